What follows belongs to an exercise in optimizing a design on an open flow for small area, a short achievable clock period and few clock cycles; a production flow would make more cautious choices.
Where RTL was checked, it was by simulation tests only, not by an equivalence proof against the original.
The runs stand in the order in which they began. Some may have run side by side, so a run need not build on the results above it, and the first need not be the original design.
Some runs may be left out. An edit can pass the tests and still lose a function that they never use.
Only the layout flow was run in run 3; the RTL was not checked for function there.
Power figures rest on the tool's default switching activity, not on a simulated workload.

==> flow/design.v <==
package dbbs_pkg;
  localparam int CFG_W = 20;
  localparam int DIV_W = 49;
  localparam int SUM_W = 48;
  localparam int CNT_W = 20;
  localparam logic signed [23:0] S24_MAX = 24'sh7FFFFF;
  localparam logic signed [23:0] S24_MIN = 24'sh800000;
  localparam logic [CNT_W-1:0]   COUNT_MAX = 20'hFFFFF;
  localparam logic signed [20:0] PI_Q16 = 21'sd205887;
  localparam logic signed [25:0] TX_Q8  = 26'sd44800;
  localparam logic signed [25:0] TY_Q8  = 26'sd84099;
  localparam logic signed [25:0] TZ_Q8  = 26'sd179456;
  localparam logic [19:0] FOCAL_X_RST  = 20'd153600;
  localparam logic [19:0] FOCAL_Y_RST  = 20'd153600;
  localparam logic [19:0] CENTER_X_RST = 20'd163840;
  localparam logic [19:0] CENTER_Y_RST = 20'd92160;
  typedef enum logic [2:0] {
    KIND_POINT  = 3'd0,
    KIND_MIN    = 3'd1,
    KIND_MAX    = 3'd2,
    KIND_CENTRE = 3'd3,
    KIND_DIR    = 3'd4
  } kind_t;
  typedef enum logic [2:0] {
    REG_FOCAL_X    = 3'd0,
    REG_FOCAL_Y    = 3'd1,
    REG_CENTER_X   = 3'd2,
    REG_CENTER_Y   = 3'd3,
    REG_BOX_LEFT   = 3'd4,
    REG_BOX_TOP    = 3'd5,
    REG_BOX_RIGHT  = 3'd6,
    REG_BOX_BOTTOM = 3'd7
  } reg_idx_t;
  typedef enum logic [4:0] {
    S_IDLE, S_CHECK, S_MUL, S_DIVS, S_DIVW, S_UPD, S_PT, S_FRAME,
    S_MDS, S_MDW, S_ROB, S_CS, S_CW, S_O_MIN, S_O_MAX, S_O_CEN, S_O_DIR
  } state_t;
  typedef struct packed {
    logic       in_ready;
    logic       mul_go;
    logic       div_start;
    logic       div_mean;
    logic [1:0] axis;
    logic       store_bp;
    logic       store_mean;
    logic       update;
    logic       robot;
    logic       zero_robot;
    logic       cor_start;
    logic       store_angle;
    logic       out_load;
    kind_t      out_kind;
    logic       clear;
  } dp_cmd_t;
  typedef struct packed {
    logic in_take;
    logic keep;
    logic last;
    logic count_nz;
    logic div_done;
    logic cor_done;
    logic out_free;
  } dp_status_t;
  function automatic logic signed [23:0] sat24(input logic signed [25:0] v);
    if (v > 26'(S24_MAX)) sat24 = S24_MAX;
    else if (v < 26'(S24_MIN)) sat24 = S24_MIN;
    else sat24 = v[23:0];
  endfunction
  function automatic logic [15:0] atan_q16(input logic [3:0] i);
    case (i)
      4'd0:    atan_q16 = 16'd51472;
      4'd1:    atan_q16 = 16'd30386;
      4'd2:    atan_q16 = 16'd16055;
      4'd3:    atan_q16 = 16'd8150;
      4'd4:    atan_q16 = 16'd4091;
      4'd5:    atan_q16 = 16'd2047;
      4'd6:    atan_q16 = 16'd1024;
      4'd7:    atan_q16 = 16'd512;
      4'd8:    atan_q16 = 16'd256;
      4'd9:    atan_q16 = 16'd128;
      4'd10:   atan_q16 = 16'd64;
      4'd11:   atan_q16 = 16'd32;
      4'd12:   atan_q16 = 16'd16;
      4'd13:   atan_q16 = 16'd8;
      4'd14:   atan_q16 = 16'd4;
      default: atan_q16 = 16'd2;
    endcase
  endfunction
endpackage
import dbbs_pkg::*;
module dbbs_div (
  input  logic             clk,
  input  logic             rst_n,
  input  logic             start,
  input  logic [DIV_W-1:0] dividend,
  input  logic [19:0]      divisor,
  output logic             done,
  output logic [DIV_W-1:0] quot
);
  localparam int CW = $clog2(DIV_W + 1);
  logic [DIV_W-1:0] dvd_r, dvd_nxt;
  logic [19:0]      rem_r, rem_nxt;
  logic [19:0]      dvs_r;
  logic [CW-1:0]    cnt_r, cnt_nxt;
  logic             run_r, run_nxt;
  logic             done_r, done_nxt;
  logic [20:0]      rem_sh;
  logic             qbit;
  assign rem_sh = {rem_r, dvd_r[DIV_W-1]};
  assign qbit   = rem_sh >= {1'b0, dvs_r};
  always_comb begin
    dvd_nxt  = dvd_r;
    rem_nxt  = rem_r;
    cnt_nxt  = cnt_r;
    run_nxt  = run_r;
    done_nxt = 1'b0;
    if (start) begin
      dvd_nxt = dividend;
      rem_nxt = '0;
      cnt_nxt = '0;
      run_nxt = 1'b1;
    end else if (run_r) begin
      rem_nxt = qbit ? 20'(rem_sh - {1'b0, dvs_r}) : rem_sh[19:0];
      dvd_nxt = {dvd_r[DIV_W-2:0], qbit};
      cnt_nxt = cnt_r + 1'b1;
      if (cnt_r == CW'(DIV_W - 1)) begin
        run_nxt  = 1'b0;
        done_nxt = 1'b1;
      end
    end
  end
  always_ff @(posedge clk) begin
    if (!rst_n) begin
      run_r  <= 1'b0;
      done_r <= 1'b0;
      cnt_r  <= '0;
    end else begin
      run_r  <= run_nxt;
      done_r <= done_nxt;
      cnt_r  <= cnt_nxt;
    end
    dvd_r <= dvd_nxt;
    rem_r <= rem_nxt;
    if (start) dvs_r <= (divisor == '0) ? 20'd1 : divisor;
  end
  assign done = done_r;
  assign quot = dvd_r;
endmodule
import dbbs_pkg::*;
module dbbs_cordic (
  input  logic               clk,
  input  logic               rst_n,
  input  logic               start,
  input  logic signed [24:0] y_in,
  input  logic signed [24:0] x_in,
  output logic               done,
  output logic signed [23:0] angle
);
  logic signed [27:0] x_r, x_nxt, y_r, y_nxt;
  logic signed [20:0] z_r, z_nxt;
  logic [3:0]         it_r, it_nxt;
  logic               run_r, run_nxt, done_r, done_nxt, zero_r, zero_nxt;
  logic signed [27:0] xs, ys, xe, ye;
  logic signed [20:0] at;
  logic signed [21:0] zr;
  assign xs = x_r >>> it_r;
  assign ys = y_r >>> it_r;
  assign xe = 28'(x_in);
  assign ye = 28'(y_in);
  logic [15:0] atan_v;
  assign atan_v =
    (it_r == 4'd0) ? 16'd51472 :
    (it_r == 4'd1) ? 16'd30386 :
    (it_r == 4'd2) ? 16'd16055 :
    (it_r == 4'd3) ? 16'd8150 :
    (it_r == 4'd4) ? 16'd4091 :
    (it_r == 4'd5) ? 16'd2047 :
    (it_r == 4'd6) ? 16'd1024 :
    (it_r == 4'd7) ? 16'd512 :
    (it_r == 4'd8) ? 16'd256 :
    (it_r == 4'd9) ? 16'd128 :
    (it_r == 4'd10) ? 16'd64 :
    (it_r == 4'd11) ? 16'd32 :
    (it_r == 4'd12) ? 16'd16 :
    (it_r == 4'd13) ? 16'd8 :
    (it_r == 4'd14) ? 16'd4 :
                     16'd2;
  assign at = 21'($signed({1'b0, atan_v}));
  always_comb begin
    x_nxt = x_r; y_nxt = y_r; z_nxt = z_r; it_nxt = it_r;
    run_nxt = run_r; done_nxt = 1'b0; zero_nxt = zero_r;
    if (start) begin
      zero_nxt = (x_in == '0) && (y_in == '0);
      it_nxt   = '0;
      run_nxt  = 1'b1;
      if (x_in < 0) begin
        z_nxt = (y_in >= 0) ? PI_Q16 : -PI_Q16;
        x_nxt = -xe;
        y_nxt = -ye;
      end else begin
        z_nxt = '0;
        x_nxt = xe;
        y_nxt = ye;
      end
    end else if (run_r) begin
      if (!y_r[27]) begin
        x_nxt = x_r + ys; y_nxt = y_r - xs; z_nxt = z_r + at;
      end else begin
        x_nxt = x_r - ys; y_nxt = y_r + xs; z_nxt = z_r - at;
      end
      it_nxt = it_r + 1'b1;
      if (it_r == 4'd15) begin
        run_nxt  = 1'b0;
        done_nxt = 1'b1;
      end
    end
  end
  always_ff @(posedge clk) begin
    if (!rst_n) begin
      run_r  <= 1'b0;
      done_r <= 1'b0;
    end else begin
      run_r  <= run_nxt;
      done_r <= done_nxt;
    end
    x_r    <= x_nxt;
    y_r    <= y_nxt;
    z_r    <= z_nxt;
    it_r   <= it_nxt;
    zero_r <= zero_nxt;
  end
  assign zr    = (22'(z_r) + 22'sd4) >>> 3;
  assign done  = done_r;
  assign angle = zero_r ? 24'sd0 : 24'(zr);
endmodule
import dbbs_pkg::*;
module dbbs_ctrl (
  input  logic       clk,
  input  logic       rst_n,
  input  dbbs_pkg::dp_status_t sts,
  output dbbs_pkg::dp_cmd_t    cmd
);
  dbbs_pkg::state_t     state_r, state_nxt;
  logic [1:0] axis_r, axis_nxt;
  always_comb begin
    state_nxt = state_r;
    axis_nxt  = axis_r;
    case (state_r)
      S_IDLE:  if (sts.in_take) state_nxt = S_CHECK;
      S_CHECK: begin
        axis_nxt = 2'd0;
        if (sts.keep) state_nxt = S_MUL;
        else if (sts.last) state_nxt = S_FRAME;
        else state_nxt = S_IDLE;
      end
      S_MUL:   state_nxt = S_DIVS;
      S_DIVS:  state_nxt = S_DIVW;
      S_DIVW:  if (sts.div_done) begin
        if (axis_r == 2'd0) begin
          axis_nxt  = 2'd1;
          state_nxt = S_MUL;
        end else begin
          state_nxt = S_UPD;
        end
      end
      S_UPD:   state_nxt = S_PT;
      S_PT:    if (sts.out_free) state_nxt = sts.last ? S_FRAME : S_IDLE;
      S_FRAME: begin
        axis_nxt  = 2'd0;
        state_nxt = sts.count_nz ? S_MDS : S_O_MIN;
      end
      S_MDS:   state_nxt = S_MDW;
      S_MDW:   if (sts.div_done) begin
        if (axis_r == 2'd2) begin
          state_nxt = S_ROB;
        end else begin
          axis_nxt  = axis_r + 1'b1;
          state_nxt = S_MDS;
        end
      end
      S_ROB:   begin
        axis_nxt  = 2'd0;
        state_nxt = S_CS;
      end
      S_CS:    state_nxt = S_CW;
      S_CW:    if (sts.cor_done) begin
        if (axis_r == 2'd0) begin
          axis_nxt  = 2'd1;
          state_nxt = S_CS;
        end else begin
          state_nxt = S_O_MIN;
        end
      end
      S_O_MIN: if (sts.out_free) state_nxt = S_O_MAX;
      S_O_MAX: if (sts.out_free) state_nxt = S_O_CEN;
      S_O_CEN: if (sts.out_free) state_nxt = S_O_DIR;
      S_O_DIR: if (sts.out_free) state_nxt = S_IDLE;
      default: state_nxt = S_IDLE;
    endcase
  end
  always_comb begin
    cmd          = '0;
    cmd.axis     = axis_r;
    cmd.out_kind = KIND_POINT;
    case (state_r)
      S_IDLE:  cmd.in_ready = 1'b1;
      S_MUL:   cmd.mul_go = 1'b1;
      S_DIVS:  cmd.div_start = 1'b1;
      S_DIVW:  cmd.store_bp = sts.div_done;
      S_UPD:   cmd.update = 1'b1;
      S_PT:    cmd.out_load = sts.out_free;
      S_FRAME: cmd.zero_robot = !sts.count_nz;
      S_MDS:   begin
        cmd.div_start = 1'b1;
        cmd.div_mean  = 1'b1;
      end
      S_MDW:   cmd.store_mean = sts.div_done;
      S_ROB:   cmd.robot = 1'b1;
      S_CS:    cmd.cor_start = 1'b1;
      S_CW:    cmd.store_angle = sts.cor_done;
      S_O_MIN: begin
        cmd.out_load = sts.out_free;
        cmd.out_kind = KIND_MIN;
      end
      S_O_MAX: begin
        cmd.out_load = sts.out_free;
        cmd.out_kind = KIND_MAX;
      end
      S_O_CEN: begin
        cmd.out_load = sts.out_free;
        cmd.out_kind = KIND_CENTRE;
      end
      S_O_DIR: begin
        cmd.out_load = sts.out_free;
        cmd.out_kind = KIND_DIR;
        cmd.clear    = sts.out_free;
      end
      default: ;
    endcase
  end
  always_ff @(posedge clk) begin
    if (!rst_n) begin
      state_r <= S_IDLE;
      axis_r  <= 2'd0;
    end else begin
      state_r <= state_nxt;
      axis_r  <= axis_nxt;
    end
  end
endmodule
import dbbs_pkg::*;
module dbbs_dp #(
  parameter int IMAGE_WIDTH  = 1280,
  parameter int IMAGE_HEIGHT = 720,
  parameter int MAX_DEPTH_MM = 3000
) (
  input  logic       clk,
  input  logic       rst_n,
  input  logic               in_valid,
  output logic               in_ready,
  input  logic [11:0]        in_pixel_col,
  input  logic [11:0]        in_pixel_row,
  input  logic [15:0]        in_depth_mm,
  input  logic               in_last_pixel,
  output logic               out_valid,
  input  logic               out_ready,
  output logic [2:0]         out_result_kind,
  output logic signed [23:0] out_value_x,
  output logic signed [23:0] out_value_y,
  output logic signed [23:0] out_value_z,
  output logic [19:0]        out_point_count,
  output logic               out_last_result,
  input  logic               cfg_valid,
  output logic               cfg_ready,
  input  logic [2:0]         cfg_index,
  input  logic [19:0]        cfg_data,
  input  dbbs_pkg::dp_cmd_t    cmd,
  output dbbs_pkg::dp_status_t sts
);
  logic [19:0]        focal_x_r, focal_y_r, center_x_r, center_y_r;
  logic signed [12:0] box_left_r, box_top_r, box_right_r, box_bottom_r;
  logic [11:0] col_r, row_r;
  logic [15:0] depth_r;
  logic        last_r;
  logic [35:0]        prod_r;
  logic               diff_pos_r, neg_r;
  logic signed [23:0] px_r, py_r, xm_r, ym_r, zm_r;
  logic signed [23:0] rx_r, ry_r, rz_r, yaw_r, pitch_r;
  logic signed [23:0] min_x_r, min_y_r, min_z_r, max_x_r, max_y_r, max_z_r;
  logic signed [SUM_W-1:0] sum_x_r, sum_y_r, sum_z_r;
  logic [CNT_W-1:0]   count_r;
  logic               out_valid_r;
  dbbs_pkg::kind_t              out_kind_r;
  logic signed [23:0] out_x_r, out_y_r, out_z_r;
  logic [19:0]        out_count_r;
  logic               out_last_r;
  logic               in_take;
  logic signed [12:0] col_s, row_s;
  logic [11:0]        pos;
  logic [19:0]        centre, focal;
  logic signed [20:0] diff;
  logic [19:0]        diff_mag;
  logic signed [23:0] pz;
  logic signed [SUM_W-1:0] sum_sel, sum_mag;
  logic [DIV_W-1:0]   dividend, quot;
  logic [19:0]        divisor;
  logic               div_done, big;
  logic signed [23:0] qres;
  logic signed [24:0] cor_y, cor_x;
  logic               cor_done;
  logic signed [23:0] angle;
  assign cfg_ready = 1'b1;
  assign in_ready  = cmd.in_ready;
  assign in_take      = in_valid && cmd.in_ready;
  always_ff @(posedge clk) begin
    if (!rst_n) begin
      focal_x_r    <= FOCAL_X_RST;
      focal_y_r    <= FOCAL_Y_RST;
      center_x_r   <= CENTER_X_RST;
      center_y_r   <= CENTER_Y_RST;
      box_left_r   <= '0;
      box_top_r    <= '0;
      box_right_r  <= '0;
      box_bottom_r <= '0;
    end else if (cfg_valid) begin
      case (cfg_index)
        REG_FOCAL_X:    focal_x_r    <= cfg_data;
        REG_FOCAL_Y:    focal_y_r    <= cfg_data;
        REG_CENTER_X:   center_x_r   <= cfg_data;
        REG_CENTER_Y:   center_y_r   <= cfg_data;
        REG_BOX_LEFT:   box_left_r   <= cfg_data[12:0];
        REG_BOX_TOP:    box_top_r    <= cfg_data[12:0];
        REG_BOX_RIGHT:  box_right_r  <= cfg_data[12:0];
        REG_BOX_BOTTOM: box_bottom_r <= cfg_data[12:0];
        default: ;
      endcase
    end
  end
  assign col_s = $signed({1'b0, col_r});
  assign row_s = $signed({1'b0, row_r});
  assign sts.in_take  = in_take;
  assign sts.last     = last_r;
  assign sts.keep     = (col_s >= box_left_r) && (col_s < box_right_r) &&
                        (row_s >= box_top_r) && (row_s < box_bottom_r) &&
                        ({1'b0, col_r} < 13'(IMAGE_WIDTH)) &&
                        ({1'b0, row_r} < 13'(IMAGE_HEIGHT)) &&
                        (depth_r != '0) && ({1'b0, depth_r} <= 17'(MAX_DEPTH_MM));
  assign sts.count_nz = count_r != '0;
  assign sts.div_done = div_done;
  assign sts.cor_done = cor_done;
  assign sts.out_free = !out_valid_r || out_ready;
  assign pos      = cmd.axis[0] ? row_r : col_r;
  assign centre   = cmd.axis[0] ? center_y_r : center_x_r;
  assign focal    = cmd.axis[0] ? focal_y_r : focal_x_r;
  assign diff     = $signed({1'b0, pos, 8'b0}) - $signed({1'b0, centre});
  assign diff_mag = diff[20] ? 20'(-diff) : diff[19:0];
  assign pz       = depth_r[15] ? S24_MAX : $signed({depth_r, 8'b0});
  always_comb begin
    case (cmd.axis)
      2'd0:    sum_sel = sum_x_r;
      2'd1:    sum_sel = sum_y_r;
      default: sum_sel = sum_z_r;
    endcase
  end
  assign sum_mag  = sum_sel[SUM_W-1] ? -sum_sel : sum_sel;
  assign dividend = cmd.div_mean ?
                    DIV_W'(sum_mag) + DIV_W'(count_r >> 1) : DIV_W'({prod_r, 8'b0});
  assign divisor  = cmd.div_mean ? count_r : focal;
  dbbs_div u_div (
    .clk      (clk),
    .rst_n    (rst_n),
    .start    (cmd.div_start),
    .dividend (dividend),
    .divisor  (divisor),
    .done     (div_done),
    .quot     (quot)
  );
  assign big  = |quot[DIV_W-1:23];
  assign qres = neg_r ? (big ? S24_MIN : -$signed(quot[23:0]))
                      : (big ? S24_MAX : $signed(quot[23:0]));
  assign cor_y = cmd.axis[0] ? -(25'(ry_r)) : 25'(rx_r);
  assign cor_x = 25'(rz_r);
  dbbs_cordic u_cordic (
    .clk   (clk),
    .rst_n (rst_n),
    .start (cmd.cor_start),
    .y_in  (cor_y),
    .x_in  (cor_x),
    .done  (cor_done),
    .angle (angle)
  );
  always_ff @(posedge clk) begin
    if (in_take) begin
      col_r   <= in_pixel_col;
      row_r   <= in_pixel_row;
      depth_r <= in_depth_mm;
      last_r  <= in_last_pixel;
    end
    if (cmd.mul_go) begin
      prod_r     <= diff_mag * depth_r;
      diff_pos_r <= !diff[20] && (diff != '0);
    end
    if (cmd.div_start) neg_r <= cmd.div_mean ? sum_sel[SUM_W-1] : diff_pos_r;
    if (cmd.store_bp) begin
      if (cmd.axis[0]) py_r <= qres;
      else px_r <= qres;
    end
    if (cmd.store_mean) begin
      case (cmd.axis)
        2'd0:    xm_r <= qres;
        2'd1:    ym_r <= qres;
        default: zm_r <= qres;
      endcase
    end
    if (cmd.robot) begin
      rx_r <= dbbs_pkg::sat24(26'(xm_r) + TX_Q8);
      ry_r <= dbbs_pkg::sat24(26'(zm_r) - TY_Q8);
      rz_r <= dbbs_pkg::sat24(TZ_Q8 - 26'(ym_r));
    end else if (cmd.zero_robot) begin
      rx_r <= '0; ry_r <= '0; rz_r <= '0;
    end
    if (cmd.zero_robot) begin
      yaw_r <= '0; pitch_r <= '0;
    end else if (cmd.store_angle) begin
      if (cmd.axis[0]) pitch_r <= angle;
      else yaw_r <= angle;
    end
  end
  always_ff @(posedge clk) begin
    if (!rst_n || cmd.clear) begin
      min_x_r <= S24_MAX; min_y_r <= S24_MAX; min_z_r <= S24_MAX;
      max_x_r <= S24_MIN; max_y_r <= S24_MIN; max_z_r <= S24_MIN;
      sum_x_r <= '0; sum_y_r <= '0; sum_z_r <= '0;
      count_r <= '0;
    end else if (cmd.update) begin
      if (px_r < min_x_r) min_x_r <= px_r;
      if (py_r < min_y_r) min_y_r <= py_r;
      if (pz < min_z_r) min_z_r <= pz;
      if (px_r > max_x_r) max_x_r <= px_r;
      if (py_r > max_y_r) max_y_r <= py_r;
      if (pz > max_z_r) max_z_r <= pz;
      if (count_r != COUNT_MAX) begin
        sum_x_r <= sum_x_r + SUM_W'(px_r);
        sum_y_r <= sum_y_r + SUM_W'(py_r);
        sum_z_r <= sum_z_r + SUM_W'(pz);
        count_r <= count_r + 1'b1;
      end
    end
  end
  always_ff @(posedge clk) begin
    if (!rst_n) out_valid_r <= 1'b0;
    else if (cmd.out_load) out_valid_r <= 1'b1;
    else if (out_ready) out_valid_r <= 1'b0;
    if (cmd.out_load) begin
      out_kind_r  <= cmd.out_kind;
      out_count_r <= count_r;
      out_last_r  <= cmd.out_kind == KIND_DIR;
      case (cmd.out_kind)
        KIND_POINT:  begin out_x_r <= px_r;    out_y_r <= py_r;    out_z_r <= pz;      end
        KIND_MIN:    begin out_x_r <= min_x_r; out_y_r <= min_y_r; out_z_r <= min_z_r; end
        KIND_MAX:    begin out_x_r <= max_x_r; out_y_r <= max_y_r; out_z_r <= max_z_r; end
        KIND_CENTRE: begin out_x_r <= rx_r;    out_y_r <= ry_r;    out_z_r <= rz_r;    end
        default:     begin out_x_r <= yaw_r;   out_y_r <= pitch_r; out_z_r <= '0;      end
      endcase
    end
  end
  assign out_valid       = out_valid_r;
  assign out_result_kind = out_kind_r;
  assign out_value_x     = out_x_r;
  assign out_value_y     = out_y_r;
  assign out_value_z     = out_z_r;
  assign out_point_count = out_count_r;
  assign out_last_result = out_last_r;
endmodule
import dbbs_pkg::*;
module depth_box_backprojection_stats_core #(
  parameter int IMAGE_WIDTH  = 1280,
  parameter int IMAGE_HEIGHT = 720,
  parameter int MAX_DEPTH_MM = 3000
) (
  input  logic       clk,
  input  logic       rst_n,
  input  logic               in_valid,
  output logic               in_ready,
  input  logic [11:0]        in_pixel_col,
  input  logic [11:0]        in_pixel_row,
  input  logic [15:0]        in_depth_mm,
  input  logic               in_last_pixel,
  output logic               out_valid,
  input  logic               out_ready,
  output logic [2:0]         out_result_kind,
  output logic signed [23:0] out_value_x,
  output logic signed [23:0] out_value_y,
  output logic signed [23:0] out_value_z,
  output logic [19:0]        out_point_count,
  output logic               out_last_result,
  input  logic               cfg_valid,
  output logic               cfg_ready,
  input  logic [2:0]         cfg_index,
  input  logic [19:0]        cfg_data
);
  dbbs_pkg::dp_cmd_t    cmd;
  dbbs_pkg::dp_status_t sts;
  dbbs_ctrl u_ctrl (
    .clk   (clk),
    .rst_n (rst_n),
    .sts   (sts),
    .cmd   (cmd)
  );
  dbbs_dp #(
    .IMAGE_WIDTH  (IMAGE_WIDTH),
    .IMAGE_HEIGHT (IMAGE_HEIGHT),
    .MAX_DEPTH_MM (MAX_DEPTH_MM)
  ) u_dp (
    .clk    (clk),
    .rst_n  (rst_n),
    .in_valid        (in_valid),
    .in_ready        (in_ready),
    .in_pixel_col    (in_pixel_col),
    .in_pixel_row    (in_pixel_row),
    .in_depth_mm     (in_depth_mm),
    .in_last_pixel   (in_last_pixel),
    .out_valid       (out_valid),
    .out_ready       (out_ready),
    .out_result_kind (out_result_kind),
    .out_value_x     (out_value_x),
    .out_value_y     (out_value_y),
    .out_value_z     (out_value_z),
    .out_point_count (out_point_count),
    .out_last_result (out_last_result),
    .cfg_valid       (cfg_valid),
    .cfg_ready       (cfg_ready),
    .cfg_index       (cfg_index),
    .cfg_data        (cfg_data),
    .cmd    (cmd),
    .sts    (sts)
  );
endmodule
==> flow/run.sh <==
#!/bin/bash
# synth_recipe.tcl (not shown) runs the flow's synth.tcl, then flattens the netlist and writes it again
# the make line also repeats each setting of config.mk as NAME=value (left out here)
make -C /OpenROAD-flow-scripts/flow DESIGN_CONFIG=/design/flow/config.mk WORK_HOME=/design/flow/orfs CLKGATE_MAP_FILE= SYNTH_SCRIPT=/design/flow/synth_recipe.tcl finish
==> flow/config.mk <==
export PLATFORM = sky130hd
export DESIGN_NAME = depth_box_backprojection_stats_core
export DESIGN_NICKNAME = depth_box_backprojection_stats_core
export VERILOG_FILES = /design/flow/design.v
export SDC_FILE = /design/flow/constraint.sdc
export NUM_CORES = 4
export LEC_CHECK = 0
export CAP_MARGIN = 20
export CORE_MARGIN = 2
export CORE_UTILIZATION = 40
export SLEW_MARGIN = 20
==> flow/constraint.sdc <==
create_clock -name core_clock -period 10.5 [get_ports {clk}]
set_input_delay 2.1000 -clock core_clock [delete_from_list [all_inputs] [get_ports {clk}]]
set_output_delay 2.1000 -clock core_clock [all_outputs]
set_load 0.01 [all_outputs]
==> results of run 1 <==
-- kinds of logic after synthesis --
| family | Yosys count |
|---|---|
| AO/OA/AOI/OAI | 2085 |
| XOR/XNOR | 559 |
| adder cells (fa/ha/maj) | 806 |
| buffers and inverters | 1045 |
| flip-flops | 1019 |
| multiplexers | 230 |
| other | 1 |
| AND/OR/NAND/NOR | 2832 |
-- stage by stage --
step	util	cell area, um^2
3_5_place_dp	0.4228	80160
5_1_grt	0.4451	84390
2_1_floorplan	-	76110
6_report	0.4451	84390
4_1_cts	0.4439	84150
3_3_place_gp	0.4228	80150
-- routing by layer --
layer | wire length [um] | track usage
met1 | 104500 | 0.3251
met3 | 12950 | 0.02692
met5 | 0 | 0
met2 | 112100 | 0.3981
met4 | 10010 | 0.09186
-- cells in the mapped netlist, drive strengths merged (58+ instances only) --
library cell and n:
a22oi 114, nor2b 88, ha 548, nand2 1073
and2 184, buf 83, xor2 233, nand2b 83
nand3 179, a22o 58, a31oi 161, nand4 87
mux2i 139, edfxtp 514, fa 258, o21ai 386
and3 70, nor2 632, nor3 198, or3 65
inv 608, a21o 181, dfxtp 505, clkbuf 352
a21boi 133, a21oi 616, xnor2 326, o21a 67
-- area by class of cell --
type	count	area, um^2	share of cell area
repair buffers	282	2630	0.03117
well taps	2511	3142	0.03723
flip-flops and latches	1019	25550	0.3028
inverters	610	2291	0.02715
diodes	1	2.502	0.00002965
clock buffers	150	3237	0.03836
clock inverters	72	748.2	0.008866
multi-input cells	6513	46780	0.5544
-- worst register-to-register path, delay by kind of cell (launching register included) --
kind	cells	cell delay, ns
AOI/OAI and AO/OA	13	3.18
xor gates and xnor gates	2	0.26
adders and majority gates	8	3.76
buffers and inverters	5	0.67
DFF	1	0.48
muxes	1	0.36
and+or+nand+nor	5	1.06
-- final timing paths --
check / slack (ns) / end
max reg2reg: 0.45 / u_dp.prod_r[35]$_DFFE_PP_
min: 0.46 / u_dp.focal_x_r[0]$_SDFFE_PN0P_
min reg2reg: 0.46 / u_dp.focal_x_r[0]$_SDFFE_PN0P_
max: 0.45 / u_dp.prod_r[35]$_DFFE_PP_
-- registers in the layout (all words and copies together) (netlist names), 28 cells and up --
name and count:
u_dp.prod_r 36, u_dp.sum_y_r 48, u_dp.sum_x_r 48, u_dp.u_cordic.y_r 28, u_dp.u_cordic.x_r 28, u_dp.u_div.dvd_r 49
u_dp.sum_z_r 48
-- what timing repair did --
action                     4_1_cts  5_1_grt
setup endpoints to repair        1        5
hold buffers                     0        0
pin swaps                        0        1
cloned                           0        0
setup buffers                    0        5
gates resized for setup          1       12
==> impl_metrics.tcl, run 1 <==
set metrics [dict create \
    clock_skew_ns 0.05719 \
    avgSynthCellArea_um2 8.864 \
    worst-r2r-cell-count 34 \
    crit_family "adder cells" \
    hp-class "flop to flop" \
    yosysSeqAreaShare 0.3360 \
    cp.arrival_ns 10.55 \
    min_period_over_period 0.9572 \
    rows 160 \
    grt_overflow_total 0 \
    cp.depth 34 \
    clk_pin_slew_ns 0.06 \
    setup-tns-final_ns 0 \
    crit_start "u_ctrl.axis_r[0]$_SDFFE_PN0P_" \
    cts_tree "done" \
    gp_congestion 0.9359 \
    start_util 0.4010 \
    finalHoldViolations 0 \
    htreeDepth 3 \
    insertion_delay_ns 0.79 \
    cp_max_fo 16 \
    cts_max_path_buffers 3 \
    cts_root_buffer "clkbuf_16" \
    min_period_ns 10.05 \
    worst-path-buf-inv 5 \
    wirelength_um 239500 \
    worst_setup_path_start_kind "flop" \
    drive_above_1_share 0.06026 \
    slowest_delay_ns 0.56 \
    hold_depth 2 \
    synth_area_leader_cell "edfxtp_1" \
    post-place-ws_ns 0.02099 \
    grt_use_total 0.2416 \
    finalNonFillerCells 11160 \
    placed_cells 10930 \
    synthMuxAreaShare 0.03963 \
    synth_comb_area_leader "simple AND/OR/NAND/NOR gates" \
    grt_pass1_vias 60870 \
    syn_inst 8577 \
    syn_area_mm2 0.07603 \
    drc 0 \
    grt_pass1_wl_um 366000 \
    fin_ws_ns 0.4493 \
    hold_ws_ns 0.4612 \
    synth_top_area_frac 0.2030 \
    r2r-start "u_ctrl.axis_r[0]$_SDFFE_PN0P_" \
    hold_start "u_dp.focal_x_r[0]$_SDFFE_PN0P_" \
    synth_seq_cells 1019 \
    tightest_slew_ns 1.242 \
    cts_buffers 117 \
    wl_per_cell_um 21.47 \
    drtIter0Drc 5332 \
    slew-limit-headroom 0.1718 \
    rsz0062_at_grt "false" \
    synth-async-reset-ratio 0 \
    port_buffers 166 \
    final_cell_mix "nand2_1 (1,070), nor2_1 (617), a21oi_1 (612)" \
    grt_max_degree 133 \
    status "no timing/DRC/antenna violations" \
    crit_top_cell "fa_1" \
    fmax_ghz 0.09950 \
    synth_compound_area_frac 0.1743 \
    cp.required_ns 11.00 \
    post-dp-hpwl_um 178900 \
    die_h_um 440.0 \
    crit_path_end_kind "flop" \
    pin_count 168 \
    num-fill-cells 18270 \
    antenna_found_initial 4 \
    via_per_inst 5.710 \
    synthTopCellsByArea "edfxtp_1 (20%), dfxtp_1 (13%), ha_1 (9.0%), fa_1 (6.8%), nand2_1 (5.3%)" \
    first_pass_iters 7 \
    synth-simple-area-share 0.1744 \
    clock-sinks 1019 \
    finalSetupViolations 0 \
    synth_edf_count 514 \
    slew_viol_final 0 \
    synth_xor_area_frac 0.06440 \
    cap_violations 0 \
    area_growth_pct 11.00 \
    crit_type "flop to flop" \
    synthFlopType "edfxtp_1" \
    core_mm2 0.1896 \
    cp_slowest_cell "fa_1" \
    yosys_warnings 4 \
    final_common_cell "nand2_1" \
    ant_nets 0 \
    synthAdderAreaFrac 0.1581 \
    fp.dieW_um 440.0 \
    vias 63720 \
    die_area_mm2 0.1936 \
    final_nets 9418 \
    synth_cell_type_count 95 \
]
Testbench counts, summed over its fixed seeds: cycles 189,062.
Power of run 1 is not shown: default switching activity piles up to over one toggle a cycle in this logic, so the estimate is an artifact.
==> inputs of run 2 (changes only) <==
==> flow/design.v (replaced) <==
package dbbs_pkg;
  localparam int DK = 2;
  localparam int MK = 2;
  localparam int CK = 1;
  localparam logic signed [23:0] S24_MAX = 24'sh7FFFFF;
  localparam logic signed [23:0] S24_MIN = 24'sh800000;
  localparam logic [19:0]        COUNT_MAX = 20'hFFFFF;
  localparam logic signed [19:0] PI_Q16 = 20'sd205887;
  localparam logic signed [25:0] TX_Q8  = 26'sd44800;
  localparam logic signed [25:0] TY_Q8  = 26'sd84099;
  localparam logic signed [25:0] TZ_Q8  = 26'sd179456;
  localparam logic [19:0] FOCAL_X_RST  = 20'd153600;
  localparam logic [19:0] FOCAL_Y_RST  = 20'd153600;
  localparam logic [19:0] CENTER_X_RST = 20'd163840;
  localparam logic [19:0] CENTER_Y_RST = 20'd92160;
  localparam logic [2:0] KIND_POINT  = 3'd0;
  localparam logic [2:0] KIND_MIN    = 3'd1;
  localparam logic [2:0] KIND_MAX    = 3'd2;
  localparam logic [2:0] KIND_CENTRE = 3'd3;
  localparam logic [2:0] KIND_DIR    = 3'd4;
  function automatic logic signed [23:0] sat24(input logic signed [25:0] v);
    if (v > 26'sd8388607) sat24 = S24_MAX;
    else if (v < -26'sd8388608) sat24 = S24_MIN;
    else sat24 = v[23:0];
  endfunction
endpackage
import dbbs_pkg::*;
module dbbs_bp (
  input  logic               clk,
  input  logic               rst_n,
  input  logic               go,
  input  logic               in_valid,
  output logic               in_ready,
  input  logic [11:0]        in_col,
  input  logic [11:0]        in_row,
  input  logic [15:0]        in_dep,
  input  logic               in_last,
  input  logic [19:0]        fx,
  input  logic [19:0]        fy,
  input  logic [19:0]        cx,
  input  logic [19:0]        cy,
  input  logic signed [12:0] bl,
  input  logic signed [12:0] bt,
  input  logic signed [12:0] br,
  input  logic signed [12:0] bb,
  output logic               o_v,
  output logic               o_kept,
  output logic               o_last,
  output logic signed [23:0] o_x,
  output logic signed [23:0] o_y,
  output logic [11:0]        o_dep
);
  localparam int NS = 23;        
  localparam int SW = 18;        
  logic        en_a, en_b, en_c;
  wire [NS:0]  en_i;
  logic        a_v, a_last;
  logic [11:0] a_col, a_row;
  logic [15:0] a_dep;
  assign en_a     = !a_v || en_b;
  assign in_ready = en_a;
  always_ff @(posedge clk) begin
    if (!rst_n) a_v <= 1'b0;
    else if (en_a) a_v <= in_valid;
    if (en_a) begin
      a_col  <= in_col;
      a_row  <= in_row;
      a_dep  <= in_dep;
      a_last <= in_last;
    end
  end
  logic        keep;
  logic [20:0] dpx, dnx, dpy, dny;
  assign keep = ($signed({1'b0, a_col}) >= bl) && ($signed({1'b0, a_col}) < br) &&
                ($signed({1'b0, a_row}) >= bt) && ($signed({1'b0, a_row}) < bb) &&
                (a_col < 12'd1280) && (a_row < 12'd720) &&
                (a_dep != 16'd0) && (a_dep <= 16'd3000);
  assign dpx = {1'b0, a_col, 8'b0} - {1'b0, cx};
  assign dnx = {1'b0, cx} - {1'b0, a_col, 8'b0};
  assign dpy = {1'b0, a_row, 8'b0} - {1'b0, cy};
  assign dny = {1'b0, cy} - {1'b0, a_row, 8'b0};
  logic        b_v, b_kept, b_last, b_nx, b_ny;
  logic [11:0] b_dep;
  logic [19:0] b_mx, b_my;
  assign en_b = !b_v || en_c;
  always_ff @(posedge clk) begin
    if (!rst_n) b_v <= 1'b0;
    else if (en_b) b_v <= a_v && (keep || a_last);
    if (en_b) begin
      b_kept <= keep;
      b_last <= a_last;
      b_dep  <= a_dep[11:0];
      b_nx   <= dnx[20];
      b_ny   <= dny[20];
      b_mx   <= dnx[20] ? dpx[19:0] : dnx[19:0];
      b_my   <= dny[20] ? dpy[19:0] : dny[19:0];
    end
  end
  logic        c_v;
  logic [SW-1:0] c_sd;
  logic [31:0] c_px, c_py;
  assign en_c = !c_v || en_i[0];
  always_ff @(posedge clk) begin
    if (!rst_n) c_v <= 1'b0;
    else if (en_c) c_v <= b_v;
    if (en_c) begin
      c_sd <= {b_kept, b_last, b_dep, b_nx, b_ny, 2'b00};
      c_px <= b_mx * b_dep;
      c_py <= b_my * b_dep;
    end
  end
  wire [NS:0]          v_i;
  wire [NS:0][SW-1:0]  sd_i;
  wire [NS:0][19:0]    rx_i, ry_i;
  wire [NS:0][22:0]    qx_i, qy_i;
  assign v_i[0]  = c_v;
  assign sd_i[0] = {c_sd[SW-1:2], {3'b0, c_px[31:15]} >= fx, {3'b0, c_py[31:15]} >= fy};
  assign rx_i[0] = {3'b0, c_px[31:15]};
  assign ry_i[0] = {3'b0, c_py[31:15]};
  assign qx_i[0] = {c_px[14:0], 8'b0};
  assign qy_i[0] = {c_py[14:0], 8'b0};
  for (genvar s = 0; s < NS; s++) begin : g_step
    logic [20:0] rsx, rsy;
    logic [21:0] tx, ty;
    logic [19:0] nrx, nry;
    logic [22:0] nqx, nqy;
    assign rsx = {rx_i[s], qx_i[s][22]};
    assign rsy = {ry_i[s], qy_i[s][22]};
    dbbs_sub #(.N(21)) u_sx (.a(rsx), .b({1'b0, fx}), .d(tx));
    dbbs_sub #(.N(21)) u_sy (.a(rsy), .b({1'b0, fy}), .d(ty));
    assign nrx = tx[21] ? rsx[19:0] : tx[19:0];
    assign nry = ty[21] ? rsy[19:0] : ty[19:0];
    assign nqx = {qx_i[s][21:0], ~tx[21]};
    assign nqy = {qy_i[s][21:0], ~ty[21]};
    if (((s + 1) % DK == 0) || (s == NS - 1)) begin : g_reg
      logic          v_q;
      logic [SW-1:0] sd_q;
      logic [19:0]   rx_q, ry_q;
      logic [22:0]   qx_q, qy_q;
      assign en_i[s] = !v_q || en_i[s+1];
      always_ff @(posedge clk) begin
        if (!rst_n) v_q <= 1'b0;
        else if (en_i[s]) v_q <= v_i[s];
        if (en_i[s]) begin
          sd_q <= sd_i[s];
          rx_q <= nrx;
          ry_q <= nry;
          qx_q <= nqx;
          qy_q <= nqy;
        end
      end
      assign v_i[s+1]  = v_q;
      assign sd_i[s+1] = sd_q;
      assign rx_i[s+1] = rx_q;
      assign ry_i[s+1] = ry_q;
      assign qx_i[s+1] = qx_q;
      assign qy_i[s+1] = qy_q;
    end else begin : g_wire
      assign en_i[s]   = en_i[s+1];
      assign v_i[s+1]  = v_i[s];
      assign sd_i[s+1] = sd_i[s];
      assign rx_i[s+1] = nrx;
      assign ry_i[s+1] = nry;
      assign qx_i[s+1] = nqx;
      assign qy_i[s+1] = nqy;
    end
  end
  logic        f_nx, f_ny, f_sx, f_sy;
  logic [22:0] f_qx, f_qy;
  assign {o_kept, o_last, o_dep, f_nx, f_ny, f_sx, f_sy} = sd_i[NS];
  assign o_v  = v_i[NS];
  assign en_i[NS] = go;
  assign f_qx = qx_i[NS];
  assign f_qy = qy_i[NS];
  assign o_x  = f_sx ? (f_nx ? S24_MIN : S24_MAX) :
                (f_nx ? -$signed({1'b0, f_qx}) : $signed({1'b0, f_qx}));
  assign o_y  = f_sy ? (f_ny ? S24_MIN : S24_MAX) :
                (f_ny ? -$signed({1'b0, f_qy}) : $signed({1'b0, f_qy}));
endmodule
import dbbs_pkg::*;
module dbbs_cordic (
  input  logic               clk,
  input  logic               load,
  input  logic               step,
  input  logic [3:0]         it,
  input  logic signed [24:0] y_in,
  input  logic signed [24:0] x_in,
  output logic signed [23:0] angle
);
  localparam int XW = 26;
  logic signed [XW-1:0] x_r, y_r;
  logic signed [19:0]   z_r;
  logic                 zero_r;
  wire [CK:0][XW-1:0] xc, yc;
  wire [CK:0][19:0]   zc;
  assign xc[0] = x_r;
  assign yc[0] = y_r;
  assign zc[0] = z_r;
  for (genvar j = 0; j < CK; j++) begin : g_it
    logic [3:0]           i;
    logic signed [XW-1:0] xs, ys;
    logic [15:0]          at;
    assign i  = it + 4'(j);
    assign xs = $signed(xc[j]) >>> i;
    assign ys = $signed(yc[j]) >>> i;
    assign at =
      (i == 4'd0)  ? 16'd51472 :
      (i == 4'd1)  ? 16'd30386 :
      (i == 4'd2)  ? 16'd16055 :
      (i == 4'd3)  ? 16'd8150 :
      (i == 4'd4)  ? 16'd4091 :
      (i == 4'd5)  ? 16'd2047 :
      (i == 4'd6)  ? 16'd1024 :
      (i == 4'd7)  ? 16'd512 :
      (i == 4'd8)  ? 16'd256 :
      (i == 4'd9)  ? 16'd128 :
      (i == 4'd10) ? 16'd64 :
      (i == 4'd11) ? 16'd32 :
      (i == 4'd12) ? 16'd16 :
      (i == 4'd13) ? 16'd8 :
      (i == 4'd14) ? 16'd4 :
                     16'd2;
    assign xc[j+1] = yc[j][XW-1] ? $signed(xc[j]) - ys : $signed(xc[j]) + ys;
    assign yc[j+1] = yc[j][XW-1] ? $signed(yc[j]) + xs : $signed(yc[j]) - xs;
    assign zc[j+1] = yc[j][XW-1] ? $signed(zc[j]) - $signed({4'b0, at})
                                 : $signed(zc[j]) + $signed({4'b0, at});
  end
  always_ff @(posedge clk) begin
    if (load) begin
      zero_r <= (x_in == '0) && (y_in == '0);
      if (x_in < 0) begin
        z_r <= (y_in >= 0) ? PI_Q16 : -PI_Q16;
        x_r <= -(XW'(x_in));
        y_r <= -(XW'(y_in));
      end else begin
        z_r <= '0;
        x_r <= XW'(x_in);
        y_r <= XW'(y_in);
      end
    end else if (step) begin
      x_r <= xc[CK];
      y_r <= yc[CK];
      z_r <= zc[CK];
    end
  end
  logic signed [20:0] zr;
  assign zr    = (21'(z_r) + (y_r[XW-1] ? 21'sd2 : 21'sd6)) >>> 3;
  assign angle = zero_r ? 24'sd0 : 24'(zr);
endmodule
import dbbs_pkg::*;
module dbbs_robot (
  input  logic               zero,
  input  logic               n_even,
  input  logic [43:0]        ax,
  input  logic [43:0]        ay,
  input  logic [43:0]        az,
  output logic signed [23:0] rx,
  output logic signed [23:0] ry,
  output logic signed [23:0] rz
);
  logic               cx, cy;
  logic signed [25:0] vx, vz;
  logic signed [24:0] vy;
  assign cx = n_even && (ax[43:24] == 20'd0) && (ax[23:0] <= 24'h800000);
  assign cy = n_even && (ay[43:24] == 20'd0) && (ay[23:0] <= 24'h800000);
  assign vx = $signed({2'b0, ax[23:0]}) + (26'sd44800 - 26'sd8388608) - $signed({25'b0, cx});
  assign vz = (26'sd179456 + 26'sd8388608) - $signed({2'b0, ay[23:0]}) + $signed({25'b0, cy});
  assign vy = $signed({1'b0, az[23:0]}) - 25'sd84099;
  assign rx = zero ? 24'sd0 : dbbs_pkg::sat24(vx);
  assign rz = zero ? 24'sd0 : dbbs_pkg::sat24(vz);
  assign ry = zero ? 24'sd0 : vy[23:0];
endmodule
import dbbs_pkg::*;
module dbbs_mdiv (
  input  logic [43:0] s_in,
  input  logic [19:0] n,
  output logic [43:0] s_out
);
  wire [MK:0][43:0] sc;
  assign sc[0] = s_in;
  for (genvar j = 0; j < MK; j++) begin : g_st
    logic [20:0] rs;
    logic [21:0] t;
    assign rs = sc[j][43:23];
    dbbs_sub #(.N(21)) u_s (.a(rs), .b({1'b0, n}), .d(t));
    assign sc[j+1] = {t[21] ? rs[19:0] : t[19:0], sc[j][22:0], ~t[21]};
  end
  assign s_out = sc[MK];
endmodule
module dbbs_sub #(parameter int N = 21) (
  input  logic [N-1:0] a,
  input  logic [N-1:0] b,
  output logic [N:0]   d
);
  localparam int L = $clog2(N);
  logic [N-1:0] g0, p0;
  assign g0 = a & ~b;
  assign p0 = a ^ ~b;
  wire [L:0][N-1:0] G, P;
  assign G[0] = {g0[N-1:1], g0[0] | p0[0]};
  assign P[0] = p0;
  for (genvar l = 0; l < L; l++) begin : g_lv
    for (genvar i = 0; i < N; i++) begin : g_b
      if (((i >> l) & 1) == 1) begin : g_m
        localparam int J = ((i >> l) << l) - 1;
        assign G[l+1][i] = G[l][i] | (P[l][i] & G[l][J]);
        assign P[l+1][i] = P[l][i] & P[l][J];
      end else begin : g_p
        assign G[l+1][i] = G[l][i];
        assign P[l+1][i] = P[l][i];
      end
    end
  end
  assign d[0]     = ~p0[0];
  assign d[N-1:1] = p0[N-1:1] ^ G[L][N-2:0];
  assign d[N]     = ~G[L][N-1];
endmodule
import dbbs_pkg::*;
module depth_box_backprojection_stats_core #(
  parameter int IMAGE_WIDTH  = 1280,
  parameter int IMAGE_HEIGHT = 720,
  parameter int MAX_DEPTH_MM = 3000
) (
  input  logic       clk,
  input  logic       rst_n,
  input  logic               in_valid,
  output logic               in_ready,
  input  logic [11:0]        in_pixel_col,
  input  logic [11:0]        in_pixel_row,
  input  logic [15:0]        in_depth_mm,
  input  logic               in_last_pixel,
  output logic               out_valid,
  input  logic               out_ready,
  output logic [2:0]         out_result_kind,
  output logic signed [23:0] out_value_x,
  output logic signed [23:0] out_value_y,
  output logic signed [23:0] out_value_z,
  output logic [19:0]        out_point_count,
  output logic               out_last_result,
  input  logic               cfg_valid,
  output logic               cfg_ready,
  input  logic [2:0]         cfg_index,
  input  logic [19:0]        cfg_data
);
  localparam logic [1:0] PH_DIV  = 2'd0;
  localparam logic [1:0] PH_ROB  = 2'd1;
  localparam logic [1:0] PH_COR  = 2'd2;
  localparam logic [1:0] PH_DONE = 2'd3;
  logic [19:0]        fx_r, fy_r, cx_r, cy_r;
  logic signed [12:0] bl_r, bt_r, br_r, bb_r;
  logic [19:0]        cfg_f;
  assign cfg_ready = 1'b1;
  assign cfg_f     = (cfg_data == 20'd0) ? 20'd1 : cfg_data;
  always_ff @(posedge clk) begin
    if (!rst_n) begin
      fx_r <= FOCAL_X_RST;
      fy_r <= FOCAL_Y_RST;
      cx_r <= CENTER_X_RST;
      cy_r <= CENTER_Y_RST;
      bl_r <= '0;
      bt_r <= '0;
      br_r <= '0;
      bb_r <= '0;
    end else if (cfg_valid) begin
      case (cfg_index)
        3'd0: fx_r <= cfg_f;
        3'd1: fy_r <= cfg_f;
        3'd2: cx_r <= cfg_data;
        3'd3: cy_r <= cfg_data;
        3'd4: bl_r <= cfg_data[12:0];
        3'd5: bt_r <= cfg_data[12:0];
        3'd6: br_r <= cfg_data[12:0];
        default: bb_r <= cfg_data[12:0];
      endcase
    end
  end
  logic ov_r, fe_busy, room, adv;
  logic p_v;
  assign room = !ov_r || out_ready;
  assign adv  = room && !fe_busy;
  logic               p_kept, p_last;
  logic signed [23:0] p_x, p_y;
  logic [11:0]        p_dep;
  dbbs_bp u_bp (
    .clk      (clk),
    .rst_n    (rst_n),
    .go       (adv),
    .in_valid (in_valid),
    .in_ready (in_ready),
    .in_col   (in_pixel_col),
    .in_row   (in_pixel_row),
    .in_dep   (in_depth_mm),
    .in_last  (in_last_pixel),
    .fx       (fx_r),
    .fy       (fy_r),
    .cx       (cx_r),
    .cy       (cy_r),
    .bl       (bl_r),
    .bt       (bt_r),
    .br       (br_r),
    .bb       (bb_r),
    .o_v      (p_v),
    .o_kept   (p_kept),
    .o_last   (p_last),
    .o_x      (p_x),
    .o_y      (p_y),
    .o_dep    (p_dep)
  );
  logic pt_push, fe_start;
  assign pt_push  = adv && p_v && p_kept;
  assign fe_start = adv && p_v && p_last;
  logic signed [23:0] mnx_r, mny_r, mxx_r, mxy_r;
  logic [11:0]        mnd_r, mxd_r;
  logic [43:0]        sx_r, sy_r, sz_r;
  logic [19:0]        cnt_r, cnt_inc;
  logic               cnt_z;
  assign cnt_inc = (cnt_r == COUNT_MAX) ? cnt_r : cnt_r + 20'd1;
  assign cnt_z   = cnt_r == 20'd0;
  logic [1:0]         ph_r;
  logic [3:0]         dc_r;
  logic [1:0]         fo_r;
  logic signed [23:0] rx_r, ry_r, rz_r;
  logic               cen_rdy, dir_rdy, fe_push, fe_last;
  logic [43:0]        sx_d, sy_d, sz_d;
  logic signed [23:0] rx_c, ry_c, rz_c;
  logic signed [23:0] yaw, pitch;
  assign cen_rdy = ph_r >= PH_COR;
  assign dir_rdy = ph_r == PH_DONE;
  assign fe_push = fe_busy && room &&
                   (!fo_r[1] || (fo_r == 2'd2 && cen_rdy) || (fo_r == 2'd3 && dir_rdy));
  assign fe_last = fe_push && fo_r == 2'd3;
  dbbs_mdiv u_mdx (.s_in(sx_r), .n(cnt_r), .s_out(sx_d));
  dbbs_mdiv u_mdy (.s_in(sy_r), .n(cnt_r), .s_out(sy_d));
  dbbs_mdiv u_mdz (.s_in(sz_r), .n(cnt_r), .s_out(sz_d));
  dbbs_robot u_rob (
    .zero   (cnt_z),
    .n_even (!cnt_r[0]),
    .ax     (sx_r),
    .ay     (sy_r),
    .az     (sz_r),
    .rx     (rx_c),
    .ry     (ry_c),
    .rz     (rz_c)
  );
  logic cor_load, cor_step;
  logic [3:0] cor_it;
  assign cor_load = fe_busy && ph_r == PH_ROB;
  assign cor_step = fe_busy && ph_r == PH_COR;
  assign cor_it   = 4'(dc_r * CK);
  dbbs_cordic u_yaw (
    .clk   (clk),
    .load  (cor_load),
    .step  (cor_step),
    .it    (cor_it),
    .y_in  (25'(rx_c)),
    .x_in  (25'(rz_c)),
    .angle (yaw)
  );
  dbbs_cordic u_pitch (
    .clk   (clk),
    .load  (cor_load),
    .step  (cor_step),
    .it    (cor_it),
    .y_in  (-(25'(ry_c))),
    .x_in  (25'(rz_c)),
    .angle (pitch)
  );
  always_ff @(posedge clk) begin
    if (!rst_n) begin
      fe_busy <= 1'b0;
      ph_r    <= PH_DIV;
      dc_r    <= '0;
      fo_r    <= '0;
    end else if (fe_start) begin
      fe_busy <= 1'b1;
      ph_r    <= PH_DIV;
      dc_r    <= '0;
      fo_r    <= '0;
    end else if (fe_busy) begin
      if (fe_push) fo_r <= fo_r + 2'd1;
      if (fe_last) fe_busy <= 1'b0;
      case (ph_r)
        PH_DIV: begin
          dc_r <= dc_r + 4'd1;
          if (dc_r == 4'(24 / MK - 1)) ph_r <= PH_ROB;
        end
        PH_ROB: begin
          ph_r <= PH_COR;
          dc_r <= '0;
        end
        PH_COR: begin
          dc_r <= dc_r + 4'd1;
          if (dc_r == 4'(15 / CK - 1)) ph_r <= PH_DONE;
        end
        default: ;
      endcase
    end
  end
  always_ff @(posedge clk) begin
    if (fe_busy && ph_r == PH_ROB) begin
      rx_r <= rx_c;
      ry_r <= ry_c;
      rz_r <= rz_c;
    end
  end
  always_ff @(posedge clk) begin
    if (!rst_n || fe_last) begin
      mnx_r <= S24_MAX;
      mny_r <= S24_MAX;
      mxx_r <= S24_MIN;
      mxy_r <= S24_MIN;
      mnd_r <= 12'hFFF;
      mxd_r <= 12'h000;
      sx_r  <= '0;
      sy_r  <= '0;
      sz_r  <= '0;
      cnt_r <= '0;
    end else if (pt_push) begin
      if (p_x < mnx_r) mnx_r <= p_x;
      if (p_y < mny_r) mny_r <= p_y;
      if (p_x > mxx_r) mxx_r <= p_x;
      if (p_y > mxy_r) mxy_r <= p_y;
      if (p_dep < mnd_r) mnd_r <= p_dep;
      if (p_dep > mxd_r) mxd_r <= p_dep;
      if (cnt_r != COUNT_MAX) begin
        sx_r  <= sx_r + {20'b0, ~p_x[23], p_x[22:0]} + {43'b0, cnt_r[0]};
        sy_r  <= sy_r + {20'b0, ~p_y[23], p_y[22:0]} + {43'b0, cnt_r[0]};
        sz_r  <= sz_r + {24'b0, p_dep, 8'b0} + {43'b0, cnt_r[0]};
        cnt_r <= cnt_r + 20'd1;
      end
    end else if (fe_busy && ph_r == PH_DIV) begin
      sx_r <= sx_d;
      sy_r <= sy_d;
      sz_r <= sz_d;
    end
  end
  logic [2:0]         ok_r;
  logic signed [23:0] ox_r, oy_r, oz_r;
  logic [19:0]        oc_r;
  logic               ol_r;
  always_ff @(posedge clk) begin
    if (!rst_n) ov_r <= 1'b0;
    else if (pt_push || fe_push) ov_r <= 1'b1;
    else if (out_ready) ov_r <= 1'b0;
    if (pt_push) begin
      ok_r <= KIND_POINT;
      ox_r <= p_x;
      oy_r <= p_y;
      oz_r <= {4'b0, p_dep, 8'b0};
      oc_r <= cnt_inc;
      ol_r <= 1'b0;
    end else if (fe_push) begin
      oc_r <= cnt_r;
      ol_r <= fe_last;
      case (fo_r)
        2'd0: begin
          ok_r <= KIND_MIN;
          ox_r <= mnx_r;
          oy_r <= mny_r;
          oz_r <= cnt_z ? S24_MAX : {4'b0, mnd_r, 8'b0};
        end
        2'd1: begin
          ok_r <= KIND_MAX;
          ox_r <= mxx_r;
          oy_r <= mxy_r;
          oz_r <= cnt_z ? S24_MIN : {4'b0, mxd_r, 8'b0};
        end
        2'd2: begin
          ok_r <= KIND_CENTRE;
          ox_r <= rx_r;
          oy_r <= ry_r;
          oz_r <= rz_r;
        end
        default: begin
          ok_r <= KIND_DIR;
          ox_r <= yaw;
          oy_r <= pitch;
          oz_r <= '0;
        end
      endcase
    end
  end
  assign out_valid       = ov_r;
  assign out_result_kind = ok_r;
  assign out_value_x     = ox_r;
  assign out_value_y     = oy_r;
  assign out_value_z     = oz_r;
  assign out_point_count = oc_r;
  assign out_last_result = ol_r;
endmodule
--- a/flow/config.mk
+++ b/flow/config.mk
@@ -9,3 +9,4 @@
 export CORE_MARGIN = 2
 export CORE_UTILIZATION = 40
+export SETUP_SLACK_MARGIN = 3.5
 export SLEW_MARGIN = 20
==> run 2 against run 1 <==
Cell count grew 100%. Sequential share of layout area decreased by 0.068 points. Critical path type is now input port to output pin. Via count is 98% higher. Largest cell class unchanged. First-iteration DRC count is 82% higher. Core utilization rose by 0.81 points.
==> impl_metrics.tcl, run 2 <==
set metrics [dict create \
    grt_max_degree 99 \
    slowest_delay_ns 0.40 \
    fp.dieW_um 640.0 \
    cts_root_buffer "clkbuf_16" \
    yosysSeqAreaShare 0.3407 \
    crit_type "input port to output pin" \
    irDropWorstVdd_v 0.0003614 \
    finalPower_w 0.05613 \
    drc 0 \
    drive_above_1_share 0.1193 \
    synth_seq_cells 1984 \
    num-fill-cells 38350 \
    avgSynthCellArea_um2 9.759 \
    post-dp-hpwl_um 340600 \
    placed_cells 21770 \
    drtIter0Drc 9701 \
    setup-tns-final_ns 0 \
    tightest_slew_ns 1.197 \
    synthFlopType "edfxtp_1" \
    synth_most_common_cell "ha_1" \
    synth_comb_area_leader "adder cells" \
    hold_ws_ns 0.3664 \
    cts_max_path_buffers 4 \
    rows 233 \
    finalSetupViolations 0 \
    synthMuxAreaShare 0.05910 \
    core_mm2 0.4029 \
    cts_tree "done" \
    pin_count 168 \
    cp_max_fo 12 \
    cts_buffers 235 \
    htreeDepth 4 \
    wirelength_um 467800 \
    syn_inst 16580 \
    crit_top_cell "and3_4" \
    synth_area_leader_cell "edfxtp_1" \
    insertion_delay_ns 0.97 \
    synth_top_area_frac 0.2856 \
    slew_viol_final 0 \
    status "no timing/DRC/antenna violations" \
    post-place-ws_ns 1.248 \
    finalNonFillerCells 22450 \
    final_nets 19140 \
    crit_path_end_kind "output pin" \
    synthAdderAreaFrac 0.2017 \
    multi_input_comb_area_mm2 0.1024 \
    reg.largest.list "u_bp.g_step.g_reg.rx_q: 220 flops, u_bp.g_step.g_reg.ry_q: 220 flops, u_bp.g_step.g_reg.sd_q: 216 flops" \
    final_common_cell "ha_1" \
    seqCellArea_mm2 0.05517 \
    min_period_over_period 0.6546 \
    slew-limit-headroom 0.2019 \
    port_buffers 166 \
    wl_per_cell_um 20.84 \
    start_util 0.4016 \
    grt_use_total 0.2217 \
    cp.required_ns 8.40 \
    ant_nets 0 \
    synthTopCellsByArea "edfxtp_1 (29%), ha_1 (13%), fa_1 (7.6%), dfxtp_1 (5.5%), mux2_2 (3.5%)" \
    area_growth_pct 12.84 \
    clock-sinks 1984 \
    synth_compound_area_frac 0.1562 \
    cap_violations 0 \
    final_cell_mix "ha_1 (1,599), edfxtp_1 (1,539), nand2_1 (1,450)" \
    rsz0062_at_grt "true" \
    gp_congestion 0.9524 \
    hp-class "flop to flop" \
    cp_slowest_cell "clkdlybuf4s50_1" \
    fmax_ghz 0.1455 \
    yosys_warnings 4 \
    syn_area_mm2 0.1618 \
    cp.arrival_ns 4.77 \
    finalHoldViolations 0 \
    die_area_mm2 0.4096 \
    synth_xor_area_frac 0.05773 \
    grt_pass1_wl_um 716600 \
    clk_pin_slew_ns 0.06 \
    p_leak_nw 72.79 \
    synth_common_cells "ha_1 (1,621), edfxtp_1 (1,539), nand2_1 (1,469)" \
    synth_cell_type_count 122 \
    clock_skew_ns 0.08583 \
    power.density_mw_per_mm2 307.4 \
    synth_edf_count 1539 \
    grt_pass1_vias 121600 \
    die_h_um 640.0 \
    via_per_inst 5.622 \
    worst_setup_path_start_kind "input port" \
    grt_overflow_total 0 \
    first_pass_iters 8 \
    synth-simple-area-share 0.1414 \
    antenna_found_initial 32 \
    synth-async-reset-ratio 0 \
    vias 126200 \
    min_period_ns 6.874 \
    crit_chain "clkdlybuf4s50_1 > nand2b_4 > a21boi_4 > and3_4 > nand2_8 > nor2_4 > and3_4 > clkinvlp_4 > nor2_4 > and2_4 > and3_4 > nand3_4 > buf_2" \
    fin_ws_ns 3.626 \
]
[run 2: changes by cell type in the layout (fill, tap and decap cells not counted), sizes merged, moves of 208 or more]
| cell | previous run | this run |
|---|---|---|
| nor2 | 632 | 1281 |
| a21oi | 616 | 1083 |
| nand2 | 1073 | 1473 |
| fa | 258 | 617 |
| xor2 | 233 | 441 |
| inv | 615 | 1155 |
| buf | 117 | 469 |
| ha | 548 | 1621 |
| edfxtp | 514 | 1539 |
| xnor2 | 326 | 623 |
| o21ai | 386 | 808 |
| mux2 | 38 | 511 |
[run 2: timing repair]
item | in CTS | in global routing
resized for setup | 212 | 248
setup endpoints to repair | 560 | 558
hold buffers | 0 | 0
pin swaps | 39 | 133
cloned | 20 | 18
hold endpoints to repair | 0 | 0
setup buffers | 88 | 106
[run 2: logic make-up after synthesis]
| family | count (synthesis) |
|---|---|
| other cells | 2 |
| mux | 759 |
| xor+xnor | 1064 |
| simple gates | 4825 |
| flops | 1984 |
| buf+inv | 1824 |
| fa+ha+maj | 2238 |
| compound gates | 3885 |
[run 2: area by class of cell]
type | instances | share of cell area
Clock inverter | 149 | 0.009347
Tap cell | 5405 | 0.03704
Timing Repair Buffer | 642 | 0.03147
Antenna cell | 3 | 0.00004112
Sequential cell | 1984 | 0.3021
Multi-Input combinational cell | 12800 | 0.5608
Timing Repair inverter | 2 | 0.00004797
Clock buffer | 291 | 0.03426
Inverter | 1169 | 0.02483
[run 2: routing by layer]
layer	GRT usage	vias up	part of all wire
met4	0.08377	12	0.043
met3	0.02664	740	0.058
met1	0.2935	61480	0.43
li1	-	60570	-
met2	0.3704	3376	0.47
met5	0	-	0.00014
[run 2: stage by stage]
step	instance area (um^2)	util
2_1_floorplan	162800	-
3_3_place_gp	170700	0.4236
3_5_place_dp	170700	0.4236
4_1_cts	180400	0.4478
5_1_grt	182600	0.4532
6_report	182600	0.4532
[run 2: power by group]
part | internal, W | switching, W | total (W)
registers | 0.0120 | 0.00110 | 0.0131
logic | 0.0167 | 0.0178 | 0.0345
clock network | 0.00488 | 0.00365 | 0.00853
[run 2: worst paths after layout]
check | start | endpoint | slack (ns) | depth (start not counted)
worst max-delay path | out_ready | in_ready | 3.63 | 13
worst min register to register | u_bp.g_step[13].g_reg.sd_q[7]$_DFFE_PP_ | u_bp.g_step[15].g_reg.sd_q[7]$_DFFE_PP_ | 0.37 | 0
worst min-delay path | u_bp.g_step[13].g_reg.sd_q[7]$_DFFE_PP_ | u_bp.g_step[15].g_reg.sd_q[7]$_DFFE_PP_ | 0.37 | 0
worst max register to register | fx_r[1]$_SDFFE_PN0P_ | u_bp.g_step[21].g_reg.rx_q[8]$_DFFE_PP_ | 3.68 | 29
[run 2: critical path: cells and delay by family]
| kind | cells | cell delay [ns] |
|---|---|---|
| and+or+nand+nor | 9 | 1.72 |
| AOI/OAI and AO/OA | 1 | 0.19 |
| buffers and inverters | 3 | 0.70 |
Testbench counts for the RTL of run 2, summed over its fixed seeds: cycles 3,346.
==> inputs of run 3 (changes only) <==
--- a/flow/design.v
+++ b/flow/design.v
@@ -375,9 +375,8 @@
     end
   end
-  logic ov_r, fe_busy, room, adv;
-  logic p_v;
-  assign room = !ov_r || out_ready;
-  assign adv  = room && !fe_busy;
+  logic fe_busy, adv, p_v, pt_valid, fe_valid;
+  assign adv = !fe_busy && (!p_kept || out_ready);
   logic               p_kept, p_last;
+  logic               pt_push, fe_start;
   logic signed [23:0] p_x, p_y;
   logic [11:0]        p_dep;
@@ -407,6 +406,6 @@
     .o_dep    (p_dep)
   );
-  logic pt_push, fe_start;
-  assign pt_push  = adv && p_v && p_kept;
+  assign pt_valid = p_v && p_kept && !fe_busy;
+  assign pt_push  = pt_valid && out_ready;
   assign fe_start = adv && p_v && p_last;
   logic signed [23:0] mnx_r, mny_r, mxx_r, mxy_r;
@@ -427,6 +426,7 @@
   assign cen_rdy = ph_r >= PH_COR;
   assign dir_rdy = ph_r == PH_DONE;
-  assign fe_push = fe_busy && room &&
-                   (!fo_r[1] || (fo_r == 2'd2 && cen_rdy) || (fo_r == 2'd3 && dir_rdy));
+  assign fe_valid = fe_busy &&
+                    (!fo_r[1] || (fo_r == 2'd2 && cen_rdy) || (fo_r == 2'd3 && dir_rdy));
+  assign fe_push  = fe_valid && out_ready;
   assign fe_last = fe_push && fo_r == 2'd3;
   dbbs_mdiv u_mdx (.s_in(sx_r), .n(cnt_r), .s_out(sx_d));
@@ -535,56 +535,43 @@
     end
   end
-  logic [2:0]         ok_r;
-  logic signed [23:0] ox_r, oy_r, oz_r;
-  logic [19:0]        oc_r;
-  logic               ol_r;
-  always_ff @(posedge clk) begin
-    if (!rst_n) ov_r <= 1'b0;
-    else if (pt_push || fe_push) ov_r <= 1'b1;
-    else if (out_ready) ov_r <= 1'b0;
-    if (pt_push) begin
-      ok_r <= KIND_POINT;
-      ox_r <= p_x;
-      oy_r <= p_y;
-      oz_r <= {4'b0, p_dep, 8'b0};
-      oc_r <= cnt_inc;
-      ol_r <= 1'b0;
-    end else if (fe_push) begin
-      oc_r <= cnt_r;
-      ol_r <= fe_last;
+  always_comb begin
+    out_valid       = pt_valid || fe_valid;
+    out_point_count = cnt_r;
+    out_last_result = 1'b0;
+    if (!fe_busy) begin
+      out_result_kind = KIND_POINT;
+      out_value_x     = p_x;
+      out_value_y     = p_y;
+      out_value_z     = {4'b0, p_dep, 8'b0};
+      out_point_count = cnt_inc;
+    end else begin
       case (fo_r)
         2'd0: begin
-          ok_r <= KIND_MIN;
-          ox_r <= mnx_r;
-          oy_r <= mny_r;
-          oz_r <= cnt_z ? S24_MAX : {4'b0, mnd_r, 8'b0};
+          out_result_kind = KIND_MIN;
+          out_value_x     = mnx_r;
+          out_value_y     = mny_r;
+          out_value_z     = cnt_z ? S24_MAX : {4'b0, mnd_r, 8'b0};
         end
         2'd1: begin
-          ok_r <= KIND_MAX;
-          ox_r <= mxx_r;
-          oy_r <= mxy_r;
-          oz_r <= cnt_z ? S24_MIN : {4'b0, mxd_r, 8'b0};
+          out_result_kind = KIND_MAX;
+          out_value_x     = mxx_r;
+          out_value_y     = mxy_r;
+          out_value_z     = cnt_z ? S24_MIN : {4'b0, mxd_r, 8'b0};
         end
         2'd2: begin
-          ok_r <= KIND_CENTRE;
-          ox_r <= rx_r;
-          oy_r <= ry_r;
-          oz_r <= rz_r;
+          out_result_kind = KIND_CENTRE;
+          out_value_x     = rx_r;
+          out_value_y     = ry_r;
+          out_value_z     = rz_r;
         end
         default: begin
-          ok_r <= KIND_DIR;
-          ox_r <= yaw;
-          oy_r <= pitch;
-          oz_r <= '0;
+          out_result_kind = KIND_DIR;
+          out_value_x     = yaw;
+          out_value_y     = pitch;
+          out_value_z     = '0;
+          out_last_result = 1'b1;
         end
       endcase
     end
   end
-  assign out_valid       = ov_r;
-  assign out_result_kind = ok_r;
-  assign out_value_x     = ox_r;
-  assign out_value_y     = oy_r;
-  assign out_value_z     = oz_r;
-  assign out_point_count = oc_r;
-  assign out_last_result = ol_r;
 endmodule
--- a/flow/config.mk
+++ b/flow/config.mk
@@ -8,5 +8,5 @@
 export CAP_MARGIN = 20
 export CORE_MARGIN = 2
-export CORE_UTILIZATION = 40
+export CORE_UTILIZATION = 55
 export SETUP_SLACK_MARGIN = 3.5
 export SLEW_MARGIN = 20
==> run 3 against run 2 <==
Still clean. Combinational power rose by 5%. First-iteration DRC count is 13% higher. Synthesized cell count shrank 0.39%. Critical path depth is 3 lower. Sequential power about the same. Largest power group unchanged.
==> impl_metrics.tcl, run 3 <==
set metrics [dict create \
    status "no timing/DRC/antenna violations" \
    wl_per_cell_um 23.66 \
    synth_seq_cells 1887 \
    final_nets 19120 \
    drc 0 \
    rows 197 \
    clk_pin_slew_ns 0.06 \
    final_cell_mix "nand2_1 (1,663), ha_1 (1,589), edfxtp_1 (1,459)" \
    syn_area_mm2 0.1589 \
    first_pass_iters 8 \
    reg.largest.list "u_bp.g_step.g_reg.rx_q: 220 flops, u_bp.g_step.g_reg.ry_q: 220 flops, u_bp.g_step.g_reg.sd_q: 216 flops" \
    cts_buffers 221 \
    synthTopCellsByArea "edfxtp_1 (28%), ha_1 (13%), fa_1 (7.8%), dfxtp_1 (5.4%), nand2_1 (4.0%)" \
    start_util 0.5524 \
    synth_cell_type_count 108 \
    yosys_warnings 4 \
    crit_type "flop to output pin" \
    vias 129100 \
    final_common_cell "nand2_1" \
    area_growth_pct 12.06 \
    power.density_mw_per_mm2 320.6 \
    slew_viol_final 0 \
    fmax_ghz 0.1430 \
    worst-r2r-cell-count 26 \
    synth_common_cells "nand2_1 (1,686), ha_1 (1,621), edfxtp_1 (1,459)" \
    drive_above_1_share 0.1246 \
    min_period_over_period 0.6662 \
    slew-limit-headroom 0.1825 \
    cts_tree "done" \
    hold_end "u_bp.g_step[21].g_reg.sd_q[1]$_DFFE_PP_" \
    hp-class "flop to flop" \
    htreeDepth 4 \
    gp_congestion 0.9699 \
    synth_edf_count 1459 \
    tightest_slew_ns 1.217 \
    avgSynthCellArea_um2 9.620 \
    die_h_um 541.5 \
    regToRegEndpoint "u_bp.g_step[21].g_reg.rx_q[7]$_DFFE_PP_" \
    insertion_delay_ns 0.95 \
    setup-tns-final_ns 0 \
    yosysSeqAreaShare 0.3296 \
    grt_max_degree 91 \
    synth-async-reset-ratio 0 \
    fp.dieW_um 541.5 \
    worst_setup_path_start_kind "flop" \
    grt_pass1_vias 127700 \
    cap_violations 0 \
    cp.arrival_ns 4.89 \
    clock-sinks 1887 \
    cts_max_path_buffers 4 \
    antenna_found_initial 19 \
    clock_skew_ns 0.07581 \
    cp_max_fo 22 \
    via_per_inst 6.208 \
    num-fill-cells 23710 \
    grt_use_total 0.3256 \
    hold_start "u_bp.g_step[19].g_reg.sd_q[1]$_DFFE_PP_" \
    rsz0062_at_grt "true" \
    synth_top_area_frac 0.2757 \
    drtIter0Drc 10930 \
    cts_root_buffer "clkbuf_16" \
    pin_count 168 \
    synthFlopType "edfxtp_1" \
    finalPower_w 0.05708 \
    port_buffers 166 \
    fin_util 0.6190 \
    grt_pass1_wl_um 745500 \
    crit_path_end_kind "output pin" \
    r2r-start "fx_r[1]$_SDFFE_PN0P_" \
    irDropWorstVdd_v 0.0006420 \
    grt_overflow_total 0 \
    ant_nets 0 \
    synth_area_leader_cell "edfxtp_1" \
    wirelength_um 492100 \
    cp.required_ns 8.40 \
    syn_inst 16520 \
    finalHoldViolations 0 \
    min_period_ns 6.995 \
    synth_most_common_cell "nand2_1" \
    core_mm2 0.2877 \
    post-dp-hpwl_um 364400 \
    r2r_setup_slack_ns 3.63 \
    finalSetupViolations 0 \
    die_area_mm2 0.2932 \
    p_leak_nw 73.06 \
    hold_depth 0 \
]
## run 3: area by class of cell
| cell class | instances | area [um^2] | area share |
|---|---|---|---|
| clock inverter | 142 | 1645 | 0.009240 |
| timing repair inverter | 7 | 47.55 | 0.0002670 |
| sequential | 1887 | 52430 | 0.2944 |
| timing repair buffer | 691 | 6183 | 0.03473 |
| antenna | 12 | 30.03 | 0.0001686 |
| clock buffer | 274 | 5995 | 0.03367 |
| multi-input combinational | 12820 | 102400 | 0.5752 |
| tap | 3781 | 4731 | 0.02657 |
| inverter | 1185 | 4581 | 0.02572 |
## run 3: routing by layer
metal / track usage / up-vias / routed length (um)
li1: - / 60050 / -
met1: 0.4149 / 63360 / 199600
met2: 0.5375 / 4601 / 229500
met3: 0.03896 / 1093 / 31850
met4: 0.1831 / 4 / 31190
met5: 0 / - / 21
## run 3: what timing repair did
action / 4_1_cts / 5_1_grt
resized for setup: 233 / 289
setup buffers: 83 / 163
gates cloned: 19 / 18
pin swaps: 34 / 120
hold buffers: 0 / 0
endpoints found under the setup margin: 690 / 604
## run 3: kinds of logic (layout without fill, tap and decap cells)
group	count (synthesis)	count (layout)	synth area share
and+or+nand+nor	4742	4762	0.1382
AOI/OAI and AO/OA	3900	3906	0.1590
adders and majority gates	2240	2240	0.2055
DFF	1887	1887	0.3296
buffers and inverters	1837	2299	0.04395
xor gates and xnor gates	1106	1106	0.06096
muxes	803	803	0.06274
other	2	15	0.00004726
## run 3: critical path, stage by stage, from the launching register on
cell,delay [ns]
dfxtp_1,0.33
buf_4,0.18
inv_1,0.16
ha_1,0.26
nor4b_2,0.18
nand4_1,0.24
or2_4,0.41
and2_1,0.51
a222oi_1,0.21
o22ai_1,0.77
clkdlybuf4s50_1,0.70
## run 3: report_power, final
group	internal, W	switching [W]	leakage, nW
Combinational	0.0170	0.0191	50.9
Clock	0.00470	0.00341	3.69
Sequential	0.0117	0.00120	18.4
## run 3: per-stage QoR
step | instances | cell area [um^2] | hold slack [ns] | worst slack [ns]
after floorplan | 16520 | 159800 | 0.4003 | 3.244
after global placement | 20090 | 165800 | 0.4003 | 1.598
after detailed placement | 20090 | 165900 | 0.4045 | 1.519
after CTS | 20610 | 175400 | 0.3509 | 3.304
after global routing | 20790 | 178000 | 0.3715 | 3.371
final | 20800 | 178100 | 0.3651 | 3.505
## run 3: worst max-delay path by stage
stage | startpoint | endpoint | slack, ns
finish | cnt_r[0]$_SDFFE_PP0P_ | out_value_z[11] | 3.51
global route | fy_r[1]$_SDFFE_PN0P_ | u_bp.g_step[17].g_reg.ry_q[17]$_DFFE_PP_ | 3.37
CTS | out_ready | in_ready | 3.30
detailed placement | out_ready | in_ready | 1.52
global placement | out_ready | in_ready | 1.60
floorplan | out_ready | in_ready | 3.24
==> inputs of run 4 (changes only) <==
--- a/flow/design.v
+++ b/flow/design.v
@@ -53,42 +53,28 @@
   localparam int NS = 23;        
   localparam int SW = 18;        
-  logic        en_a, en_b, en_c;
+  logic        en_b, en_c;
   wire [NS:0]  en_i;
-  logic        a_v, a_last;
-  logic [11:0] a_col, a_row;
-  logic [15:0] a_dep;
-  assign en_a     = !a_v || en_b;
-  assign in_ready = en_a;
-  always_ff @(posedge clk) begin
-    if (!rst_n) a_v <= 1'b0;
-    else if (en_a) a_v <= in_valid;
-    if (en_a) begin
-      a_col  <= in_col;
-      a_row  <= in_row;
-      a_dep  <= in_dep;
-      a_last <= in_last;
-    end
-  end
   logic        keep;
   logic [20:0] dpx, dnx, dpy, dny;
-  assign keep = ($signed({1'b0, a_col}) >= bl) && ($signed({1'b0, a_col}) < br) &&
-                ($signed({1'b0, a_row}) >= bt) && ($signed({1'b0, a_row}) < bb) &&
-                (a_col < 12'd1280) && (a_row < 12'd720) &&
-                (a_dep != 16'd0) && (a_dep <= 16'd3000);
-  assign dpx = {1'b0, a_col, 8'b0} - {1'b0, cx};
-  assign dnx = {1'b0, cx} - {1'b0, a_col, 8'b0};
-  assign dpy = {1'b0, a_row, 8'b0} - {1'b0, cy};
-  assign dny = {1'b0, cy} - {1'b0, a_row, 8'b0};
+  assign keep = ($signed({1'b0, in_col}) >= bl) && ($signed({1'b0, in_col}) < br) &&
+                ($signed({1'b0, in_row}) >= bt) && ($signed({1'b0, in_row}) < bb) &&
+                (in_col < 12'd1280) && (in_row < 12'd720) &&
+                (in_dep != 16'd0) && (in_dep <= 16'd3000);
+  assign dpx = {1'b0, in_col, 8'b0} - {1'b0, cx};
+  assign dnx = {1'b0, cx} - {1'b0, in_col, 8'b0};
+  assign dpy = {1'b0, in_row, 8'b0} - {1'b0, cy};
+  assign dny = {1'b0, cy} - {1'b0, in_row, 8'b0};
   logic        b_v, b_kept, b_last, b_nx, b_ny;
   logic [11:0] b_dep;
   logic [19:0] b_mx, b_my;
-  assign en_b = !b_v || en_c;
+  assign en_b     = !b_v || en_c;
+  assign in_ready = en_b;
   always_ff @(posedge clk) begin
     if (!rst_n) b_v <= 1'b0;
-    else if (en_b) b_v <= a_v && (keep || a_last);
+    else if (en_b) b_v <= in_valid && (keep || in_last);
     if (en_b) begin
       b_kept <= keep;
-      b_last <= a_last;
-      b_dep  <= a_dep[11:0];
+      b_last <= in_last;
+      b_dep  <= in_dep[11:0];
       b_nx   <= dnx[20];
       b_ny   <= dny[20];
@@ -133,5 +119,5 @@
     assign nqx = {qx_i[s][21:0], ~tx[21]};
     assign nqy = {qy_i[s][21:0], ~ty[21]};
-    if (((s + 1) % DK == 0) || (s == NS - 1)) begin : g_reg
+    if ((s + 1) % DK == 0) begin : g_reg
       logic          v_q;
       logic [SW-1:0] sd_q;
@@ -168,13 +154,29 @@
   logic        f_nx, f_ny, f_sx, f_sy;
   logic [22:0] f_qx, f_qy;
-  assign {o_kept, o_last, o_dep, f_nx, f_ny, f_sx, f_sy} = sd_i[NS];
-  assign o_v  = v_i[NS];
-  assign en_i[NS] = go;
+  logic signed [23:0] f_x, f_y;
+  logic        o_v_q;
+  logic [13:0] o_sd_q;
+  logic signed [23:0] o_x_q, o_y_q;
+  assign {f_nx, f_ny, f_sx, f_sy} = sd_i[NS][3:0];
   assign f_qx = qx_i[NS];
   assign f_qy = qy_i[NS];
-  assign o_x  = f_sx ? (f_nx ? S24_MIN : S24_MAX) :
+  assign f_x  = f_sx ? (f_nx ? S24_MIN : S24_MAX) :
                 (f_nx ? -$signed({1'b0, f_qx}) : $signed({1'b0, f_qx}));
-  assign o_y  = f_sy ? (f_ny ? S24_MIN : S24_MAX) :
+  assign f_y  = f_sy ? (f_ny ? S24_MIN : S24_MAX) :
                 (f_ny ? -$signed({1'b0, f_qy}) : $signed({1'b0, f_qy}));
+  assign en_i[NS] = !o_v_q || go;
+  always_ff @(posedge clk) begin
+    if (!rst_n) o_v_q <= 1'b0;
+    else if (en_i[NS]) o_v_q <= v_i[NS];
+    if (en_i[NS]) begin
+      o_sd_q <= sd_i[NS][SW-1:4];
+      o_x_q  <= f_x;
+      o_y_q  <= f_y;
+    end
+  end
+  assign o_v = o_v_q;
+  assign {o_kept, o_last, o_dep} = o_sd_q;
+  assign o_x = o_x_q;
+  assign o_y = o_y_q;
 endmodule
 import dbbs_pkg::*;
@@ -414,5 +416,6 @@
   logic [19:0]        cnt_r, cnt_inc;
   logic               cnt_z;
-  assign cnt_inc = (cnt_r == COUNT_MAX) ? cnt_r : cnt_r + 20'd1;
+  logic [19:0] cnt_inc_r;
+  assign cnt_inc = cnt_inc_r;
   assign cnt_z   = cnt_r == 20'd0;
   logic [1:0]         ph_r;
@@ -516,4 +519,5 @@
       sz_r  <= '0;
       cnt_r <= '0;
+      cnt_inc_r <= 20'd1;
     end else if (pt_push) begin
       if (p_x < mnx_r) mnx_r <= p_x;
@@ -527,5 +531,6 @@
         sy_r  <= sy_r + {20'b0, ~p_y[23], p_y[22:0]} + {43'b0, cnt_r[0]};
         sz_r  <= sz_r + {24'b0, p_dep, 8'b0} + {43'b0, cnt_r[0]};
-        cnt_r <= cnt_r + 20'd1;
+        cnt_r <= cnt_inc_r;
+        if (cnt_inc_r != COUNT_MAX) cnt_inc_r <= cnt_inc_r + 20'd1;
       end
     end else if (fe_busy && ph_r == PH_DIV) begin
--- a/flow/config.mk
+++ b/flow/config.mk
@@ -8,5 +8,5 @@
 export CAP_MARGIN = 20
 export CORE_MARGIN = 2
-export CORE_UTILIZATION = 55
+export CORE_UTILIZATION = 45
 export SETUP_SLACK_MARGIN = 3.5
 export SLEW_MARGIN = 20
==> run 4 against run 3 <==
Non-clock buffer count down 63. Area after synthesis decreased by 0.25%. Global-route usage down 8.1 points. Register-to-register slack improved by 0.04 ns. Core utilization down 11 points. First-iteration DRC count shrank 15%. Sequential power hardly changed. Highest routed layer unchanged.
==> impl_metrics.tcl, run 4 <==
set metrics [dict create \
    drc 0 \
    via_per_inst 5.808 \
    cp_max_fo 14 \
    yosysSeqAreaShare 0.3247 \
    die_area_mm2 0.3570 \
    reg.largest.list "u_bp.g_step.g_reg.rx_q: 220 flops, u_bp.g_step.g_reg.ry_q: 220 flops, u_bp.g_step.g_reg.sd_q: 198 flops" \
    core_mm2 0.3500 \
    gp_congestion 0.9117 \
    synth-async-reset-ratio 0 \
    cts_tree "done" \
    rsz0062_at_grt "true" \
    synth_most_common_cell "nand2_1" \
    finalPower_w 0.05557 \
    cp.arrival_ns 7.50 \
    final_common_cell "nand2_1" \
    grt_pass1_wl_um 693200 \
    grt_pass1_vias 120100 \
    wirelength_um 449800 \
    final_cell_mix "nand2_1 (1,634), ha_1 (1,599), edfxtp_1 (1,416)" \
    cts_root_buffer "clkbuf_16" \
    avgSynthCellArea_um2 9.577 \
    crit_path_end_kind "flop" \
    pin_count 168 \
    finalHoldViolations 0 \
    die_h_um 597.5 \
    rows 217 \
    area_growth_pct 11.97 \
    grt_overflow_total 0 \
    num-fill-cells 32120 \
    worst_setup_path_start_kind "flop" \
    grt_use_total 0.2445 \
    synthTopCellsByArea "edfxtp_1 (27%), ha_1 (13%), fa_1 (7.8%), dfxtp_1 (5.6%), nand2_1 (3.9%)" \
    worst-r2r-cell-count 27 \
    clk_pin_slew_ns 0.06 \
    irDropWorstVdd_v 0.0004325 \
    setup-tns-final_ns 0 \
    synth_common_cells "nand2_1 (1,654), ha_1 (1,620), edfxtp_1 (1,416)" \
    yosys_warnings 4 \
    clock-sinks 1863 \
    synth_area_leader_cell "edfxtp_1" \
    final_nets 19060 \
    crit_type "flop to flop" \
    top_usage_layer "met2" \
    syn_area_mm2 0.1585 \
    fmax_ghz 0.1464 \
    hold_buffers 0 \
    use_met3 0.02663 \
    clock_skew_ns 0.06178 \
    power.density_mw_per_mm2 313.1 \
    p_leak_nw 72.51 \
    start_util 0.4529 \
    cts_buffers 220 \
    min_period_over_period 0.6505 \
    synth_top_area_frac 0.2683 \
    grt_use_met1 0.3283 \
    syn_inst 16550 \
    drtIter0Drc 9342 \
    drive_above_1_share 0.1130 \
    grt_max_degree 130 \
    first_pass_iters 9 \
    insertion_delay_ns 0.94 \
    status "no timing/DRC/antenna violations" \
    ant_nets 0 \
    htreeDepth 4 \
    use_met2 0.4065 \
    cp.required_ns 11.17 \
    cts_max_path_buffers 4 \
    hold_depth 0 \
    min_period_ns 6.830 \
    slew_viol_final 0 \
    tightest_slew_ns 1.060 \
    antenna_found_initial 17 \
    wl_per_cell_um 20.88 \
    synthFlopType "edfxtp_1" \
    synth_seq_cells 1863 \
    hp-class "flop to flop" \
    cap_violations 0 \
    synth_cell_type_count 120 \
    slew-limit-headroom 0.2919 \
    fp.dieW_um 597.5 \
    vias 125100 \
    finalSetupViolations 0 \
    synth_edf_count 1416 \
    post-dp-hpwl_um 327200 \
    port_buffers 166 \
]
run 4: changes by cell type after synthesis, moves of 34 or more:
cell,change
edfxtp_1,-43
o21ai_0,+49
inv_1,-34
mux2_2,-46
or3_1,+37
xnor2_1,-40
o211ai_1,+40
run 4: per-layer routing:
| layer | vias up | routed length, um |
|---|---|---|
| met5 | - | 13 |
| met4 | 2 | 18380 |
| met3 | 739 | 23150 |
| met2 | 3190 | 210300 |
| met1 | 60900 | 198000 |
| li1 | 60310 | - |
run 4: stage by stage:
step / worst slack [ns] / cell area (um^2) / hold WS (ns) / std cells / util
after floorplan: 3.144 / 159600 / 0.4003 / 16550 / -
after global placement: 1.921 / 166300 / 0.4006 / 20870 / 0.4751
after detailed placement: 1.813 / 166300 / 0.4045 / 20880 / 0.4752
after CTS: 3.501 / 175100 / 0.3906 / 21370 / 0.5002
after global routing: 3.389 / 177500 / 0.3972 / 21540 / 0.5071
final: 3.670 / 177500 / 0.3951 / 21540 / 0.5071
run 4: worst paths after layout:
path | start | to | slack [ns]
setup / recovery | fx_r[3]$_SDFFE_PN0P_ | u_bp.g_step[11].g_reg.rx_q[3]$_DFFE_PP_ | 3.67
hold reg to reg | u_bp.g_step[11].g_reg.qx_q[7]$_DFFE_PP_ | u_bp.g_step[13].g_reg.qx_q[9]$_DFFE_PP_ | 0.40
hold / removal | u_bp.g_step[11].g_reg.qx_q[7]$_DFFE_PP_ | u_bp.g_step[13].g_reg.qx_q[9]$_DFFE_PP_ | 0.40
setup reg to reg | fx_r[3]$_SDFFE_PN0P_ | u_bp.g_step[11].g_reg.rx_q[3]$_DFFE_PP_ | 3.67
run 4: critical path: stages, from the launching register on:
cell        delay [ns]
dfxtp_1           0.44
clkinvlp_4        0.19
buf_4             0.25
ha_1              0.34
a21o_1            0.21
a2111oi_4         0.10
nor4_1            0.29
a21oi_1           0.12
a21oi_2           0.22
a41oi_2           0.18
a21o_1            0.23
o31ai_4           0.35
buf_4             0.22
mux2_2            0.36
ha_1              0.33
o2111a_1          0.17
a211oi_4          0.28
a21oi_2           0.11
a41o_1            0.29
o211ai_1          0.28
a21boi_2          0.12
o21ai_2           0.23
a2111oi_4         0.13
o21a_4            0.26
a211oi_4          0.22
buf_6             0.16
clkbuf_16         0.15
mux2_2            0.32
run 4: what timing repair did:
item / 4_1_cts / 5_1_grt
gates cloned: 9 / 26
pin swaps: 24 / 121
setup endpoints to repair: 609 / 572
resized for setup: 150 / 216
setup buffers: 71 / 149
run 4: logic make-up (layout without fill, tap and decap cells):
group	count (synthesis)	count (layout)	synth area share
mux	756	756	0.06033
simple gates	4833	4844	0.1429
xor+xnor	1061	1061	0.05863
compound gates	3972	3981	0.1633
flops	1863	1863	0.3247
buf+inv	1826	2196	0.04425
other cells	2	7	0.00004738
fa+ha+maj	2237	2237	0.2058
run 4: layout make-up:
| cell class | count | area, um^2 | share of cell area |
|---|---|---|---|
| clock buffers | 292 | 6041 | 0.03404 |
| inverters | 1155 | 4449 | 0.02507 |
| well taps | 4599 | 5754 | 0.03242 |
| clock inverters | 118 | 1369 | 0.007713 |
| diodes | 4 | 10.01 | 0.00005640 |
| multi-input cells | 12880 | 102600 | 0.5781 |
| repair inverters | 3 | 15.01 | 0.00008460 |
| repair buffers | 628 | 5727 | 0.03227 |
| flip-flops and latches | 1863 | 51510 | 0.2903 |
run 4: where the power goes:
group / internal, W / switching [W]
Combinational: 0.0168 / 0.0178
Sequential: 0.0115 / 0.00142
Clock: 0.00465 / 0.00335
Total: 0.0330 / 0.0225
Testbench counts for the RTL of run 4, summed over its fixed seeds: cycles 3,330.

re-timing with driven ports:
How much do the figures lean on ideal ports? The routed layouts below were timed once more, with nothing changed but the port constraints.
Step 1 sets driving cells, clkbuf_16 on the clock port and buf_2 on the other inputs (assumed; they add their load-dependent delay and slew).
Step 2 adds t to the input delays and takes it off the output delays; t is the mean of the earliest and latest rising clock arrival at the registers after step 1. Input paths then give back, and output paths get back, about the clock's delay inside the block.
Slacks: ideal ports / drivers / drivers and shift; pairs: ideal ports / drivers.
run | shift t [ns] | setup slack, ns | cell pins on the clock port's net
run 1 | 0.854 | 0.449 / 0.449 / 0.449 | 1
run 2 | 1.036 | 3.626 / 3.605 / 3.605 | 1
run 3 | 1.010 | 3.505 / 3.407 / 3.539 | 1
run 4 | 1.012 | 3.670 / 3.639 / 3.670 | 1
After both steps every run listed still meets setup and hold. The setup slack of run 2, which loses most, moves by -0.021 ns with the drivers and by -0.021 ns with both steps.
